From an optimization exercise on the open Yosys and OpenROAD flow, aimed at small area, a short achievable clock period and few clock cycles; shortcuts taken in it are not production practice. Where RTL was checked, it was by simulation tests only, not by an equivalence proof against the original. Order is by start time. A run may have started before the one above it ended, and the first run may already hold edits. Not every run is shown, and edits may drop behaviour that the tests do not exercise. The RTL of run 1 was laid out without a check of its function. Power is estimated from default activity; no workload was simulated.

<file path="design/flow/design.v">
`default_nettype none
package core_pkg;
    typedef enum logic [6:0] {
        OPC_OP     = 7'b0110011,
        OPC_OP_IMM = 7'b0010011,
        OPC_LOAD   = 7'b0000011,
        OPC_STORE  = 7'b0100011,
        OPC_BRANCH = 7'b1100011,
        OPC_JAL    = 7'b1101111
    } opcode_e;
    typedef enum logic [2:0] {ALU_ADD, ALU_SUB, ALU_AND, ALU_OR, ALU_XOR, ALU_SLT} alu_op_e;
    typedef enum logic [1:0] {BR_NONE, BR_BEQ, BR_BNE, BR_JUMP} br_op_e;
    typedef enum logic [1:0] {WB_ALU, WB_MEM, WB_PC4} wb_sel_e;
    typedef struct packed {
        logic    reg_we;
        logic    mem_read;
        logic    mem_write;
        logic    b_is_imm;
        alu_op_e alu_op;
        br_op_e  br_op;
        wb_sel_e wb_sel;
    } ctrl_t;
    typedef struct packed {
        logic                    we;
        logic [5-1:0] rd;
        logic [64-1:0]   data;
    } bypass_t;
    typedef struct packed {
        logic                  taken;
        logic [64-1:0] target;
    } redirect_t;
endpackage
`default_nettype wire
`timescale 1ns/1ps
`default_nettype none
module pfx_add #(parameter int W = 64) (
    input  logic [W-1:0] a,
    input  logic [W-1:0] b,
    input  logic         cin,
    output logic [W-1:0] s,
    output logic         cout
);
    localparam int L = $clog2(W);
    logic [W-1:0] g [L+1];
    logic [W-1:0] p [L+1];
    logic [W-1:0] hp;
    logic [W:0]   c;
    assign hp = a ^ b;
    always_comb begin
        g[0] = a & b;
        p[0] = hp;
        g[0][0] = (a[0] & b[0]) | (hp[0] & cin);
        p[0][0] = 1'b0;
        for (int l = 0; l < L; l++) begin
            for (int i = 0; i < W; i++) begin
                if ((i >> l) & 1) begin
                    g[l+1][i] = g[l][i] | (p[l][i] & g[l][((i >> l) << l) - 1]);
                    p[l+1][i] = p[l][i] & p[l][((i >> l) << l) - 1];
                end else begin
                    g[l+1][i] = g[l][i];
                    p[l+1][i] = p[l][i];
                end
            end
        end
        c[0] = cin;
        for (int i = 0; i < W; i++) c[i+1] = g[L][i];
    end
    assign s    = hp ^ c[W-1:0];
    assign cout = c[W];
endmodule
module pfx_inc #(parameter int W = 64, parameter bit DEC = 1'b0) (
    input  logic [W-1:0] x,
    output logic [W-1:0] s
);
    localparam int L = $clog2(W);
    logic [W-1:0] t [L+1];
    logic [W-1:0] c;
    always_comb begin
        t[0] = DEC ? ~x : x;
        for (int l = 0; l < L; l++) begin
            for (int i = 0; i < W; i++) begin
                if ((i >> l) & 1) t[l+1][i] = t[l][i] & t[l][((i >> l) << l) - 1];
                else              t[l+1][i] = t[l][i];
            end
        end
        c[0] = 1'b1;
        for (int i = 1; i < W; i++) c[i] = t[L][i-1];
    end
    assign s = x ^ c;
endmodule
module off_add #(parameter int W = 64, parameter int NL = 21) (
    input  logic [W-1:0]  a,
    input  logic [NL-1:0] off,
    output logic [W-1:0]  s
);
    logic [NL-1:0]   lo;
    logic            co;
    logic [W-NL-1:0] hi_inc, hi_dec;
    pfx_add #(.W(NL)) u_lo (.a(a[NL-1:0]), .b(off), .cin(1'b0), .s(lo), .cout(co));
    pfx_inc #(.W(W-NL), .DEC(1'b0)) u_inc (.x(a[W-1:NL]), .s(hi_inc));
    pfx_inc #(.W(W-NL), .DEC(1'b1)) u_dec (.x(a[W-1:NL]), .s(hi_dec));
    always_comb begin
        case ({co, off[NL-1]})
            2'b10:   s = {hi_inc, lo};
            2'b01:   s = {hi_dec, lo};
            default: s = {a[W-1:NL], lo};
        endcase
    end
endmodule
`default_nettype wire
`timescale 1ns/1ps
`default_nettype none
module core_top (
    input  logic                    clk,
    input  logic                    rst,
    output logic [64-1:0]   pc,
    input  logic [32-1:0]   inst,
    output logic [64-1:0]   dmem_addr,
    output logic                    dmem_we,
    output logic [64-1:0]   dmem_wdata,
    output logic                    dmem_re,
    input  logic [64-1:0]   dmem_rdata,
    input  logic                    mem_stall,
    output logic                    commit_valid,
    output logic [64-1:0]   commit_pc,
    output logic [5-1:0] commit_rd,
    output logic                    commit_we,
    output logic [64-1:0]   commit_data
);
    logic [6:0] opc;
    logic [2:0] f3;
    logic [6:0] f7;
    logic [4:0] rd, rs1, rs2;
    assign opc = inst[6:0];
    assign f3  = inst[14:12];
    assign f7  = inst[31:25];
    assign rd  = inst[11:7];
    assign rs1 = inst[19:15];
    assign rs2 = inst[24:20];
    logic is_op, is_opimm, is_load, is_store, is_bropc, is_jal;
    assign is_op    = (opc == 7'b0110011);
    assign is_opimm = (opc == 7'b0010011);
    assign is_load  = (opc == 7'b0000011);
    assign is_store = (opc == 7'b0100011);
    assign is_bropc = (opc == 7'b1100011);
    assign is_jal   = (opc == 7'b1101111);
    logic f7z, op_add, op_sub, op_and, op_or, op_xor, op_slt;
    assign f7z    = (f7 == 7'h00);
    assign op_add = is_op && f7z && (f3 == 3'b000);
    assign op_sub = is_op && (f7 == 7'h20) && (f3 == 3'b000);
    assign op_and = is_op && f7z && (f3 == 3'b111);
    assign op_or  = is_op && f7z && (f3 == 3'b110);
    assign op_xor = is_op && f7z && (f3 == 3'b100);
    assign op_slt = is_op && f7z && (f3 == 3'b010);
    logic d_addi, d_ld, d_sd, d_br, d_we, d_pred;
    assign d_addi = is_opimm && (f3 == 3'b000);
    assign d_ld   = is_load && (f3 == 3'b011);
    assign d_sd   = is_store && (f3 == 3'b011);
    assign d_br   = is_bropc && (f3[2:1] == 2'b00);
    assign d_we   = (rd != 5'd0) &&
                    (op_add || op_sub || op_and || op_or || op_xor || op_slt ||
                     d_addi || d_ld || is_jal);
    assign d_pred = is_jal || (d_br && inst[31]);
    logic [12:0] d_imm;
    always_comb begin
        if (is_store)      d_imm = {inst[31], inst[31:25], inst[11:7]};
        else if (is_bropc) d_imm = {inst[31], inst[7], inst[30:25], inst[11:8], 1'b0};
        else               d_imm = {inst[31], inst[31:20]};
    end
    logic [20:0] off;
    logic [63:0] pred_tgt;
    logic [63:0] pc_inc;
    assign off = is_jal ? {inst[31], inst[19:12], inst[20], inst[30:21], 1'b0}
                        : {{8{inst[31]}}, inst[31], inst[7], inst[30:25], inst[11:8], 1'b0};
    off_add #(.W(64), .NL(21)) u_pred (.a(pc), .off(off), .s(pred_tgt));
    pfx_inc #(.W(62)) u_pcinc (.x(pc[63:2]), .s(pc_inc[63:2]));
    assign pc_inc[1:0] = pc[1:0];
    logic        ex_valid;
    logic [63:0] ex_pc;
    logic [63:0] ex_a;
    logic [63:0] ex_b;
    logic [12:0] ex_imm;
    logic [4:0]  ex_rd;
    logic        ex_we;
    logic        ex_s_addsub, ex_sub, ex_s_and, ex_s_or, ex_s_xor, ex_s_slt, ex_s_addi;
    logic        ex_ld, ex_sd, ex_br, ex_bne, ex_jal, ex_pred;
    logic [63:0] imm64;
    logic [63:0] addr;
    logic [63:0] bsub;
    logic [63:0] sum;
    logic        lt;
    logic [63:0] pc4;
    logic [63:0] res;
    assign imm64 = {{51{ex_imm[12]}}, ex_imm};
    off_add #(.W(64), .NL(13)) u_addr (.a(ex_a), .off(ex_imm), .s(addr));
    assign bsub  = ex_b ^ {64{ex_sub}};
    pfx_add #(.W(64)) u_sum (.a(ex_a), .b(bsub), .cin(ex_sub), .s(sum), .cout());
    assign lt    = (ex_a[63] != ex_b[63]) ? ex_a[63] : sum[63];
    pfx_inc #(.W(62)) u_pc4 (.x(ex_pc[63:2]), .s(pc4[63:2]));
    assign pc4[1:0] = ex_pc[1:0];
    assign res = ({64{ex_s_addsub}} & sum) |
                 ({64{ex_s_addi}}   & addr) |
                 ({64{ex_s_and}}    & (ex_a & ex_b)) |
                 ({64{ex_s_or}}     & (ex_a | ex_b)) |
                 ({64{ex_s_xor}}    & (ex_a ^ ex_b)) |
                 ({64{ex_s_slt}}    & {63'd0, lt}) |
                 ({64{ex_ld}}       & dmem_rdata) |
                 ({64{ex_jal}}      & pc4);
    logic taken, mispredict, stall;
    logic [63:0] fix_tgt;
    assign taken      = ex_br && ((ex_a == ex_b) ^ ex_bne);
    assign mispredict = ex_valid && ex_br && (taken != ex_pred);
    logic [63:0] br_tgt;
    off_add #(.W(64), .NL(13)) u_brt (.a(ex_pc), .off(ex_imm), .s(br_tgt));
    assign fix_tgt    = ex_pred ? pc4 : br_tgt;
    assign stall      = mem_stall && ex_valid && (ex_ld || ex_sd);
    assign dmem_addr  = addr;
    assign dmem_wdata = ex_b;
    assign dmem_we    = ex_valid && ex_sd;
    assign dmem_re    = ex_valid && ex_ld;
    logic [63:0] regs [1:31];
    logic [63:0] rv1, rv2, fa, fb;
    logic        fwd1, fwd2;
    assign rv1  = (rs1 == 5'd0) ? 64'd0 : regs[rs1];
    assign rv2  = (rs2 == 5'd0) ? 64'd0 : regs[rs2];
    assign fwd1 = ex_valid && ex_we && (ex_rd == rs1);
    assign fwd2 = ex_valid && ex_we && (ex_rd == rs2);
    assign fa   = fwd1 ? res : rv1;
    assign fb   = fwd2 ? res : rv2;
    always_ff @(posedge clk) begin
        if (ex_valid && ex_we && !stall) begin
            regs[ex_rd] <= res;
        end
    end
    always_ff @(posedge clk) begin
        if (rst) begin
            pc <= 64'h0000_0000_0000_0000;
        end else begin
            if (stall)           pc <= ex_pc;
            else if (mispredict) pc <= fix_tgt;
            else if (d_pred)     pc <= pred_tgt;
            else                 pc <= pc_inc;
        end
    end
    always_ff @(posedge clk) begin
        if (rst) begin
            ex_valid <= 1'b0;
        end else begin
            ex_valid <= !mispredict && !stall;
        end
    end
    always_ff @(posedge clk) begin
        begin
            ex_pc       <= pc;
            ex_a        <= fa;
            ex_b        <= fb;
            ex_imm      <= d_imm;
            ex_rd       <= rd;
            ex_we       <= d_we;
            ex_s_addsub <= op_add || op_sub;
            ex_sub      <= op_sub || op_slt;
            ex_s_and    <= op_and;
            ex_s_or     <= op_or;
            ex_s_xor    <= op_xor;
            ex_s_slt    <= op_slt;
            ex_s_addi   <= d_addi;
            ex_ld       <= d_ld;
            ex_sd       <= d_sd;
            ex_br       <= d_br;
            ex_bne      <= f3[0];
            ex_jal      <= is_jal;
            ex_pred     <= d_pred;
        end
    end
    always_ff @(posedge clk) begin
        if (rst) begin
            commit_valid <= 1'b0;
        end else begin
            commit_valid <= ex_valid && !stall;
        end
    end
    always_ff @(posedge clk) begin
        commit_pc   <= ex_pc;
        commit_rd   <= ex_rd;
        commit_we   <= ex_we;
        commit_data <= res;
    end
endmodule
`default_nettype wire
</file>
<file path="design/flow/run.sh">
#!/bin/bash
# synth_recipe.tcl (not shown) runs the flow's synth.tcl, then flattens the netlist and writes it again
# the make line also repeats each setting of config.mk as NAME=value (left out here)
make -C /OpenROAD-flow-scripts/flow DESIGN_CONFIG=/design/flow/config.mk WORK_HOME=/design/flow/orfs CLKGATE_MAP_FILE= SYNTH_SCRIPT=/design/flow/synth_recipe.tcl finish
</file>
<file path="design/flow/config.mk">
export PLATFORM = sky130hd
export DESIGN_NAME = core_top
export DESIGN_NICKNAME = core_top
export VERILOG_FILES = /design/flow/design.v
export SDC_FILE = /design/flow/constraint.sdc
export NUM_CORES = 4
export LEC_CHECK = 0
export CAP_MARGIN = 20
export CORE_MARGIN = 2
export CORE_UTILIZATION = 30
export PLACE_DENSITY = 0.45
export SLEW_MARGIN = 20
</file>
<file path="design/flow/constraint.sdc">
create_clock -name core_clock -period 6.5 [get_ports {clk}]
set_input_delay 1.3000 -clock core_clock [delete_from_list [all_inputs] [get_ports {clk}]]
set_output_delay 1.3000 -clock core_clock [all_outputs]
set_load 0.01 [all_outputs]
</file>
==> results of run 1 <==
-- cells in the mapped netlist, types with 49 or more instances --
| library cell | number |
|---|---|
| mux2i_1 | 365 |
| edfxtp_1 | 1984 |
| o22ai_1 | 129 |
| a211oi_1 | 71 |
| nand3_1 | 113 |
| o21ai_0 | 181 |
| buf_1 | 190 |
| mux4_2 | 1056 |
| nor4_1 | 65 |
| a31oi_1 | 55 |
| xnor2_1 | 143 |
| o221ai_1 | 52 |
| xor2_1 | 129 |
| nor2_1 | 388 |
| nand4_1 | 54 |
| dfxtp_1 | 424 |
| a22oi_1 | 60 |
| clkbuf_1 | 341 |
| a21oi_1 | 345 |
| inv_1 | 250 |
| nand2_1 | 326 |
| a221oi_1 | 49 |
| ha_1 | 247 |
| nor3_1 | 97 |
-- kinds of logic (layout without fill, tap and decap cells) --
group	after synthesis	in the layout	synth area share (%)
AO/OA/AOI/OAI	1292	1292	7.18
buffers and inverters	814	1605	2.64
multiplexers	1445	1445	23.1
flip-flops	2408	2408	56.9
adder cells (fa/ha/maj)	265	265	2.88
XOR/XNOR	272	272	1.99
AND/OR/NAND/NOR	1298	1298	5.31
other	0	17	0
-- through the flow --
| stage | utilization, % | worst slack (ps) | setup TNS (ps) |
|---|---|---|---|
| detailed placement | 33.5 | 128 | 0 |
| CTS | 35.9 | -128 | -254 |
| floorplan | - | 670 | 0 |
| global route | 35.9 | -71.3 | -118 |
| global placement | 33.4 | 200 | 0 |
| finish | 35.9 | 227 | 0 |
-- worst min-delay path by stage --
stage | start | endpoint | slack (ps) | cells after the start
CTS | ex_pc[1] | commit_pc[1] | 390 | 0
global route | ex_pc[1] | commit_pc[1] | 410 | 0
finish | ex_pc[1] | commit_pc[1] | 400 | 0
detailed placement | ex_pc[1] | commit_pc[1] | 380 | 0
floorplan | ex_pc[15] | commit_pc[15] | 330 | 0
global placement | ex_pc[1] | commit_pc[1] | 380 | 0
-- power by group through the flow --
stage          sequential, mW  clock [mW]  combinational [mW]
6_report                 16.7        16.1                2.51
5_1_grt                  16.7        17.0                2.63
4_1_cts                  16.7        16.5                2.50
3_5_place_dp             17.0           0                2.48
3_3_place_gp             17.0           0                2.48
2_1_floorplan            16.9           0                1.37
-- what timing repair did --
item	in CTS	in global routing
endpoints found under the hold margin	0	0
hold buffers	0	0
setup buffers	6	5
resized for setup	57	72
pin swaps	6	17
endpoints found under the setup margin	46	38
-- sequential cells by signal (all words and copies together) (netlist names), 5 cells and up --
| signal | flops |
|---|---|
| regs | 1984 |
| commit_data | 64 |
| commit_pc | 64 |
| ex_a | 64 |
| ex_b | 64 |
| ex_pc | 64 |
| pc | 64 |
| ex_imm | 13 |
| commit_rd | 5 |
| ex_rd | 5 |
-- final cells by class --
| class | count | area share [%] |
|---|---|---|
| antenna | 17 | 0.0299 |
| clock buffer | 404 | 5.75 |
| clock inverter | 125 | 0.813 |
| inverter | 255 | 0.672 |
| multi-input combinational | 4572 | 34.5 |
| sequential | 2408 | 47.8 |
| tap | 5242 | 4.60 |
| timing repair buffer | 821 | 5.81 |
-- metal layers --
metal  wire, um  global-route usage [%]  vias to the layer above  share of wire, %
met2     230000                    38.2                     3818                45
li1           -                       -                    32900                 -
met4      19100                    8.06                        4               3.8
met5         29                       0                        -            0.0057
met1     218000                    34.2                    43000                43
met3      38200                    4.06                      731               7.6
==> results by group, run 1 <==
Run status
  • Status: finished clean

Timing
  • RSZ-0062 raised after global routing: yes
  • Period utilisation layout: 96.5%
  • Fmax achieved: 159 MHz
  • Clock skew: 69.3 ps
  • Slew @ Worst Pin: 1250 ps
  • Finish-stage setup viols: 0
  • Final period demand of the worst path: 6270 ps
  • Slew Limit Fails: 0
  • Worst hold slack: 400 ps
  • Slew headroom: 14.5%
  • Hold Vio Cnt, Final: 0

Placed design
  • PortBufs: 427
  • DP Wirelength: 327 mm
  • Routability cong.: 0.963
  • DP Area: 0.133 mm^2
  • # placed instances: 13300

Power
  • P_sw: 8.51 mW
  • Combinational group share of total power: 7.1%
  • Pwr Density: 248 mW/mm^2
  • Int Pwr: 26.8 mW
  • Sequential power share: 47.2%
  • Tot Pwr: 35.3 mW
  • Leakage: 44.0 nW
  • Clock Power Share: 45.7%
  • Sw frac: 24.1%
  • Max IR drop VDD: 0.171 mV

Global routing
  • GR Util All Layers: 24.3%
  • Pin count of the biggest net entering global routing: 122
  • Initial antenna violation count: 40
  • Vias in the first global route: 80200
  • GRT Residual Overflow: 0
  • Global-route wire length before repair: 687 mm

Logic synthesis
  • Synth area leaders: edfxtp_1 50%, mux4_2 20%, dfxtp_1 7.1%, mux2i_1 3.1%, ha_1 2.6%
  • Post-synth cell types: 106
  • Yosys warns: 22
  • Number of flops mapped to enable cells by yosys: 1984
  • Seq/Total Area, Yosys: 56.9%
  • Syn_area_per_cell: 15.4 um^2
  • Top FF cell, synth: edfxtp_1
  • Post-Syn Area: 0.120 mm^2
  • Syn Inst Count: 7794
  • Synth top area share: 49.8%
  • Largest area contributor in the netlist: edfxtp_1
  • FF+latch count, synth: 2408
  • Asr flop ratio synth: 0%

Layout
  • Commonest cells after routing, fill and taps aside: 1984 x edfxtp_1, 1056 x mux4_2, 416 x dfxtp_1
  • Final cell count without fillers: 13800
  • Register area: 0.0681 mm^2
  • Post-Layout Inst Area: 0.142 mm^2
  • Multi-input gate area: 0.0492 mm^2
  • Fillers: 37500
  • Share of cells above drive strength 1: 24.3%
  • Synth-to-Final Area Change: 19.0%
  • Commonest non-fill, non-tap cell in the layout: edfxtp_1
  • Net count reported at finish: 8713

Die
  • Rows: 231
  • Initial core utilization: 30.2%
  • Core area: 0.397 mm^2
  • DIE WIDTH: 636 um
  • Ports: 428
  • DIE AREA: 0.404 mm^2
  • Die Y: 636 um

Clock network
  • Htree depth: 5
  • CTS Root Buffer Type: clkbuf_16
  • Clock slew at reported path FFs: 60 ps
  • Max clock buf depth: 4
  • Total CTS buffers: 291
  • CTS tree: built
  • Clock Latency Late Sink: 930 ps
  • Clk sinks: 2408

Min path
  • Worst Hold Class: reg2reg

Setup path
  • CP max-delay cell: clkdlybuf4s50_1
  • Critical Path RT: 5200 ps
  • Worst Path Max Fanout: 16
  • Reg-to-Reg End: pc[59]
  • Crit path max-delay family: compound AO/OA/AOI/OAI gates
  • Kind of critical path: reg2out
  • CP Capture Type: output pin
  • Register-to-register setup slack: 440 ps
  • Critical Path Source: ex_a[0]
  • Bufs and invs on worst path: 3
  • Top cell by count, worst path: o21a_1
  • Worst setup path endpoint: dmem_addr[41]
  • Crit path DAT: 4970 ps
  • Crit-path max cell delay: 600 ps
  • Critical Path Start Type: register
  • Worst Reg-to-Reg Cells: 24
  • Cell Chain, Critical Path: ha_1, inv_1, fa_2, nor2b_1, o21a_1, o21a_1, o21ai_2, a211oi_2, o31ai_1, nand2b_1, a21oi_2, ha_4, buf_12, nand3_1, o41ai_1, nand2_1, xnor2_4, clkdlybuf4s50_1
  • Crit. path cell count: 18
  • RR Startpoint: ex_pc[0]

Routing
  • WL/cell: 36.5 um
  • Post-Route WL: 505 mm
  • DRC viols: 0
  • Drt first pass iters: 6
  • DRT antenna net count: 0
  • Via count: 80400
  • DR iter-0 viols: 9545
  • DR vias/cell: 5.81

Flow run
  • Max_cap viols: 0
==> inputs of run 2 (changes only) <==
==> design/flow/design.v (replaced) <==
`default_nettype none
package core_pkg;
    typedef enum logic [6:0] {
        OPC_OP     = 7'b0110011,
        OPC_OP_IMM = 7'b0010011,
        OPC_LOAD   = 7'b0000011,
        OPC_STORE  = 7'b0100011,
        OPC_BRANCH = 7'b1100011,
        OPC_JAL    = 7'b1101111
    } opcode_e;
    typedef enum logic [2:0] {ALU_ADD, ALU_SUB, ALU_AND, ALU_OR, ALU_XOR, ALU_SLT} alu_op_e;
    typedef enum logic [1:0] {BR_NONE, BR_BEQ, BR_BNE, BR_JUMP} br_op_e;
    typedef enum logic [1:0] {WB_ALU, WB_MEM, WB_PC4} wb_sel_e;
    typedef struct packed {
        logic    reg_we;
        logic    mem_read;
        logic    mem_write;
        logic    b_is_imm;
        alu_op_e alu_op;
        br_op_e  br_op;
        wb_sel_e wb_sel;
    } ctrl_t;
    typedef struct packed {
        logic                    we;
        logic [5-1:0] rd;
        logic [64-1:0]   data;
    } bypass_t;
    typedef struct packed {
        logic                  taken;
        logic [64-1:0] target;
    } redirect_t;
endpackage
`default_nettype wire
`timescale 1ns/1ps
`default_nettype none
module rf_read (
    input  logic [31*64-1:0] r,
    input  logic [4:0]       rs,
    output logic [63:0]      v
);
    logic [63:0] w [32];
    always_comb begin
        w[0] = 64'd0;
        for (int i = 1; i < 32; i++) w[i] = r[(i-1)*64 +: 64];
    end
    assign v = w[rs];
endmodule
`default_nettype wire
`timescale 1ns/1ps
`default_nettype none
module pfx_add #(parameter int W = 64) (
    input  logic [W-1:0] a,
    input  logic [W-1:0] b,
    input  logic         cin,
    output logic [W-1:0] s,
    output logic         cout
);
    localparam int L = (W > 32) ? 6 : (W > 16) ? 5 : (W > 8) ? 4 : (W > 4) ? 3 : (W > 2) ? 2 : 1;
    logic [W-1:0] g [L+1];
    logic [W-1:0] p [L+1];
    logic [W-1:0] hp;
    logic [W:0]   c;
    assign hp = a ^ b;
    always_comb begin
        g[0] = a & b;
        p[0] = hp;
        g[0][0] = (a[0] & b[0]) | (hp[0] & cin);
        p[0][0] = 1'b0;
        for (int l = 0; l < L; l++) begin
            for (int i = 0; i < W; i++) begin
                if ((i >> l) & 1) begin
                    g[l+1][i] = g[l][i] | (p[l][i] & g[l][((i >> l) << l) - 1]);
                    p[l+1][i] = p[l][i] & p[l][((i >> l) << l) - 1];
                end else begin
                    g[l+1][i] = g[l][i];
                    p[l+1][i] = p[l][i];
                end
            end
        end
        c[0] = cin;
        for (int i = 0; i < W; i++) c[i+1] = g[L][i];
    end
    assign s    = hp ^ c[W-1:0];
    assign cout = c[W];
endmodule
module pfx_mask #(parameter int W = 64, parameter bit DEC = 1'b0) (
    input  logic [W-1:0] x,
    output logic [W-1:0] m
);
    localparam int L = (W > 32) ? 6 : (W > 16) ? 5 : (W > 8) ? 4 : (W > 4) ? 3 : (W > 2) ? 2 : 1;
    logic [W-1:0] t [L+1];
    always_comb begin
        t[0] = DEC ? ~x : x;
        for (int l = 0; l < L; l++) begin
            for (int i = 0; i < W; i++) begin
                if ((i >> l) & 1) t[l+1][i] = t[l][i] & t[l][((i >> l) << l) - 1];
                else              t[l+1][i] = t[l][i];
            end
        end
        m[0] = 1'b1;
        for (int i = 1; i < W; i++) m[i] = t[L][i-1];
    end
endmodule
module off_add #(parameter int W = 64, parameter int NL = 21, parameter bit POS = 1'b0) (
    input  logic [W-1:0]  a,
    input  logic [NL-1:0] off,
    output logic [W-1:0]  s
);
    logic [NL-1:0]   lo;
    logic            co;
    logic [W-NL-1:0] mi, md;
    pfx_add #(.W(NL)) u_lo (.a(a[NL-1:0]), .b(off), .cin(1'b0), .s(lo), .cout(co));
    pfx_mask #(.W(W-NL), .DEC(1'b0)) u_inc (.x(a[W-1:NL]), .m(mi));
    if (POS) begin : g_pos
        assign md = '0;
        assign s  = {a[W-1:NL] ^ (mi & {(W-NL){co}}), lo};
    end else begin : g_sgn
        pfx_mask #(.W(W-NL), .DEC(1'b1)) u_dec (.x(a[W-1:NL]), .m(md));
        assign s = {a[W-1:NL] ^ ((mi & {(W-NL){co & ~off[NL-1]}}) |
                                 (md & {(W-NL){~co & off[NL-1]}})), lo};
    end
endmodule
module fetch_add (
    input  logic [63:0] pc,
    input  logic [20:0] off,
    output logic [63:0] pc_inc,
    output logic [63:0] tgt
);
    logic [20:0] lo;
    logic        co;
    logic [42:0] mi, md;
    logic [18:0] ml;
    pfx_add #(.W(21)) u_lo (.a(pc[20:0]), .b(off), .cin(1'b0), .s(lo), .cout(co));
    pfx_mask #(.W(43), .DEC(1'b0)) u_inc (.x(pc[63:21]), .m(mi));
    pfx_mask #(.W(43), .DEC(1'b1)) u_dec (.x(pc[63:21]), .m(md));
    pfx_mask #(.W(19), .DEC(1'b0)) u_low (.x(pc[20:2]), .m(ml));
    assign tgt = {pc[63:21] ^ ((mi & {43{co & ~off[20]}}) | (md & {43{~co & off[20]}})), lo};
    assign pc_inc = {pc[63:21] ^ (mi & {43{&pc[20:2]}}), pc[20:2] ^ ml, pc[1:0]};
endmodule
`default_nettype wire
`default_nettype none
module ex_alu (
    input  logic [63:0] a,
    input  logic [63:0] b,
    input  logic        sub,
    input  logic        s_and,
    input  logic        s_or,
    input  logic        s_xor,
    input  logic        s_jal,
    input  logic [63:0] alt,
    output logic [63:0] sum,
    output logic        lt,
    output logic [63:0] oth
);
    logic [63:0] bsub;
    assign bsub = b ^ {64{sub}};
    pfx_add #(.W(64)) u_sum (.a(a), .b(bsub), .cin(sub), .s(sum), .cout());
    assign lt   = (a[63] != b[63]) ? a[63] : sum[63];
    assign oth = ({64{s_and}} & (a & b)) |
                 ({64{s_or}}  & (a | b)) |
                 ({64{s_xor}} & (a ^ b)) |
                 ({64{s_jal}} & alt);
endmodule
module fmux #(parameter bit USE_L = 1'b1, parameter bit USE_T = 1'b0) (
    input  logic        sS,
    input  logic        sL,
    input  logic        sT,
    input  logic [63:0] sum,
    input  logic        lt,
    input  logic [63:0] tgt,
    input  logic [63:0] rest,
    output logic [63:0] y
);
    always_comb begin
        if (sS)                y = sum;
        else if (USE_L && sL)  y = {63'd0, lt};
        else if (USE_T && sT)  y = tgt;
        else                   y = rest;
    end
endmodule
`default_nettype wire
`timescale 1ns/1ps
`default_nettype none
module core_top (
    input  logic                    clk,
    input  logic                    rst,
    output logic [64-1:0]   pc,
    input  logic [32-1:0]   inst,
    output logic [64-1:0]   dmem_addr,
    output logic                    dmem_we,
    output logic [64-1:0]   dmem_wdata,
    output logic                    dmem_re,
    input  logic [64-1:0]   dmem_rdata,
    input  logic                    mem_stall,
    output logic                    commit_valid,
    output logic [64-1:0]   commit_pc,
    output logic [5-1:0] commit_rd,
    output logic                    commit_we,
    output logic [64-1:0]   commit_data
);
    logic [6:0] opc;
    logic [2:0] f3;
    logic [6:0] f7;
    logic [4:0] rd, rs1, rs2;
    assign opc = inst[6:0];
    assign f3  = inst[14:12];
    assign f7  = inst[31:25];
    assign rd  = inst[11:7];
    assign rs1 = inst[19:15];
    assign rs2 = inst[24:20];
    logic is_op, is_opimm, is_load, is_store, is_bropc, is_jal;
    assign is_op    = (opc == 7'b0110011);
    assign is_opimm = (opc == 7'b0010011);
    assign is_load  = (opc == 7'b0000011);
    assign is_store = (opc == 7'b0100011);
    assign is_bropc = (opc == 7'b1100011);
    assign is_jal   = (opc == 7'b1101111);
    logic f7z, op_add, op_sub, op_and, op_or, op_xor, op_slt;
    assign f7z    = (f7 == 7'h00);
    assign op_add = is_op && f7z && (f3 == 3'b000);
    assign op_sub = is_op && (f7 == 7'h20) && (f3 == 3'b000);
    assign op_and = is_op && f7z && (f3 == 3'b111);
    assign op_or  = is_op && f7z && (f3 == 3'b110);
    assign op_xor = is_op && f7z && (f3 == 3'b100);
    assign op_slt = is_op && f7z && (f3 == 3'b010);
    logic d_addi, d_ld, d_sd, d_br, d_we, d_pred, d_bimm;
    assign d_addi = is_opimm && (f3 == 3'b000);
    assign d_ld   = is_load && (f3 == 3'b011);
    assign d_sd   = is_store && (f3 == 3'b011);
    assign d_br   = is_bropc && (f3[2:1] == 2'b00);
    assign d_we   = (rd != 5'd0) &&
                    (op_add || op_sub || op_and || op_or || op_xor || op_slt ||
                     d_addi || d_ld || is_jal);
    assign d_pred = is_jal || (d_br && (inst[31] || f3[0]));
    assign d_bimm = d_addi || d_ld || d_sd;
    logic [11:0] d_imm12;
    logic [12:0] d_boff;
    assign d_imm12 = is_store ? {inst[31:25], inst[11:7]} : inst[31:20];
    assign d_boff  = {inst[31], inst[7], inst[30:25], inst[11:8], 1'b0};
    logic [20:0] off;
    logic [63:0] pred_tgt;
    logic [63:0] pc_inc;
    assign off = inst[2] ? {inst[31], inst[19:12], inst[20], inst[30:21], 1'b0}
                         : {{8{d_boff[12]}}, d_boff};
    fetch_add u_fadd (.pc(pc), .off(off), .pc_inc(pc_inc), .tgt(pred_tgt));
    logic        ex_valid;
    logic [63:0] ex_pc;
    logic [63:0] ex_a;      
    logic [63:0] ex_b;      
    logic [63:0] ex_alt;    
    logic [4:0]  ex_rd;
    logic        ex_we;
    logic        ex_s_sum, ex_sub, ex_s_and, ex_s_or, ex_s_xor, ex_s_slt;
    logic        ex_ld, ex_sd, ex_br, ex_bne, ex_jal, ex_pred;
    logic        m_valid;
    logic [63:0] m_pc;
    logic [63:0] m_res;     
    logic [63:0] m_wdata;
    logic [4:0]  m_rd;
    logic        m_we;
    logic        m_ld;
    logic        m_mre, m_mwe;
    logic [63:0] sum, oth;
    logic        lt;
    ex_alu u_alu (.a(ex_a), .b(ex_b), .sub(ex_sub), .s_and(ex_s_and), .s_or(ex_s_or),
        .s_xor(ex_s_xor), .s_jal(ex_jal), .alt(ex_alt), .sum(sum), .lt(lt), .oth(oth));
    logic taken, mispredict;
    assign taken      = (ex_a == ex_b) ^ ex_bne;
    assign mispredict = ex_valid && ex_br && (taken != ex_pred);
    logic        stall;
    logic [63:0] m_result;
    assign stall    = mem_stall && (m_mre || m_mwe);
    assign m_result = m_ld ? dmem_rdata : m_res;
    assign dmem_addr  = m_res;
    assign dmem_wdata = m_wdata;
    assign dmem_we    = m_mwe;
    assign dmem_re    = m_mre;
    assign commit_valid = m_valid && !stall;
    assign commit_pc    = m_pc;
    assign commit_rd    = m_rd;
    assign commit_we    = m_we;
    assign commit_data  = m_result;
    logic [63:0] regs [1:31];
    logic [63:0] rv1, rv2, ra, rb, ralt, pc_oth;
    logic [63:0] ex_a_d, ex_b_d, ex_alt_d, m_res_d, pc_d;
    logic        sel_tgt;
    logic        e1, e2, m1, m2, use2, hz, kill, go;
    logic [31*64-1:0] rflat;
    always_comb begin
        for (int r = 1; r < 32; r++) rflat[(r-1)*64 +: 64] = regs[r];
    end
    rf_read u_rd1 (.r(rflat), .rs(rs1), .v(rv1));
    rf_read u_rd2 (.r(rflat), .rs(rs2), .v(rv2));
    assign e1 = ex_valid && ex_we && (ex_rd == rs1);
    assign e2 = ex_valid && ex_we && (ex_rd == rs2);
    assign m1 = m_valid && m_we && (m_rd == rs1);
    assign m2 = m_valid && m_we && (m_rd == rs2);
    assign ra   = e1 ? oth : (m1 ? m_result : rv1);
    assign rb   = e2 ? oth : (m2 ? m_result : rv2);
    assign ralt = d_sd ? rb : pc_inc;
    fmux u_fa (.sS(e1 && ex_s_sum), .sL(e1 && ex_s_slt), .sT(1'b0), .sum(sum), .lt(lt),
        .tgt(64'd0), .rest(ra), .y(ex_a_d));
    fmux u_fb (.sS(e2 && ex_s_sum && !d_bimm), .sL(e2 && ex_s_slt && !d_bimm), .sT(1'b0),
        .sum(sum), .lt(lt), .tgt(64'd0),
        .rest(d_bimm ? {{52{d_imm12[11]}}, d_imm12} : rb), .y(ex_b_d));
    fmux #(.USE_T(1'b1)) u_falt (.sS(d_sd && e2 && ex_s_sum), .sL(d_sd && e2 && ex_s_slt),
        .sT(!d_sd && !d_pred), .sum(sum), .lt(lt), .tgt(pred_tgt), .rest(ralt), .y(ex_alt_d));
    fmux u_fres (.sS(ex_s_sum), .sL(ex_s_slt), .sT(1'b0), .sum(sum), .lt(lt), .tgt(64'd0),
        .rest(oth), .y(m_res_d));
    assign use2 = is_op || is_store || is_bropc;
    assign hz   = ex_ld && (e1 || (e2 && use2));
    assign sel_tgt = d_pred && !hz && !mispredict && !stall;
    assign pc_oth  = stall ? m_pc : (mispredict ? ex_alt : (hz ? pc : pc_inc));
    fmux #(.USE_L(1'b0), .USE_T(1'b1)) u_fpc (.sS(1'b0), .sL(1'b0), .sT(sel_tgt),
        .sum(64'd0), .lt(1'b0), .tgt(pred_tgt), .rest(pc_oth), .y(pc_d));
    assign kill = mispredict || stall;
    assign go   = !kill && !hz;
    always_ff @(posedge clk) begin
        if (m_valid && m_we && !stall) begin
            regs[m_rd] <= m_result;
        end
    end
    always_ff @(posedge clk) begin
        if (rst) begin
            pc <= 64'h0000_0000_0000_0000;
        end else begin
            pc <= pc_d;
        end
    end
    always_ff @(posedge clk) begin
        if (rst) begin
            ex_valid <= 1'b0;
            m_valid  <= 1'b0;
            m_mre    <= 1'b0;
            m_mwe    <= 1'b0;
        end else begin
            ex_valid <= go;
            m_valid  <= ex_valid && !stall;
            m_mre    <= ex_valid && !stall && ex_ld;
            m_mwe    <= ex_valid && !stall && ex_sd;
        end
    end
    always_ff @(posedge clk) begin
        ex_pc    <= pc;
        ex_a     <= ex_a_d;
        ex_b     <= ex_b_d;
        ex_alt   <= ex_alt_d;
        ex_rd    <= rd;
        ex_we    <= d_we;
        ex_s_sum <= op_add || op_sub || d_bimm;   
        ex_sub   <= op_sub || op_slt;
        ex_s_and <= op_and;
        ex_s_or  <= op_or;
        ex_s_xor <= op_xor;
        ex_s_slt <= op_slt;
        ex_ld    <= d_ld;
        ex_sd    <= d_sd;
        ex_br    <= d_br;
        ex_bne   <= f3[0];
        ex_jal   <= is_jal;
        ex_pred  <= d_pred;
    end
    always_ff @(posedge clk) begin
        m_pc    <= ex_pc;
        m_res   <= m_res_d;
        m_wdata <= ex_alt;
        m_rd    <= ex_rd;
        m_we    <= ex_we;
        m_ld    <= ex_ld;
    end
endmodule
`default_nettype wire
--- a/design/flow/config.mk
+++ b/design/flow/config.mk
@@ -8,5 +8,7 @@
 export CAP_MARGIN = 20
 export CORE_MARGIN = 2
-export CORE_UTILIZATION = 30
-export PLACE_DENSITY = 0.45
+export CORE_UTILIZATION = 40
+export PLACE_DENSITY = 0.5
+export SETUP_SLACK_MARGIN = 2.9
 export SLEW_MARGIN = 20
+export SYNTH_HIERARCHICAL = 1
==> results by group, run 2 <==
Die
  • Rows: 204 (-12%)
  • DIE WIDTH: 560 um (-12%)
  • Initial core utilization: 40.1% (+9.9 points)
  • DIE AREA: 0.313 mm^2 (-22%)
  • Core area: 0.308 mm^2 (-22%)
  • Die Y: 560 um (-12%)
  • Ports: 428 (unchanged)

Global routing
  • GRT Residual Overflow: 0 (unchanged)
  • GR Util All Layers: 39.3% (+15 points)
  • Global-route wire length before repair: 849 mm (+24%)
  • Pin count of the biggest net entering global routing: 101 (-17%)
  • Initial antenna violation count: 70 (+75%)
  • Vias in the first global route: 97000 (+21%)

Placed design
  • Routability cong.: 0.958 (-0.54%)
  • DP Wirelength: 393 mm (+20%)
  • DP Area: 0.136 mm^2 (+2.4%)
  • PortBufs: 427 (unchanged)

Logic synthesis
  • Syn Inst Count: 9901 (+27%)
  • Syn_area_per_cell: 12.5 um^2 (-19%)
  • Yosys warns: 24 (+9.1%)
  • Post-Syn Area: 0.124 mm^2 (+3.2%)

Clock network
  • Max clock buf depth: 4 (unchanged)
  • Htree depth: 5 (unchanged)
  • Clock Latency Late Sink: 970 ps (+40 ps)
  • Clock slew at reported path FFs: 60 ps (about the same)
  • Clk sinks: 2525 (+4.9%)
  • CTS tree: built
  • CTS Root Buffer Type: clkbuf_16
  • Total CTS buffers: 295 (+1.4%)

Routing
  • DR top layer: met5
  • DRC viols: 0 (unchanged)
  • WL met1: 244 mm (+12%)
  • Detail Route met2 WL: 272 mm (+18%)
  • Via count: 104000 (+30%)
  • DR iter-0 viols: 16800 (+76%)
  • Post-Route WL: 653 mm (+29%)
  • WL/cell: 42.3 um (+16%)
  • DR vias/cell: 6.75 (+16%)
  • Met3 routed WL: 90.0 mm (+140%)
  • Drt first pass iters: 9 (+3)
  • DRT antenna net count: 0 (unchanged)

Timing
  • Finish-stage setup viols: 0 (unchanged)
  • Slew @ Worst Pin: 1160 ps (-83.6 ps)
  • Setup TNS: 0 ps (unchanged)
  • Slew headroom: 22.5% (+7.9 points)
  • Fmax achieved: 251 MHz (+57%)
  • Hold Vio Cnt, Final: 0 (unchanged)
  • Final period demand of the worst path: 3990 ps (-2280 ps)
  • RSZ-0062 raised after global routing: yes
  • Clock skew: 75.4 ps (+6.03 ps)
  • Slew Limit Fails: 0 (unchanged)
  • Period utilisation layout: 61.4% (-35 points)

Power
  • Leakage: 56.1 nW (+28%)
  • Pwr Density: 251 mW/mm^2 (+1.1%)
  • Max IR drop VDD: 0.215 mV (+26%)

Layout
  • Post-Layout Inst Area: 0.158 mm^2 (+11%)
  • Synth-to-Final Area Change: 27.9%
  • Multi-input gate area: 0.0547 mm^2 (+11%)
  • Largest Register: regs
  • Net count reported at finish: 11400 (+31%)
  • Fillers: 26300 (-30%)
  • Commonest cells after routing, fill and taps aside: 1984 x edfxtp_1, 1273 x a22oi_1, 657 x buf_4
  • Register area: 0.0705 mm^2 (+3.5%)
  • Share of cells above drive strength 1: 26.3% (+2.0 points)
  • Fin util: 51.3% (+15 points)
  • Max reg flops: 1984 (unchanged)
  • Commonest non-fill, non-tap cell in the layout: edfxtp_1

Min path
  • Hold Crit Depth: 0 (unchanged)
  • Worst Hold Class: reg2reg

Setup path
  • Worst Path Max Fanout: 12 (-4)
  • CP max-delay cell: a21oi_4
  • Crit path DAT: 4810 ps (-160 ps)
  • Critical Path RT: 7320 ps (+2120 ps)
  • Cell Chain, Critical Path: buf_12, xor2_1, ha_1, buf_4, and4_1, nand3_1, nand2b_1, a21oi_4, o2111ai_4, buf_4, a31oi_1, a31oi_1, xnor2_2, nand2_1, o21ai_1
  • CP Capture Type: register
  • Worst Reg-to-Reg Cells: 15 (-38%)
  • Critical Path Start Type: register
  • Crit-path max cell delay: 470 ps (-130 ps)
  • Kind of critical path: reg2reg

Run status
  • Status: finished clean

Flow run
  • Max_cap viols: 0 (unchanged)
run 2: timing repair:
item / 4_1_cts / 5_1_grt
hold buffers: 0 / 0
cloned: 61 / 26
gates resized for setup: 1137 / 552
pin swaps: 161 / 281
setup endpoints to repair: 382 / 378
setup buffers: 328 / 214
run 2: worst max-delay path, delay by kind of cell (launching register included):
kind	cells	cell delay [ps]
and+or+nand+nor	4	710
buffers and inverters	3	510
AOI/OAI and AO/OA	5	1440
adders and majority gates	1	360
xor gates and xnor gates	2	450
DFF	1	400
run 2: path summary, 6_finish.rpt:
kind                  start         to  slack (ps)
hold reg to reg   ex_pc[16]   m_pc[16]         320
setup / recovery     ex_sub  m_res[62]        2510
hold / removal    ex_pc[16]   m_pc[16]         320
setup reg to reg     ex_sub  m_res[62]        2510
run 2: metrics by stage:
stage | std cells | power [mW] | hold slack (ps) | setup slack (ps)
floorplan | 9967 | 20.0 | 310 | 2290
CTS | 15200 | 39.1 | 319 | 2600
global route | 15400 | 40.4 | 324 | 2510
detailed placement | 14300 | 22.2 | 312 | 666
global placement | 14200 | 22.1 | 310 | 693
finish | 15400 | 39.6 | 322 | 2510
run 2: report_power, final:
part           internal (mW)  switching (mW)
clock                   9.48            7.13
combinational           2.06            3.14
sequential              17.5           0.356
run 2: per-layer routing:
layer	track usage, %	vias to the layer above
met3	13.9	1913
met5	0	-
met1	50.4	52800
met2	57.0	8162
li1	-	41300
met4	22.8	38
run 2: area by class of cell:
class / instances / area share [%]
flip-flops and latches: 2525 / 44.6
inverters: 206 / 0.506
repair buffers: 1535 / 11.1
clock buffers: 375 / 4.99
clock inverters: 150 / 0.907
repair inverters: 2 / 0.00633
multi-input cells: 6493 / 34.6
well taps: 4120 / 3.26
diodes: 32 / 0.0507
Testbench counts for the RTL of run 2, summed over its fixed seeds: cycles 52,737.
==> inputs of run 3 (changes only) <==
--- a/design/flow/config.mk
+++ b/design/flow/config.mk
@@ -10,5 +10,5 @@
 export CORE_UTILIZATION = 40
 export PLACE_DENSITY = 0.5
-export SETUP_SLACK_MARGIN = 2.9
+export SETUP_SLACK_MARGIN = 2.4
 export SLEW_MARGIN = 20
 export SYNTH_HIERARCHICAL = 1
==> results by group, run 3 <==
Clock network
  • CTS tree: built
  • Hold buffers post-CTS: 0 (unchanged)
  • Max clock buf depth: 4 (unchanged)
  • Clk sinks: 2525 (unchanged)
  • Total CTS buffers: 289 (-2.0%)
  • Htree depth: 5 (unchanged)
  • Clock Latency Late Sink: 950 ps (-20 ps)
  • CTS Root Buffer Type: clkbuf_16
  • Clock slew at reported path FFs: 60 ps (about the same)

Setup path
  • Crit-path max cell delay: 690 ps (+220 ps)
  • Kind of critical path: in2reg
  • Critical Path Start Type: input pin
  • CP max-delay cell: or4_1
  • Crit path DAT: 5200 ps (+390 ps)
  • Worst Path Max Fanout: 28 (+16)
  • Critical Path RT: 7320 ps (about the same)
  • CP Capture Type: register
  • Cell Chain, Critical Path: buf_12, nand2b_1, buf_4, nor2_4, buf_12, buf_4, a22oi_1, nand4_1, or4_1, mux2i_1, o21ai_1, mux2_2, mux2i_1, o21ai_2

Global routing
  • Global-route wire length before repair: 820 mm (-3.4%)
  • Initial antenna violation count: 93 (+33%)
  • GRT Residual Overflow: 0 (unchanged)
  • GR Util All Layers: 37.7% (-1.6 points)
  • Vias in the first global route: 95000 (-2.1%)
  • Pin count of the biggest net entering global routing: 129 (+28%)

Layout
  • Post-Layout Inst Area: 0.147 mm^2 (-7.0%)
  • Final cell count without fillers: 14900 (-3.4%)
  • Multi-input gate area: 0.0508 mm^2 (-7.1%)
  • Synth-to-Final Area Change: 19.0%
  • Net count reported at finish: 10800 (-4.7%)
  • Commonest non-fill, non-tap cell in the layout: edfxtp_1
  • Commonest cells after routing, fill and taps aside: 1984 x edfxtp_1, 1332 x a22oi_1, 601 x nand2_1
  • Register area: 0.0704 mm^2 (about the same)
  • Max reg flops: 1984 (unchanged)
  • Fin util: 47.7% (-3.6 points)
  • Fillers: 27300 (+3.7%)
  • Share of cells above drive strength 1: 17.5% (-8.8 points)
  • Largest Register: regs

Routing
  • WL/cell: 41.5 um (-2.0%)
  • DRT antenna net count: 0 (unchanged)
  • Post-Route WL: 619 mm (-5.3%)
  • DRC viols: 0 (unchanged)
  • DR vias/cell: 6.78 (+0.37%)
  • DR iter-0 viols: 16300 (-3.3%)
  • Drt first pass iters: 8 (-1)
  • Via count: 101000 (-3.1%)

Timing
  • Worst hold slack: 311 ps (-11.4 ps)
  • Setup TNS: 0 ps (unchanged)
  • Finish-stage setup viols: 0 (unchanged)
  • Slew @ Worst Pin: 1350 ps (+185 ps)
  • Hold Vio Cnt, Final: 0 (unchanged)
  • Slew Limit Fails: 0 (unchanged)
  • Period utilisation layout: 67.5% (+6.1 points)
  • Clock skew: 59.1 ps (-16.2 ps)
  • RSZ-0062 raised after global routing: yes
  • Final period demand of the worst path: 4380 ps (+396 ps)
  • Slew headroom: 10.2% (-12 points)
  • Setup WS post-layout: 2120 ps (-396 ps)
  • Fmax achieved: 228 MHz (-9.0%)

Die
  • Initial core utilization: 40.1% (unchanged)
  • Ports: 428 (unchanged)
  • DIE AREA: 0.313 mm^2 (unchanged)
  • Rows: 204 (unchanged)
  • Die Y: 560 um (unchanged)
  • Core area: 0.308 mm^2 (unchanged)
  • DIE WIDTH: 560 um (unchanged)

Power
  • Clock Power Share: 42.6% (+0.7 points)
  • Pwr Density: 262 mW/mm^2 (+4.7%)
  • Combinational group share of total power: 11.3% (-1.8 points)
  • Sequential power share: 46.1% (+1.1 points)
  • Leakage: 51.5 nW (-8.2%)
  • Sw frac: 26.5% (-0.34 points)
  • Max IR drop VDD: 0.187 mV (-13%)
  • Tot Pwr: 38.6 mW (-2.6%)
  • Int Pwr: 28.4 mW (-2.2%)
  • P_sw: 10.2 mW (-3.8%)

Placed design
  • PortBufs: 427 (unchanged)
  • # placed instances: 14200 (-0.36%)
  • Routability cong.: 0.977 (+2.0%)
  • DP Wirelength: 387 mm (-1.6%)
  • Pre-CTS setup slack: 934 ps (+268 ps)
  • DP Area: 0.135 mm^2 (-0.80%)

Flow run
  • Max_cap viols: 0 (unchanged)

Run status
  • Status: finished clean

Logic synthesis
  • Post-Syn Area: 0.124 mm^2 (unchanged)
  • Syn_area_per_cell: 12.5 um^2 (unchanged)
  • Syn Inst Count: 9901 (unchanged)
  • Yosys warns: 24 (unchanged)

Min path
  • Worst Hold Class: reg2reg
## run 3: worst paths after layout
| kind | startpoint | to | slack, ps | cells past startpoint |
|---|---|---|---|---|
| max | inst[23] | ex_alt[19] | 2120 | 14 |
| min reg2reg | ex_pc[7] | m_pc[7] | 310 | 0 |
| max reg2reg | ex_sub | ex_b[0] | 2460 | 18 |
| min | ex_pc[7] | m_pc[7] | 310 | 0 |
## run 3: power groups by stage
stage / Sequential (mW) / Combinational, mW / Clock [mW]
2_1_floorplan: 18.0 / 1.95 / 0
3_3_place_gp: 18.1 / 3.89 / 0
3_5_place_dp: 18.1 / 3.93 / 0
4_1_cts: 17.8 / 4.06 / 16.5
5_1_grt: 17.8 / 4.43 / 17.1
6_report: 17.8 / 4.35 / 16.4
## run 3: worst max-delay path, delay by kind of cell
kind                   cells  cell delay [ps]
buffers and inverters      4              950
AOI/OAI and AO/OA          3              580
and+or+nand+nor            4             1250
muxes                      3              850
## run 3: area by class of cell
class	instances	area share, %
clock inverter	157	1.05
inverter	206	0.533
timing repair buffer	1012	7.17
timing repair inverter	1	0.00340
tap	4120	3.51
multi-input combinational	6486	34.6
antenna	45	0.0766
clock buffer	356	5.20
sequential	2525	47.9
## run 3: layer usage
| layer | part of all wire, % | GRT usage (%) | vias to the layer above | wire length, um |
|---|---|---|---|---|
| li1 | - | - | 40200 | - |
| met1 | 38 | 48.8 | 51300 | 234000 |
| met2 | 42 | 55.0 | 7831 | 260000 |
| met3 | 13 | 12.6 | 1714 | 82600 |
| met4 | 6.6 | 21.0 | 32 | 41000 |
| met5 | 0.031 | 0.686 | - | 190 |
## run 3: repair_timing
action,4_1_cts,5_1_grt
cloned,27,9
gates resized for setup,242,129
endpoints found under the setup margin,339,199
endpoints found under the hold margin,0,0
setup buffers,70,42
pin swaps,14,24
==> inputs of run 4 (changes only) <==
--- a/design/flow/design.v
+++ b/design/flow/design.v
@@ -54,4 +54,5 @@
     input  logic         cin,
     output logic [W-1:0] s,
+    output logic         ctop,
     output logic         cout
 );
@@ -82,4 +83,5 @@
     end
     assign s    = hp ^ c[W-1:0];
+    assign ctop = c[W-1];
     assign cout = c[W];
 endmodule
@@ -150,11 +152,12 @@
     input  logic [63:0] alt,
     output logic [63:0] sum,
+    output logic [63:0] sumn,
     output logic        lt,
     output logic [63:0] oth
 );
-    logic [63:0] bsub;
-    assign bsub = b ^ {64{sub}};
-    pfx_add #(.W(64)) u_sum (.a(a), .b(bsub), .cin(sub), .s(sum), .cout());
-    assign lt   = (a[63] != b[63]) ? a[63] : sum[63];
+    logic c63;
+    pfx_add #(.W(64)) u_sum (.a(a), .b(b), .cin(sub), .s(sum), .ctop(c63), .cout());
+    assign sumn = ~sum;
+    assign lt   = (a[63] == b[63]) ? a[63] : ~c63;
     assign oth = ({64{s_and}} & (a & b)) |
                  ({64{s_or}}  & (a | b)) |
@@ -162,9 +165,13 @@
                  ({64{s_jal}} & alt);
 endmodule
-module fmux #(parameter bit USE_L = 1'b1, parameter bit USE_T = 1'b0) (
+module fmux #(parameter bit USE_L = 1'b1, parameter bit USE_T = 1'b0,
+              parameter bit USE_N = 1'b0) (
     input  logic        sS,
+    input  logic        sN,
     input  logic        sL,
+    input  logic        inv,
     input  logic        sT,
     input  logic [63:0] sum,
+    input  logic [63:0] sumn,
     input  logic        lt,
     input  logic [63:0] tgt,
@@ -174,5 +181,6 @@
     always_comb begin
         if (sS)                y = sum;
-        else if (USE_L && sL)  y = {63'd0, lt};
+        else if (USE_N && sN)  y = sumn;
+        else if (USE_L && sL)  y = {63'd0, lt} ^ {64{USE_N && inv}};
         else if (USE_T && sT)  y = tgt;
         else                   y = rest;
@@ -224,5 +232,5 @@
     assign op_xor = is_op && f7z && (f3 == 3'b100);
     assign op_slt = is_op && f7z && (f3 == 3'b010);
-    logic d_addi, d_ld, d_sd, d_br, d_we, d_pred, d_bimm;
+    logic d_addi, d_ld, d_sd, d_br, d_we, d_pred, d_bimm, d_sub;
     assign d_addi = is_opimm && (f3 == 3'b000);
     assign d_ld   = is_load && (f3 == 3'b011);
@@ -234,4 +242,5 @@
     assign d_pred = is_jal || (d_br && (inst[31] || f3[0]));
     assign d_bimm = d_addi || d_ld || d_sd;
+    assign d_sub  = op_sub || op_slt;
     logic [11:0] d_imm12;
     logic [12:0] d_boff;
@@ -261,8 +270,9 @@
     logic        m_ld;
     logic        m_mre, m_mwe;
-    logic [63:0] sum, oth;
+    logic [63:0] sum, sumn, oth;
     logic        lt;
     ex_alu u_alu (.a(ex_a), .b(ex_b), .sub(ex_sub), .s_and(ex_s_and), .s_or(ex_s_or),
-        .s_xor(ex_s_xor), .s_jal(ex_jal), .alt(ex_alt), .sum(sum), .lt(lt), .oth(oth));
+        .s_xor(ex_s_xor), .s_jal(ex_jal), .alt(ex_alt), .sum(sum), .sumn(sumn), .lt(lt),
+        .oth(oth));
     logic taken, mispredict;
     assign taken      = (ex_a == ex_b) ^ ex_bne;
@@ -276,9 +286,14 @@
     assign dmem_we    = m_mwe;
     assign dmem_re    = m_mre;
-    assign commit_valid = m_valid && !stall;
-    assign commit_pc    = m_pc;
-    assign commit_rd    = m_rd;
-    assign commit_we    = m_we;
-    assign commit_data  = m_result;
+    always_ff @(posedge clk) begin
+        if (rst) commit_valid <= 1'b0;
+        else     commit_valid <= m_valid && !stall;
+    end
+    always_ff @(posedge clk) begin
+        commit_pc   <= m_pc;
+        commit_rd   <= m_rd;
+        commit_we   <= m_we;
+        commit_data <= m_result;
+    end
     logic [63:0] regs [1:31];
     logic [63:0] rv1, rv2, ra, rb, ralt, pc_oth;
@@ -299,19 +314,22 @@
     assign rb   = e2 ? oth : (m2 ? m_result : rv2);
     assign ralt = d_sd ? rb : pc_inc;
-    fmux u_fa (.sS(e1 && ex_s_sum), .sL(e1 && ex_s_slt), .sT(1'b0), .sum(sum), .lt(lt),
-        .tgt(64'd0), .rest(ra), .y(ex_a_d));
-    fmux u_fb (.sS(e2 && ex_s_sum && !d_bimm), .sL(e2 && ex_s_slt && !d_bimm), .sT(1'b0),
-        .sum(sum), .lt(lt), .tgt(64'd0),
-        .rest(d_bimm ? {{52{d_imm12[11]}}, d_imm12} : rb), .y(ex_b_d));
-    fmux #(.USE_T(1'b1)) u_falt (.sS(d_sd && e2 && ex_s_sum), .sL(d_sd && e2 && ex_s_slt),
-        .sT(!d_sd && !d_pred), .sum(sum), .lt(lt), .tgt(pred_tgt), .rest(ralt), .y(ex_alt_d));
-    fmux u_fres (.sS(ex_s_sum), .sL(ex_s_slt), .sT(1'b0), .sum(sum), .lt(lt), .tgt(64'd0),
-        .rest(oth), .y(m_res_d));
+    fmux u_fa (.sS(e1 && ex_s_sum), .sN(1'b0), .sL(e1 && ex_s_slt), .inv(1'b0), .sT(1'b0),
+        .sum(sum), .sumn(sumn), .lt(lt), .tgt(64'd0), .rest(ra), .y(ex_a_d));
+    fmux #(.USE_N(1'b1)) u_fb (.sS(e2 && ex_s_sum && !d_bimm && !d_sub),
+        .sN(e2 && ex_s_sum && d_sub), .sL(e2 && ex_s_slt && !d_bimm), .inv(d_sub), .sT(1'b0),
+        .sum(sum), .sumn(sumn), .lt(lt), .tgt(64'd0),
+        .rest(d_bimm ? {{52{d_imm12[11]}}, d_imm12} : (rb ^ {64{d_sub}})), .y(ex_b_d));
+    fmux #(.USE_T(1'b1)) u_falt (.sS(d_sd && e2 && ex_s_sum), .sN(1'b0),
+        .sL(d_sd && e2 && ex_s_slt), .inv(1'b0), .sT(!d_sd && !d_pred), .sum(sum),
+        .sumn(sumn), .lt(lt), .tgt(pred_tgt), .rest(ralt), .y(ex_alt_d));
+    fmux u_fres (.sS(ex_s_sum), .sN(1'b0), .sL(ex_s_slt), .inv(1'b0), .sT(1'b0), .sum(sum),
+        .sumn(sumn), .lt(lt), .tgt(64'd0), .rest(oth), .y(m_res_d));
     assign use2 = is_op || is_store || is_bropc;
     assign hz   = ex_ld && (e1 || (e2 && use2));
     assign sel_tgt = d_pred && !hz && !mispredict && !stall;
     assign pc_oth  = stall ? m_pc : (mispredict ? ex_alt : (hz ? pc : pc_inc));
-    fmux #(.USE_L(1'b0), .USE_T(1'b1)) u_fpc (.sS(1'b0), .sL(1'b0), .sT(sel_tgt),
-        .sum(64'd0), .lt(1'b0), .tgt(pred_tgt), .rest(pc_oth), .y(pc_d));
+    fmux #(.USE_L(1'b0), .USE_T(1'b1)) u_fpc (.sS(1'b0), .sN(1'b0), .sL(1'b0), .inv(1'b0),
+        .sT(sel_tgt), .sum(64'd0), .sumn(64'd0), .lt(1'b0), .tgt(pred_tgt), .rest(pc_oth),
+        .y(pc_d));
     assign kill = mispredict || stall;
     assign go   = !kill && !hz;
@@ -349,5 +367,5 @@
         ex_we    <= d_we;
         ex_s_sum <= op_add || op_sub || d_bimm;   
-        ex_sub   <= op_sub || op_slt;
+        ex_sub   <= d_sub;
         ex_s_and <= op_and;
         ex_s_or  <= op_or;
--- a/design/flow/config.mk
+++ b/design/flow/config.mk
@@ -8,7 +8,7 @@
 export CAP_MARGIN = 20
 export CORE_MARGIN = 2
-export CORE_UTILIZATION = 40
-export PLACE_DENSITY = 0.5
-export SETUP_SLACK_MARGIN = 2.4
+export CORE_UTILIZATION = 35
+export PLACE_DENSITY = 0.45
+export SETUP_SLACK_MARGIN = 2.9
 export SLEW_MARGIN = 20
 export SYNTH_HIERARCHICAL = 1
==> results by group, run 4 <==
Run status
  • Status: finished clean

Timing
  • Hold Vio Cnt, Final: 0 (unchanged)
  • Period utilisation layout: 60.2% (-7.3 points)
  • Finish-stage setup viols: 0 (unchanged)
  • Slew @ Worst Pin: 1250 ps (-102 ps)
  • Slew Limit Fails: 0 (unchanged)
  • Worst hold slack: 318 ps (+6.88 ps)
  • Fmax achieved: 256 MHz (+12%)
  • Slew headroom: 17.0% (+6.8 points)
  • Setup WS post-layout: 2590 ps (+472 ps)
  • RSZ-0062 raised after global routing: yes
  • Final period demand of the worst path: 3910 ps (-472 ps)
  • Clock skew: 79.2 ps (+20.1 ps)
  • Setup TNS: 0 ps (unchanged)

Setup path
  • CP max-delay cell: or4_4
  • Worst Path Max Fanout: 6 (-79%)
  • Kind of critical path: in2reg
  • Critical Path RT: 7320 ps (about the same)
  • CP Capture Type: register
  • Worst Reg-to-Reg Cells: 11 (-7)
  • Critical Path Start Type: input pin
  • Cell Chain, Critical Path: buf_16, buf_12, or3b_4, nor2_4, buf_12, buf_6, buf_16, buf_16, buf_12, a22oi_2, nand4_1, or4_4, mux2_4, mux2i_4, mux2i_1, nand2_1, nor2b_4, o22ai_1, o21ai_1
  • Crit path DAT: 4740 ps (-460 ps)
  • Crit-path max cell delay: 690 ps (about the same)

Min path
  • Worst Hold Class: reg2reg
  • Hold Crit Depth: 0 (unchanged)

Layout
  • Net count reported at finish: 11800 (+8.6%)
  • Commonest non-fill, non-tap cell in the layout: edfxtp_1
  • Final cell count without fillers: 16600 (+11%)
  • Synth-to-Final Area Change: 27.8%
  • Share of cells above drive strength 1: 26.1% (+8.6 points)
  • Commonest cells after routing, fill and taps aside: 1984 x edfxtp_1, 1148 x a22oi_1, 833 x nand2_1
  • Largest Register: regs
  • Max reg flops: 1984 (unchanged)

Logic synthesis
  • Syn Inst Count: 10400 (+5.2%)
  • Post-Syn Area: 0.128 mm^2 (+3.6%)
  • Yosys warns: 25 (+4.2%)
  • Syn_area_per_cell: 12.3 um^2 (-1.5%)

Routing
  • Post-Route WL: 681 mm (+10%)
  • DR vias/cell: 6.45 (-4.9%)
  • DR iter-0 viols: 16000 (-1.6%)
  • DRC viols: 0 (unchanged)
  • Drt first pass iters: 6 (-2)
  • WL/cell: 41.1 um (-0.93%)
  • DRT antenna net count: 0 (unchanged)
  • Via count: 107000 (+5.6%)

Clock network
  • Max clock buf depth: 4 (unchanged)
  • Clock slew at reported path FFs: 60 ps (about the same)
  • CTS Root Buffer Type: clkbuf_16
  • Clock Latency Late Sink: 990 ps (+40 ps)
  • Htree depth: 5 (unchanged)
  • CTS tree: built
  • Total CTS buffers: 316 (+9.3%)
  • Clk sinks: 2660 (+5.3%)

Global routing
  • Vias in the first global route: 99900 (+5.1%)
  • Initial antenna violation count: 68 (-27%)
  • GR Util All Layers: 35.1% (-2.6 points)
  • Global-route wire length before repair: 893 mm (+8.9%)
  • GRT Residual Overflow: 0 (unchanged)
  • Pin count of the biggest net entering global routing: 133 (+3.1%)

Placed design
  • # placed instances: 15400 (+8.5%)
  • PortBufs: 427 (unchanged)
  • Pre-CTS setup slack: 519 ps (-415 ps)
  • DP Wirelength: 413 mm (+6.7%)
  • Routability cong.: 0.946 (-3.2%)

Die
  • Core area: 0.365 mm^2 (+18%)
  • Initial core utilization: 35.1% (-5.0 points)
  • Rows: 222 (+8.8%)
  • DIE WIDTH: 609 um (+8.8%)
  • DIE AREA: 0.371 mm^2 (+18%)
  • Ports: 428 (unchanged)
  • Die Y: 609 um (+8.8%)

Power
  • Pwr Density: 259 mW/mm^2 (-1.4%)
  • Max IR drop VDD: 0.204 mV (+9.1%)
  • Leakage: 56.5 nW (+9.8%)

Flow run
  • Max_cap viols: 0 (unchanged)
run 4: critical path: cells and delay by family:
family	cells	cell delay, ps
simple gates	6	1280
buf+inv	7	1010
mux	3	720
compound gates	3	340
run 4: repair_timing:
item                                    4_1_cts  5_1_grt
endpoints found under the hold margin         0        0
cloned                                       57        6
setup buffers                               390       94
gates resized for setup                     635      278
endpoints found under the setup margin      452      460
pin swaps                                   263      185
hold buffers                                  0        0
run 4: layout make-up:
class	instances	area, um^2
well taps	4816	6030
flip-flops and latches	2660	73200
clock buffers	420	8730
fillers	33000	201000
multi-input cells	6766	55700
clock inverters	148	1670
repair buffers	1452	17300
inverters	257	977
diodes	43	108
run 4: power breakdown:
group | switching, mW | leakage [nW] | internal (mW)
Sequential | 0.340 | 20.8 | 18.3
Combinational | 3.18 | 30.7 | 2.24
Clock | 7.72 | 5.08 | 10.6
run 4: path summary, 6_finish.rpt:
path	to	slack (ps)	from
worst max-delay path	ex_b[63]	2590	inst[20]
worst min-delay path	m_pc[19]	320	ex_pc[19]
worst max register to register	ex_b[34]	2790	m_rd[2]
worst min register to register	m_pc[19]	320	ex_pc[19]
run 4: metal layers:
metal	GRT usage, %	up-vias	wire, um
met5	0	-	227
met4	20.4	28	48200
met3	9.07	1793	75300
met2	53.0	7566	293000
met1	45.5	54700	264000
li1	-	42700	-
run 4: metrics by stage:
| step | area, um^2 | power [mW] | util (%) |
|---|---|---|---|
| finish | 164000 | 42.4 | 44.9 |
| global route | 164000 | 43.3 | 44.8 |
| CTS | 161000 | 42.1 | 44.2 |
| detailed placement | 143000 | 23.4 | 39.1 |
| global placement | 143000 | 23.4 | 39.1 |
| floorplan | 132000 | 21.2 | - |
Testbench counts for the RTL of run 4, summed over its fixed seeds: cycles 52,865.
==> inputs of run 5 (changes only) <==
--- a/design/flow/config.mk
+++ b/design/flow/config.mk
@@ -10,5 +10,5 @@
 export CORE_UTILIZATION = 35
 export PLACE_DENSITY = 0.45
-export SETUP_SLACK_MARGIN = 2.9
+export SETUP_SLACK_MARGIN = 3.2
 export SLEW_MARGIN = 20
 export SYNTH_HIERARCHICAL = 1
==> results by group, run 5 <==
Setup path
  • Top cell by count, worst path: buf_12
  • CP max-delay cell: or4_4
  • Critical Path Source: inst[21]
  • Worst Reg-to-Reg Cells: 14 (+3)
  • Critical Path Start Type: input pin
  • Worst Path Max Fanout: 5 (-1)
  • Kind of critical path: in2reg
  • CP Capture Type: register
  • Crit-path max cell delay: 700 ps (about the same)
  • Critical Path RT: 7310 ps (about the same)
  • Crit. path cell count: 17 (-2)
  • RR Startpoint: ex_b[0]
  • Crit path max-delay family: simple AND/OR/NAND/NOR gates
  • Bufs and invs on worst path: 5 (-2)
  • Cell Chain, Critical Path: buf_16, buf_12, nor3b_4, buf_12, and2_4, buf_12, clkbuf_16, a22oi_2, o211ai_1, or4_4, mux2_4, mux2i_4, mux2i_1, nand2_1, nor2b_1, o22ai_1, o21ai_1
  • Crit path DAT: 4690 ps (-50 ps)

Clock network
  • Clock slew at reported path FFs: 60 ps (about the same)
  • Htree depth: 5 (unchanged)
  • Clock Latency Late Sink: 990 ps (about the same)
  • Clk sinks: 2660 (unchanged)
  • Total CTS buffers: 315 (-0.32%)
  • CTS Root Buffer Type: clkbuf_16
  • Hold buffers post-CTS: 0 (unchanged)
  • Max clock buf depth: 4 (unchanged)
  • CTS tree: built

Die
  • Initial core utilization: 35.1% (unchanged)
  • DIE AREA: 0.371 mm^2 (unchanged)
  • Rows: 222 (unchanged)
  • Die Y: 609 um (unchanged)
  • Core area: 0.365 mm^2 (unchanged)
  • Ports: 428 (unchanged)
  • DIE WIDTH: 609 um (unchanged)

Power
  • Max IR drop VDD: 0.189 mV (-7.5%)
  • Leakage: 58.6 nW (+3.6%)
  • Pwr Density: 252 mW/mm^2 (-2.8%)

Layout
  • Synth-to-Final Area Change: 32.4%
  • Share of cells above drive strength 1: 30.7% (+4.6 points)
  • Max reg flops: 1984 (unchanged)
  • Commonest cells after routing, fill and taps aside: 1984 x edfxtp_1, 1099 x a22oi_1, 835 x nand2_1
  • Net count reported at finish: 12000 (+1.8%)
  • Commonest non-fill, non-tap cell in the layout: edfxtp_1
  • Final cell count without fillers: 16800 (+1.2%)
  • Largest Register: regs
  • Post-Layout Inst Area: 0.170 mm^2 (+3.6%)
  • Fin util: 46.5% (+1.6 points)

Logic synthesis
  • Yosys warns: 25 (unchanged)
  • Syn_area_per_cell: 12.3 um^2 (unchanged)
  • Post-Syn Area: 0.128 mm^2 (unchanged)
  • Syn Inst Count: 10400 (unchanged)

Routing
  • DR vias/cell: 6.47 (+0.42%)
  • DRT antenna net count: 0 (unchanged)
  • Via count: 108000 (+1.6%)
  • Post-Route WL: 711 mm (+4.5%)
  • DR iter-0 viols: 16600 (+3.4%)
  • Drt first pass iters: 9 (+3)
  • WL/cell: 42.4 um (+3.2%)
  • DRC viols: 0 (unchanged)

Placed design
  • # placed instances: 15400 (-0.25%)
  • DP Wirelength: 408 mm (-1.2%)
  • Routability cong.: 0.908 (-4.0%)
  • DP Area: 0.143 mm^2 (+0.21%)
  • PortBufs: 427 (unchanged)

Timing
  • Clock skew: 61.4 ps (-17.8 ps)
  • Finish-stage setup viols: 0 (unchanged)
  • Slew Limit Fails: 0 (unchanged)
  • Hold Vio Cnt, Final: 0 (unchanged)
  • Period utilisation layout: 59.8% (-0.43 points)
  • Slew headroom: 23.4% (+6.4 points)
  • Slew @ Worst Pin: 1150 ps (-96.3 ps)
  • Final period demand of the worst path: 3880 ps (-27.8 ps)
  • Setup TNS: 0 ps (unchanged)
  • RSZ-0062 raised after global routing: yes
  • Fmax achieved: 257 MHz (+0.72%)

Global routing
  • GRT Residual Overflow: 0 (unchanged)
  • Global-route wire length before repair: 918 mm (+2.8%)
  • Pin count of the biggest net entering global routing: 129 (-3.0%)
  • Initial antenna violation count: 71 (+4.4%)
  • GR Util All Layers: 36.2% (+1.1 points)
  • Vias in the first global route: 101000 (+1.4%)

Min path
  • Worst Min Path Start: ex_pc[19]
  • Worst Hold Class: reg2reg
  • Hold Crit Depth: 0 (unchanged)

Run status
  • Status: finished clean

Flow run
  • Max_cap viols: 0 (unchanged)
==> run 5: per-layer routing <==
metal	up-vias	global-route usage [%]	routed length [um]
met4	36	20.4	50200
met2	7902	54.2	305000
met3	1858	10.2	84600
met5	-	0.181	333
li1	43200	-	-
met1	55500	46.9	271000
==> run 5: worst reg2reg max path, cell delays in order, from the launching register on <==
cell     delay (ps)
dfxtp_4         360
xor2_1          190
nor4_4          580
nand4_1         360
nor4_4          530
mux2i_4         380
buf_6           130
buf_12          150
buf_16          150
buf_12          110
o21ai_0          60
o21ai_1         270
mux2i_1         120
o21ai_1         120
nor2b_1         130
==> run 5: layout make-up <==
cell class,count,area (um^2)
Multi-Input combinational cell,6782,58300
Clock buffer,421,8750
Sequential cell,2660,73400
Tap cell,4816,6030
Timing Repair Buffer,1645,20500
Clock inverter,151,1540
Fill cell,32400,195000
Antenna cell,27,67.6
Inverter,257,982
==> run 5: worst paths after layout <==
kind / to / slack [ps]
worst max-delay path: ex_b[59] / 2620
worst max register to register: pc[50] / 2760
worst min-delay path: m_pc[19] / 320
worst min register to register: m_pc[19] / 320
==> run 5: through the flow <==
| step | hold WS (ps) | setup slack [ps] | total power [mW] |
|---|---|---|---|
| 2_1_floorplan | 310 | 2330 | 21.2 |
| 3_3_place_gp | 310 | 583 | 23.4 |
| 3_5_place_dp | 312 | 704 | 23.4 |
| 4_1_cts | 318 | 2770 | 42.2 |
| 5_1_grt | 328 | 2610 | 43.5 |
| 6_report | 322 | 2620 | 42.7 |
==> run 5: report_power, final <==
part,total [mW],internal (mW),switching (mW)
clock network,18.2,10.5,7.68
registers,18.7,18.3,0.361
logic,5.80,2.45,3.35
total,42.7,31.3,11.4
==> run 5: repair_timing <==
action                     4_1_cts  5_1_grt
hold endpoints to repair         0        0
pin swaps                      346      404
gates resized for setup       1128      563
gates cloned                   103       32
setup buffers                  471      188
setup endpoints to repair      606      383
==> inputs of run 6 (changes only) <==
==> design/flow/design.v: back to that of run 2 <==
--- a/design/flow/config.mk
+++ b/design/flow/config.mk
@@ -8,7 +8,8 @@
 export CAP_MARGIN = 20
 export CORE_MARGIN = 2
-export CORE_UTILIZATION = 35
-export PLACE_DENSITY = 0.45
-export SETUP_SLACK_MARGIN = 3.2
+export CORE_UTILIZATION = 40
+export CTS_BUF_LIST = sky130_fd_sc_hd__clkbuf_8
+export PLACE_DENSITY = 0.5
+export SETUP_SLACK_MARGIN = 2.9
 export SLEW_MARGIN = 20
 export SYNTH_HIERARCHICAL = 1
==> results by group, run 6 <==
Run status
  • Status: finished clean

Placed design
  • Routability cong.: 0.958 (+5.5%)
  • Pre-CTS setup slack: 666 ps (-37.9 ps)
  • DP Wirelength: 393 mm (-3.6%)
  • PortBufs: 427 (unchanged)
  • # placed instances: 14300 (-7.2%)

Clock network
  • Total CTS buffers: 445 (+41%)
  • Clock Latency Late Sink: 1160 ps (+170 ps)
  • Hold buffers post-CTS: 0 (unchanged)
  • CTS Root Buffer Type: clkbuf_8
  • Htree depth: 5 (unchanged)
  • CTS tree: built
  • Clock slew at reported path FFs: 60 ps (about the same)
  • Max clock buf depth: 4 (unchanged)
  • Clk sinks: 2525 (-5.1%)

Global routing
  • Global-route wire length before repair: 838 mm (-8.7%)
  • Vias in the first global route: 97300 (-4.0%)
  • GR Util All Layers: 38.6% (+2.4 points)
  • Initial antenna violation count: 64 (-9.9%)
  • Pin count of the biggest net entering global routing: 101 (-22%)
  • GRT Residual Overflow: 0 (unchanged)

Power
  • Leakage: 54.7 nW (-6.5%)
  • Max IR drop VDD: 0.163 mV (-14%)
  • Pwr Density: 242 mW/mm^2 (-3.8%)

Timing
  • Period utilisation layout: 62.4% (+2.6 points)
  • Setup WS post-layout: 2450 ps (-168 ps)
  • Clock skew: 63.1 ps (+1.75 ps)
  • Worst hold slack: 322 ps (+0.569 ps)
  • Final period demand of the worst path: 4050 ps (+168 ps)
  • Finish-stage setup viols: 0 (unchanged)
  • Hold Vio Cnt, Final: 0 (unchanged)
  • Slew Limit Fails: 0 (unchanged)
  • Fmax achieved: 247 MHz (-4.1%)
  • Slew @ Worst Pin: 1170 ps (+16.1 ps)
  • RSZ-0062 raised after global routing: yes
  • Setup TNS: 0 ps (unchanged)
  • Slew headroom: 22.3% (-1.1 points)

Routing
  • Post-Route WL: 640 mm (-10%)
  • DRT antenna net count: 0 (unchanged)
  • Via count: 104000 (-4.6%)
  • WL/cell: 41.2 um (-3.0%)
  • DR iter-0 viols: 16600 (+0.060%)
  • DR vias/cell: 6.66 (+2.9%)
  • DRC viols: 0 (unchanged)
  • Drt first pass iters: 9 (unchanged)

Setup path
  • Crit-path max cell delay: 430 ps (-270 ps)
  • Worst Reg-to-Reg Cells: 19 (+5)
  • Critical Path Source: m_ld
  • Kind of critical path: reg2out
  • CP max-delay cell: mux2_4
  • Register-to-register setup slack: 2460 ps (-300 ps)
  • Worst setup path endpoint: commit_data[20]
  • CP Capture Type: output pin
  • Worst Path Max Fanout: 5 (unchanged)
  • Cell Chain, Critical Path: buf_12, buf_12, buf_16, buf_6, mux2_4, buf_6
  • RR Startpoint: ex_sub
  • Critical Path Start Type: register
  • Reg-to-Reg End: m_res[53]
  • Critical Path RT: 5200 ps (-2110 ps)
  • Crit path DAT: 2750 ps (-1940 ps)

Die
  • Initial core utilization: 40.1% (+5.0 points)
  • Core area: 0.308 mm^2 (-16%)
  • Rows: 204 (-8.1%)
  • Die Y: 560 um (-8.1%)
  • Ports: 428 (unchanged)
  • DIE AREA: 0.313 mm^2 (-15%)
  • DIE WIDTH: 560 um (-8.1%)

Logic synthesis
  • Syn Inst Count: 9901 (-4.9%)
  • Yosys warns: 24 (-4.0%)
  • Post-Syn Area: 0.124 mm^2 (-3.5%)
  • Syn_area_per_cell: 12.5 um^2 (+1.5%)

Min path
  • Worst Hold Class: reg2reg
  • Worst Min Path Start: ex_pc[7]

Layout
  • Max reg flops: 1984 (unchanged)
  • Final cell count without fillers: 15500 (-7.3%)
  • Commonest cells after routing, fill and taps aside: 1984 x edfxtp_1, 1302 x a22oi_1, 604 x buf_4
  • Commonest non-fill, non-tap cell in the layout: edfxtp_1
  • Synth-to-Final Area Change: 24.0%
  • Largest Register: regs
  • Share of cells above drive strength 1: 24.9% (-5.8 points)
  • Fillers: 27000 (-17%)
  • Net count reported at finish: 11400 (-5.2%)

Flow run
  • Max_cap viols: 0 (unchanged)
==> run 6: how the worst min path moves through the flow <==
stage,cells after the start,end
after floorplan,0,m_pc[0]
after global placement,0,m_pc[62]
after detailed placement,0,m_pc[11]
after CTS,0,m_pc[8]
after global routing,0,m_pc[60]
final,0,m_pc[7]
==> run 6: through the flow <==
step / cell area, um^2 / power, mW / utilization (%)
detailed placement: 136000 / 22.2 / 44.1
floorplan: 125000 / 20.0 / -
finish: 153000 / 37.1 / 49.8
global placement: 136000 / 22.1 / 44.0
CTS: 150000 / 36.7 / 48.6
global route: 153000 / 37.9 / 49.7
==> run 6: what timing repair did <==
item / in CTS / in global routing
setup buffers: 233 / 158
endpoints found under the setup margin: 446 / 761
pin swaps: 95 / 87
gates cloned: 42 / 20
gates resized for setup: 954 / 370
==> run 6: where the power goes <==
group	internal [mW]	switching, mW
Clock	7.31	7.16
Combinational	1.82	3.01
Sequential	17.5	0.355
==> run 6: area by class of cell <==
cell class	count	area (um^2)	area share (%)
Sequential cell	2525	70600	46.0
Multi-Input combinational cell	6487	53300	34.7
Timing Repair Buffer	1365	15000	9.80
Clock buffer	476	6550	4.27
Tap cell	4120	5150	3.36
Clock inverter	323	1840	1.20
Inverter	206	796	0.519
Antenna cell	35	87.6	0.0571
Timing Repair inverter	2	10.0	0.00653
==> run 6: routing by layer <==
| metal | GRT usage (%) | routed length (um) | part of all wire (%) |
|---|---|---|---|
| met5 | 0 | 246 | 0.038 |
| met4 | 21.6 | 42500 | 6.6 |
| met3 | 13.4 | 85600 | 13 |
| met2 | 56.4 | 270000 | 42 |
| met1 | 49.8 | 241000 | 38 |
==> run 6: critical path, delay by kind of cell, from the launching register on <==
kind,cells,cell delay [ps]
buf+inv,5,740
mux,1,430
flops,1,370
Testbench counts for the RTL of run 6, summed over its fixed seeds: cycles 52,737.
==> inputs of run 7 (changes only) <==
--- a/design/flow/config.mk
+++ b/design/flow/config.mk
@@ -8,7 +8,6 @@
 export CAP_MARGIN = 20
 export CORE_MARGIN = 2
-export CORE_UTILIZATION = 40
-export CTS_BUF_LIST = sky130_fd_sc_hd__clkbuf_8
-export PLACE_DENSITY = 0.5
+export CORE_UTILIZATION = 46
+export PLACE_DENSITY = 0.56
 export SETUP_SLACK_MARGIN = 2.9
 export SLEW_MARGIN = 20
==> results by group, run 7 <==
Logic synthesis
  • Syn_area_per_cell: 12.5 um^2 (unchanged)
  • Yosys warns: 24 (unchanged)
  • Post-Syn Area: 0.124 mm^2 (unchanged)
  • Syn Inst Count: 9901 (unchanged)

Setup path
  • Worst Reg-to-Reg Cells: 16 (-3)
  • Worst setup path endpoint: m_res[0]
  • Worst Path Max Fanout: 7 (+2)
  • CP Capture Type: register
  • RR Startpoint: ex_sub
  • Critical Path RT: 7270 ps (+2070 ps)
  • Kind of critical path: reg2reg
  • Critical Path Start Type: register
  • Critical Path Source: ex_sub
  • Reg-to-Reg End: m_res[0]
  • Crit path DAT: 4750 ps (+2000 ps)
  • Register-to-register setup slack: 2520 ps (+60 ps)

Routing
  • Via count: 106000 (+2.5%)
  • DRT antenna net count: 0 (unchanged)
  • Post-Route WL: 633 mm (-0.99%)
  • Drt first pass iters: 14 (+5)
  • DR iter-0 viols: 19100 (+15%)
  • DR vias/cell: 7.20 (+8.1%)
  • WL/cell: 43.0 um (+4.5%)
  • DRC viols: 0 (unchanged)

Global routing
  • Initial antenna violation count: 82 (+28%)
  • Global-route wire length before repair: 820 mm (-2.2%)
  • Pin count of the biggest net entering global routing: 131 (+30%)
  • Vias in the first global route: 97400 (+0.10%)
  • GR Util All Layers: 43.6% (+5.0 points)
  • GRT Residual Overflow: 0 (unchanged)

Clock network
  • Htree depth: 5 (unchanged)
  • Clock slew at reported path FFs: 60 ps (about the same)
  • Clock Latency Late Sink: 930 ps (-230 ps)
  • CTS Root Buffer Type: clkbuf_16
  • Total CTS buffers: 284 (-36%)
  • Max clock buf depth: 4 (unchanged)
  • CTS tree: built
  • Clk sinks: 2525 (unchanged)

Layout
  • Fillers: 21600 (-20%)
  • Max reg flops: 1984 (unchanged)
  • Net count reported at finish: 11200 (-0.99%)
  • Commonest non-fill, non-tap cell in the layout: edfxtp_1
  • Commonest cells after routing, fill and taps aside: 1984 x edfxtp_1, 1291 x a22oi_1, 626 x buf_4
  • Synth-to-Final Area Change: 24.7%
  • Share of cells above drive strength 1: 24.1% (-0.88 points)
  • Largest Register: regs

Placed design
  • Pre-CTS setup slack: 854 ps (+188 ps)
  • PortBufs: 427 (unchanged)
  • DP Wirelength: 371 mm (-5.6%)
  • Routability cong.: 0.982 (+2.5%)

Min path
  • Worst Hold Class: reg2reg

Power
  • Int Pwr: 28.7 mW (+8.0%)
  • Sequential power share: 45.6% (-2.4 points)
  • Pwr Density: 253 mW/mm^2 (+4.7%)
  • Sw frac: 26.5% (-1.9 points)
  • Clock Power Share: 41.8% (+2.8 points)
  • Combinational group share of total power: 12.6% (-0.4 points)
  • P_sw: 10.3 mW (-1.7%)
  • Leakage: 54.9 nW (+0.27%)
  • Tot Pwr: 39.1 mW (+5.3%)
  • Max IR drop VDD: 0.194 mV (+20%)

Timing
  • Clock skew: 44.1 ps (-19.0 ps)
  • Slew @ Worst Pin: 1360 ps (+194 ps)
  • Final period demand of the worst path: 3980 ps (-72.4 ps)
  • Finish-stage setup viols: 0 (unchanged)
  • Setup TNS: 0 ps (unchanged)
  • Setup WS post-layout: 2520 ps (+72.4 ps)
  • Hold Vio Cnt, Final: 0 (unchanged)
  • Worst hold slack: 323 ps (+0.270 ps)
  • Slew Limit Fails: 0 (unchanged)
  • Slew headroom: 9.41% (-13 points)
  • Fmax achieved: 251 MHz (+1.8%)
  • Period utilisation layout: 61.2% (-1.1 points)
  • RSZ-0062 raised after global routing: yes

Flow run
  • Max_cap viols: 0 (unchanged)

Die
  • Initial core utilization: 46.2% (+6.1 points)
  • DIE WIDTH: 522 um (-6.7%)
  • Die Y: 522 um (-6.7%)
  • DIE AREA: 0.273 mm^2 (-13%)
  • Core area: 0.268 mm^2 (-13%)
  • Ports: 428 (unchanged)
  • Rows: 190 (-6.9%)

Run status
  • Status: finished clean
## run 7: worst min-delay path by stage
stage                          end  startpoint  slack, ps  depth (start not counted)
after floorplan            m_pc[0]    ex_pc[0]        310                          0
after global routing      m_pc[31]   ex_pc[31]        320                          0
final                     m_pc[61]   ex_pc[61]        320                          0
after global placement    m_pc[15]   ex_pc[15]        310                          0
after detailed placement  m_pc[11]   ex_pc[11]        310                          0
after CTS                 m_pc[51]   ex_pc[51]        320                          0
## run 7: routing by layer
layer / part of all wire (%) / GRT usage [%] / routed length (um) / up-vias
met5: 0.074 / 0.298 / 467 / -
met4: 8.3 / 29.8 / 52800 / 62
met3: 16 / 18.5 / 102000 / 2490
met2: 41 / 61.1 / 258000 / 9818
met1: 35 / 54.2 / 220000 / 52700
li1: - / - / - / 41100
## run 7: critical path, cell delays in order, from the launching register on
cell	delay [ps]
dfxtp_4	380
buf_8	150
buf_12	150
buf_12	150
xor2_1	140
ha_1	330
nand2_2	90
nor4b_4	360
nand2_1	150
o211ai_4	550
o2111ai_4	200
a211oi_4	280
a211oi_4	110
xnor2_2	160
mux2_4	320
mux2i_2	170
o21ai_2	120
## run 7: power groups by stage
stage	Combinational (mW)	Clock [mW]	Sequential (mW)
floorplan	1.99	0	18.0
global placement	3.89	0	18.1
detailed placement	3.93	0	18.1
CTS	4.37	16.3	17.8
global route	4.97	16.9	17.8
finish	4.94	16.3	17.8
## run 7: area by class of cell
cell class	instances	area, um^2	area share [%]
Timing Repair inverter	2	10.0	0.00649
Clock buffer	358	7630	4.95
Antenna cell	44	110	0.0714
Tap cell	3552	4440	2.88
Timing Repair Buffer	1414	15900	10.3
Clock inverter	139	1480	0.959
Inverter	206	803	0.521
Multi-Input combinational cell	6487	53400	34.6
Sequential cell	2525	70500	45.7
## run 7: metrics by stage
stage          instances  cell area, um^2  util (%)
2_1_floorplan       9967           125000         -
3_3_place_gp       13700           135000      50.3
3_5_place_dp       13700           135000      50.3
4_1_cts            14500           150000      56.0
5_1_grt            14700           154000      57.6
6_report           14700           154000      57.6
## run 7: what timing repair did
action	4_1_cts	5_1_grt
pin swaps	145	174
cloned	59	33
hold endpoints to repair	0	0
setup buffers	261	174
hold buffers	0	0
resized for setup	852	447
endpoints found under the setup margin	382	361
==> inputs of run 8 (changes only) <==
--- a/design/flow/design.v
+++ b/design/flow/design.v
@@ -54,4 +54,5 @@
     input  logic         cin,
     output logic [W-1:0] s,
+    output logic         ctop,
     output logic         cout
 );
@@ -82,4 +83,5 @@
     end
     assign s    = hp ^ c[W-1:0];
+    assign ctop = c[W-1];
     assign cout = c[W];
 endmodule
@@ -150,11 +152,12 @@
     input  logic [63:0] alt,
     output logic [63:0] sum,
+    output logic [63:0] sumn,
     output logic        lt,
     output logic [63:0] oth
 );
-    logic [63:0] bsub;
-    assign bsub = b ^ {64{sub}};
-    pfx_add #(.W(64)) u_sum (.a(a), .b(bsub), .cin(sub), .s(sum), .cout());
-    assign lt   = (a[63] != b[63]) ? a[63] : sum[63];
+    logic c63;
+    pfx_add #(.W(64)) u_sum (.a(a), .b(b), .cin(sub), .s(sum), .ctop(c63), .cout());
+    assign sumn = ~sum;
+    assign lt   = (a[63] == b[63]) ? a[63] : ~c63;
     assign oth = ({64{s_and}} & (a & b)) |
                  ({64{s_or}}  & (a | b)) |
@@ -162,9 +165,13 @@
                  ({64{s_jal}} & alt);
 endmodule
-module fmux #(parameter bit USE_L = 1'b1, parameter bit USE_T = 1'b0) (
+module fmux #(parameter bit USE_L = 1'b1, parameter bit USE_T = 1'b0,
+              parameter bit USE_N = 1'b0) (
     input  logic        sS,
+    input  logic        sN,
     input  logic        sL,
+    input  logic        inv,
     input  logic        sT,
     input  logic [63:0] sum,
+    input  logic [63:0] sumn,
     input  logic        lt,
     input  logic [63:0] tgt,
@@ -174,5 +181,6 @@
     always_comb begin
         if (sS)                y = sum;
-        else if (USE_L && sL)  y = {63'd0, lt};
+        else if (USE_N && sN)  y = sumn;
+        else if (USE_L && sL)  y = {63'd0, lt} ^ {64{USE_N && inv}};
         else if (USE_T && sT)  y = tgt;
         else                   y = rest;
@@ -224,5 +232,5 @@
     assign op_xor = is_op && f7z && (f3 == 3'b100);
     assign op_slt = is_op && f7z && (f3 == 3'b010);
-    logic d_addi, d_ld, d_sd, d_br, d_we, d_pred, d_bimm;
+    logic d_addi, d_ld, d_sd, d_br, d_we, d_pred, d_bimm, d_sub;
     assign d_addi = is_opimm && (f3 == 3'b000);
     assign d_ld   = is_load && (f3 == 3'b011);
@@ -234,4 +242,5 @@
     assign d_pred = is_jal || (d_br && (inst[31] || f3[0]));
     assign d_bimm = d_addi || d_ld || d_sd;
+    assign d_sub  = op_sub || op_slt;
     logic [11:0] d_imm12;
     logic [12:0] d_boff;
@@ -261,8 +270,9 @@
     logic        m_ld;
     logic        m_mre, m_mwe;
-    logic [63:0] sum, oth;
+    logic [63:0] sum, sumn, oth;
     logic        lt;
     ex_alu u_alu (.a(ex_a), .b(ex_b), .sub(ex_sub), .s_and(ex_s_and), .s_or(ex_s_or),
-        .s_xor(ex_s_xor), .s_jal(ex_jal), .alt(ex_alt), .sum(sum), .lt(lt), .oth(oth));
+        .s_xor(ex_s_xor), .s_jal(ex_jal), .alt(ex_alt), .sum(sum), .sumn(sumn), .lt(lt),
+        .oth(oth));
     logic taken, mispredict;
     assign taken      = (ex_a == ex_b) ^ ex_bne;
@@ -299,19 +309,22 @@
     assign rb   = e2 ? oth : (m2 ? m_result : rv2);
     assign ralt = d_sd ? rb : pc_inc;
-    fmux u_fa (.sS(e1 && ex_s_sum), .sL(e1 && ex_s_slt), .sT(1'b0), .sum(sum), .lt(lt),
-        .tgt(64'd0), .rest(ra), .y(ex_a_d));
-    fmux u_fb (.sS(e2 && ex_s_sum && !d_bimm), .sL(e2 && ex_s_slt && !d_bimm), .sT(1'b0),
-        .sum(sum), .lt(lt), .tgt(64'd0),
-        .rest(d_bimm ? {{52{d_imm12[11]}}, d_imm12} : rb), .y(ex_b_d));
-    fmux #(.USE_T(1'b1)) u_falt (.sS(d_sd && e2 && ex_s_sum), .sL(d_sd && e2 && ex_s_slt),
-        .sT(!d_sd && !d_pred), .sum(sum), .lt(lt), .tgt(pred_tgt), .rest(ralt), .y(ex_alt_d));
-    fmux u_fres (.sS(ex_s_sum), .sL(ex_s_slt), .sT(1'b0), .sum(sum), .lt(lt), .tgt(64'd0),
-        .rest(oth), .y(m_res_d));
+    fmux u_fa (.sS(e1 && ex_s_sum), .sN(1'b0), .sL(e1 && ex_s_slt), .inv(1'b0), .sT(1'b0),
+        .sum(sum), .sumn(sumn), .lt(lt), .tgt(64'd0), .rest(ra), .y(ex_a_d));
+    fmux #(.USE_N(1'b1)) u_fb (.sS(e2 && ex_s_sum && !d_bimm && !d_sub),
+        .sN(e2 && ex_s_sum && d_sub), .sL(e2 && ex_s_slt && !d_bimm), .inv(d_sub), .sT(1'b0),
+        .sum(sum), .sumn(sumn), .lt(lt), .tgt(64'd0),
+        .rest(d_bimm ? {{52{d_imm12[11]}}, d_imm12} : (rb ^ {64{d_sub}})), .y(ex_b_d));
+    fmux #(.USE_T(1'b1)) u_falt (.sS(d_sd && e2 && ex_s_sum), .sN(1'b0),
+        .sL(d_sd && e2 && ex_s_slt), .inv(1'b0), .sT(!d_sd && !d_pred), .sum(sum),
+        .sumn(sumn), .lt(lt), .tgt(pred_tgt), .rest(ralt), .y(ex_alt_d));
+    fmux u_fres (.sS(ex_s_sum), .sN(1'b0), .sL(ex_s_slt), .inv(1'b0), .sT(1'b0), .sum(sum),
+        .sumn(sumn), .lt(lt), .tgt(64'd0), .rest(oth), .y(m_res_d));
     assign use2 = is_op || is_store || is_bropc;
     assign hz   = ex_ld && (e1 || (e2 && use2));
     assign sel_tgt = d_pred && !hz && !mispredict && !stall;
     assign pc_oth  = stall ? m_pc : (mispredict ? ex_alt : (hz ? pc : pc_inc));
-    fmux #(.USE_L(1'b0), .USE_T(1'b1)) u_fpc (.sS(1'b0), .sL(1'b0), .sT(sel_tgt),
-        .sum(64'd0), .lt(1'b0), .tgt(pred_tgt), .rest(pc_oth), .y(pc_d));
+    fmux #(.USE_L(1'b0), .USE_T(1'b1)) u_fpc (.sS(1'b0), .sN(1'b0), .sL(1'b0), .inv(1'b0),
+        .sT(sel_tgt), .sum(64'd0), .sumn(64'd0), .lt(1'b0), .tgt(pred_tgt), .rest(pc_oth),
+        .y(pc_d));
     assign kill = mispredict || stall;
     assign go   = !kill && !hz;
@@ -349,5 +362,5 @@
         ex_we    <= d_we;
         ex_s_sum <= op_add || op_sub || d_bimm;   
-        ex_sub   <= op_sub || op_slt;
+        ex_sub   <= d_sub;
         ex_s_and <= op_and;
         ex_s_or  <= op_or;
--- a/design/flow/config.mk
+++ b/design/flow/config.mk
@@ -8,6 +8,6 @@
 export CAP_MARGIN = 20
 export CORE_MARGIN = 2
-export CORE_UTILIZATION = 46
-export PLACE_DENSITY = 0.56
+export CORE_UTILIZATION = 40
+export PLACE_DENSITY = 0.5
 export SETUP_SLACK_MARGIN = 2.9
 export SLEW_MARGIN = 20
==> results by group, run 8 <==
Run status
  • Status: finished clean

Layout
  • Largest Register: regs
  • Synth-to-Final Area Change: 29.4%
  • Max reg flops: 1984 (unchanged)
  • Commonest cells after routing, fill and taps aside: 1984 x edfxtp_1, 1106 x a22oi_1, 652 x buf_4
  • Share of cells above drive strength 1: 28.6% (+4.5 points)
  • Commonest non-fill, non-tap cell in the layout: edfxtp_1
  • Fin util: 52.0% (-5.6 points)
  • Net count reported at finish: 11700 (+4.1%)

Global routing
  • Pin count of the biggest net entering global routing: 101 (-23%)
  • Initial antenna violation count: 64 (-22%)
  • Global-route wire length before repair: 873 mm (+6.5%)
  • GRT Residual Overflow: 0 (unchanged)
  • Vias in the first global route: 99500 (+2.2%)
  • GR Util All Layers: 40.2% (-3.4 points)

Setup path
  • Crit path max-delay family: simple AND/OR/NAND/NOR gates
  • Kind of critical path: in2reg
  • Register-to-register setup slack: 2780 ps (+260 ps)
  • Crit path DAT: 4740 ps (about the same)
  • Reg-to-Reg End: pc[41]
  • Worst Reg-to-Reg Cells: 10 (-6)
  • CP Capture Type: register
  • Worst setup path endpoint: ex_b[55]
  • Crit. path cell count: 16 (unchanged)
  • Critical Path RT: 7260 ps (about the same)
  • Critical Path Source: inst[21]
  • Critical Path Start Type: input pin
  • RR Startpoint: ex_b[0]
  • Cell Chain, Critical Path: buf_16, buf_12, and3b_4, and2_4, buf_12, buf_16, a22oi_1, nand3_2, or4_4, mux2_4, mux2i_4, mux2i_1, nand2_1, nor2b_1, o22ai_1, o21ai_1
  • CP max-delay cell: or4_4
  • Bufs and invs on worst path: 4 (+1)
  • Crit-path max cell delay: 510 ps (-40 ps)
  • Worst Path Max Fanout: 13 (+6)

Timing
  • Slew @ Worst Pin: 1350 ps (-11.6 ps)
  • Fmax achieved: 252 MHz (+0.15%)
  • RSZ-0062 raised after global routing: yes
  • Setup WS post-layout: 2530 ps (+5.93 ps)
  • Slew Limit Fails: 0 (unchanged)
  • Setup TNS: 0 ps (unchanged)
  • Hold Vio Cnt, Final: 0 (unchanged)
  • Worst hold slack: 320 ps (-2.98 ps)
  • Slew headroom: 10.1% (+0.68 points)
  • Period utilisation layout: 61.2% (-0.091 points)
  • Clock skew: 72.5 ps (+28.5 ps)
  • Final period demand of the worst path: 3970 ps (-5.93 ps)
  • Finish-stage setup viols: 0 (unchanged)

Die
  • Ports: 428 (unchanged)
  • DIE AREA: 0.318 mm^2 (+17%)
  • Core area: 0.312 mm^2 (+17%)
  • Rows: 205 (+7.9%)
  • Die Y: 564 um (+8.0%)
  • Initial core utilization: 40.2% (-6.0 points)
  • DIE WIDTH: 564 um (+8.0%)

Placed design
  • Pre-CTS setup slack: 717 ps (-137 ps)
  • DP Wirelength: 386 mm (+4.0%)
  • Routability cong.: 0.961 (-2.1%)
  • PortBufs: 427 (unchanged)

Clock network
  • CTS tree: built
  • Clock Latency Late Sink: 980 ps (+50 ps)
  • Clk sinks: 2525 (unchanged)
  • Total CTS buffers: 297 (+4.6%)
  • Htree depth: 5 (unchanged)
  • Max clock buf depth: 4 (unchanged)
  • CTS Root Buffer Type: clkbuf_16
  • Clock slew at reported path FFs: 60 ps (about the same)

Power
  • P_sw: 10.7 mW (+3.8%)
  • Sequential power share: 44.8% (-0.8 points)
  • Clock Power Share: 41.7% (about the same)
  • Tot Pwr: 39.7 mW (+1.7%)
  • Combinational group share of total power: 13.5% (+0.9 points)
  • Pwr Density: 245 mW/mm^2 (-3.4%)
  • Leakage: 57.5 nW (+4.8%)
  • Int Pwr: 29.0 mW (+0.88%)
  • Max IR drop VDD: 0.229 mV (+18%)
  • Sw frac: 27.1% (+0.57 points)

Routing
  • DRT antenna net count: 0 (unchanged)
  • WL/cell: 42.4 um (-1.5%)
  • DR iter-0 viols: 16900 (-11%)
  • DR vias/cell: 6.77 (-6.1%)
  • Via count: 107000 (+0.73%)
  • Post-Route WL: 669 mm (+5.7%)
  • DRC viols: 0 (unchanged)
  • Drt first pass iters: 7 (-7)

Logic synthesis
  • Syn_area_per_cell: 12.4 um^2 (-1.0%)
  • Yosys warns: 25 (+4.2%)
  • Syn Inst Count: 10100 (+2.5%)
  • Post-Syn Area: 0.125 mm^2 (+1.5%)

Min path
  • Worst Hold Class: reg2reg

Flow run
  • Max_cap viols: 0 (unchanged)
==> run 8: cell types whose count changed in the layout (fill, tap and decap cells not counted), moves of 63 or more <==
cell	delta
and3_1	-91
a22oi_2	+191
a22oi_1	-185
nand2_1	+63
buf_6	+74
and3_4	+87
buf_12	+69
xor2_1	-66
==> run 8: worst register-to-register path, stage by stage, from the launching register on <==
cell and delay [ps]:
dfxtp_4 370, xor2_4 240, nor4_4 440, nand4_1 280, nor4_4 660, mux2i_4 400
and4b_4 440, buf_8 260, mux2i_1 230, o21ai_1 90, nor2b_2 150
==> run 8: per-layer routing <==
layer  track usage, %  wire [um]
met1             50.1     243000
met2             58.1     279000
met3             15.7      95500
met4             25.4      51000
met5                0        862
==> run 8: area by class of cell <==
class	instances	area (um^2)
diodes	40	100
fillers	26600	150000
inverters	258	980
flip-flops and latches	2525	70500
clock buffers	356	7810
clock inverters	173	1490
well taps	4140	5180
repair buffers	1629	19300
multi-input cells	6675	57000
==> run 8: worst min path at each step <==
stage                   start  cells past startpoint  slack, ps       end
floorplan            ex_pc[0]                      0        310   m_pc[0]
global placement    ex_pc[31]                      0        310  m_pc[31]
detailed placement  ex_pc[18]                      0        310  m_pc[18]
CTS                  ex_pc[4]                      0        320   m_pc[4]
global route        ex_pc[36]                      0        330  m_pc[36]
finish               ex_pc[4]                      0        320   m_pc[4]
==> run 8: through the flow <==
| stage | cell area (um^2) | instances |
|---|---|---|
| 5_1_grt | 162000 | 15800 |
| 2_1_floorplan | 129000 | 10200 |
| 6_report | 162000 | 15800 |
| 3_5_place_dp | 138000 | 14400 |
| 4_1_cts | 158000 | 15600 |
| 3_3_place_gp | 138000 | 14400 |
==> run 8: power by group through the flow <==
stage	sequential, mW	combinational, mW	clock [mW]
after floorplan	18.0	2.34	0
after global placement	18.1	4.12	0
after detailed placement	18.1	4.16	0
after CTS	17.8	4.88	16.6
after global routing	17.8	5.46	17.2
final	17.8	5.36	16.6
==> run 8: what timing repair did <==
action / CTS / global route
resized for setup: 1149 / 477
hold buffers: 0 / 0
endpoints found under the hold margin: 0 / 0
endpoints found under the setup margin: 991 / 600
gates cloned: 108 / 19
pin swaps: 360 / 283
setup buffers: 511 / 146
Testbench counts for the RTL of run 8, summed over its fixed seeds: cycles 52,737.
==> inputs of run 9 (changes only) <==
==> design/flow/design.v: back to that of run 2 <==
--- a/design/flow/config.mk
+++ b/design/flow/config.mk
@@ -8,6 +8,7 @@
 export CAP_MARGIN = 20
 export CORE_MARGIN = 2
-export CORE_UTILIZATION = 40
-export PLACE_DENSITY = 0.5
+export CORE_UTILIZATION = 46
+export CTS_BUF_LIST = sky130_fd_sc_hd__clkbuf_8
+export PLACE_DENSITY = 0.56
 export SETUP_SLACK_MARGIN = 2.9
 export SLEW_MARGIN = 20
==> results by group, run 9 <==
Min path
  • Hold Crit Depth: 0 (unchanged)
  • Worst Hold Class: reg2reg

Logic synthesis
  • Syn_area_per_cell: 12.5 um^2 (+1.0%)
  • Post-Syn Area: 0.124 mm^2 (-1.4%)
  • Syn Inst Count: 9901 (-2.4%)
  • Yosys warns: 24 (-4.0%)

Timing
  • Slew Limit Fails: 0 (unchanged)
  • Slew headroom: 18.8% (+8.7 points)
  • Hold Vio Cnt, Final: 0 (unchanged)
  • Setup TNS: 0 ps (unchanged)
  • RSZ-0062 raised after global routing: yes
  • Final period demand of the worst path: 4100 ps (+130 ps)
  • Worst hold slack: 315 ps (-4.22 ps)
  • Period utilisation layout: 63.1% (+2.0 points)
  • Clock skew: 85.2 ps (+12.7 ps)
  • Setup WS post-layout: 2400 ps (-130 ps)
  • Finish-stage setup viols: 0 (unchanged)
  • Slew @ Worst Pin: 1210 ps (-133 ps)
  • Fmax achieved: 244 MHz (-3.2%)

Layout
  • Max reg flops: 1984 (unchanged)
  • Synth-to-Final Area Change: 22.4%
  • Fillers: 22000 (-17%)
  • Commonest cells after routing, fill and taps aside: 1984 x edfxtp_1, 1303 x a22oi_1, 574 x nand2_1
  • Commonest non-fill, non-tap cell in the layout: edfxtp_1
  • Net count reported at finish: 11300 (-3.7%)
  • Post-Layout Inst Area: 0.151 mm^2 (-6.8%)
  • Share of cells above drive strength 1: 23.6% (-4.9 points)
  • Largest Register: regs

Setup path
  • Worst Reg-to-Reg Cells: 19 (+9)
  • Crit path DAT: 2800 ps (-1940 ps)
  • Worst Path Max Fanout: 8 (-5)
  • Kind of critical path: reg2out
  • Register-to-register setup slack: 2400 ps (-380 ps)
  • RR Startpoint: ex_sub
  • Reg-to-Reg End: m_res[40]
  • CP Capture Type: output pin
  • Critical Path RT: 5200 ps (-2060 ps)
  • Critical Path Start Type: register
  • Worst setup path endpoint: commit_data[40]
  • Critical Path Source: m_ld

Clock network
  • Clk sinks: 2525 (unchanged)
  • Max clock buf depth: 4 (unchanged)
  • CTS tree: built
  • Clock Latency Late Sink: 1180 ps (+200 ps)
  • Htree depth: 5 (unchanged)
  • Clock slew at reported path FFs: 60 ps (about the same)
  • Total CTS buffers: 433 (+46%)
  • Hold buffers post-CTS: 0 (unchanged)
  • CTS Root Buffer Type: clkbuf_8

Die
  • DIE WIDTH: 522 um (-7.4%)
  • Rows: 190 (-7.3%)
  • DIE AREA: 0.273 mm^2 (-14%)
  • Ports: 428 (unchanged)
  • Initial core utilization: 46.2% (+6.0 points)
  • Die Y: 522 um (-7.4%)
  • Core area: 0.268 mm^2 (-14%)

Routing
  • DRT antenna net count: 0 (unchanged)
  • Post-Route WL: 621 mm (-7.3%)
  • DR vias/cell: 7.06 (+4.4%)
  • DR iter-0 viols: 18100 (+6.9%)
  • Via count: 105000 (-1.6%)
  • WL/cell: 41.7 um (-1.6%)
  • Drt first pass iters: 10 (+3)
  • DRC viols: 0 (unchanged)

Placed design
  • PortBufs: 427 (unchanged)
  • Pre-CTS setup slack: 854 ps (+137 ps)
  • Routability cong.: 0.982 (+2.2%)
  • DP Wirelength: 371 mm (-3.8%)
  • DP Area: 0.135 mm^2 (-2.6%)

Run status
  • Status: finished clean

Global routing
  • Global-route wire length before repair: 812 mm (-7.0%)
  • Pin count of the biggest net entering global routing: 131 (+30%)
  • Vias in the first global route: 98000 (-1.5%)
  • GR Util All Layers: 43.0% (+2.8 points)
  • GRT Residual Overflow: 0 (unchanged)
  • Initial antenna violation count: 71 (+11%)

Power
  • Max IR drop VDD: 0.170 mV (-26%)
  • Leakage: 54.3 nW (-5.6%)
  • Pwr Density: 246 mW/mm^2 (+0.51%)
  • Tot Pwr: 37.2 mW (-6.3%)

Flow run
  • Max_cap viols: 0 (unchanged)
run 9: worst min path at each step:
stage / slack, ps / to / startpoint
global placement: 310 / m_pc[15] / ex_pc[15]
global route: 310 / m_pc[28] / ex_pc[28]
finish: 320 / m_pc[28] / ex_pc[28]
detailed placement: 310 / m_pc[11] / ex_pc[11]
CTS: 290 / m_pc[28] / ex_pc[28]
floorplan: 310 / m_pc[0] / ex_pc[0]
run 9: worst max-delay path, stage by stage, from the launching register on:
cell and delay [ps]:
dfxtp_4 360, buf_12 160, buf_12 130, buf_16 130, buf_12 130, buf_6 110, mux2_4 450, buf_6 190
run 9: routing by layer:
| metal | wire length, um | up-vias | part of all wire (%) | track usage (%) |
|---|---|---|---|---|
| li1 | - | 41200 | - | - |
| met1 | 218000 | 52000 | 35 | 54.0 |
| met2 | 254000 | 9583 | 41 | 60.8 |
| met3 | 98000 | 2325 | 16 | 17.4 |
| met4 | 50500 | 60 | 8.1 | 28.4 |
| met5 | 478 | - | 0.077 | 0.158 |
run 9: repair_timing:
action / 4_1_cts / 5_1_grt
pin swaps: 93 / 113
setup buffers: 216 / 130
setup endpoints to repair: 441 / 376
gates cloned: 39 / 23
resized for setup: 767 / 392
run 9: cell type report:
type                       instances  area [um^2]  share of cell area [%]
inverter                         206          800                   0.528
multi-input combinational       6482        52700                    34.8
timing repair inverter             2         10.0                 0.00662
sequential                      2525        70600                    46.6
tap                             3552         4440                    2.94
timing repair buffer            1299        14200                    9.40
antenna                           39         97.6                  0.0645
clock inverter                   316         2100                    1.39
clock buffer                     465         6400                    4.23
run 9: power by group:
group	internal, mW	switching (mW)	leakage (nW)	total, mW
clock network	7.57	7.11	4.84	14.7
registers	17.5	0.350	20.0	17.8
logic	1.76	2.94	29.4	4.71
total	26.8	10.4	54.3	37.2
run 9: through the flow:
stage | cells | util, %
2_1_floorplan | 9967 | -
3_3_place_gp | 13700 | 50.3
3_5_place_dp | 13700 | 50.3
4_1_cts | 14700 | 55.3
5_1_grt | 14900 | 56.5
6_report | 14900 | 56.5
Testbench counts for the RTL of run 9, summed over its fixed seeds: cycles 52,737.
==> inputs of run 10 (changes only) <==
--- a/design/flow/config.mk
+++ b/design/flow/config.mk
@@ -11,5 +11,5 @@
 export CTS_BUF_LIST = sky130_fd_sc_hd__clkbuf_8
 export PLACE_DENSITY = 0.56
-export SETUP_SLACK_MARGIN = 2.9
+export SETUP_SLACK_MARGIN = 2.7
 export SLEW_MARGIN = 20
 export SYNTH_HIERARCHICAL = 1
==> results by group, run 10 <==
Logic synthesis
  • Syn_area_per_cell: 12.5 um^2 (unchanged)
  • Yosys warns: 24 (unchanged)
  • Post-Syn Area: 0.124 mm^2 (unchanged)
  • Syn Inst Count: 9901 (unchanged)

Timing
  • Finish-stage setup viols: 0 (unchanged)
  • RSZ-0062 raised after global routing: yes
  • Hold Vio Cnt, Final: 0 (unchanged)
  • Clock skew: 70.1 ps (-15.1 ps)
  • Setup TNS: 0 ps (unchanged)
  • Slew Limit Fails: 0 (unchanged)
  • Slew @ Worst Pin: 1200 ps (-18.3 ps)
  • Slew headroom: 20.0% (+1.2 points)
  • Fmax achieved: 248 MHz (+1.8%)
  • Final period demand of the worst path: 4030 ps (-72.7 ps)
  • Period utilisation layout: 62.0% (-1.1 points)

Die
  • Core area: 0.268 mm^2 (unchanged)
  • Initial core utilization: 46.2% (unchanged)
  • Ports: 428 (unchanged)
  • Die Y: 522 um (unchanged)
  • DIE AREA: 0.273 mm^2 (unchanged)
  • DIE WIDTH: 522 um (unchanged)
  • Rows: 190 (unchanged)

Setup path
  • CP Capture Type: output pin
  • Cell Chain, Critical Path: buf_12, buf_16, mux2i_1, buf_4, clkinvlp_4, buf_6
  • Critical Path Start Type: register
  • CP max-delay cell: dfxtp_4
  • Bufs and invs on worst path: 5 (-1)
  • RR Startpoint: ex_sub
  • Critical Path RT: 5200 ps (about the same)
  • Worst Path Max Fanout: 7 (-1)
  • Crit-path max cell delay: 370 ps (-80 ps)
  • Crit path max-delay family: buffers and inverters
  • Kind of critical path: reg2out
  • Critical Path Source: m_ld
  • Crit path DAT: 2730 ps (-70 ps)

Min path
  • Worst Hold Class: reg2reg
  • Worst Min Path Start: ex_pc[3]

Routing
  • Via count: 103000 (-1.6%)
  • DRC viols: 0 (unchanged)
  • DRT antenna net count: 0 (unchanged)
  • Post-Route WL: 605 mm (-2.6%)
  • WL/cell: 40.9 um (-1.9%)
  • DR vias/cell: 7.00 (-0.86%)
  • Drt first pass iters: 9 (-1)
  • DR iter-0 viols: 18900 (+4.8%)

Power
  • Max IR drop VDD: 0.183 mV (+7.2%)
  • Leakage: 53.0 nW (-2.3%)
  • Pwr Density: 249 mW/mm^2 (+1.2%)

Layout
  • Max reg flops: 1984 (unchanged)
  • Synth-to-Final Area Change: 20.0%
  • Largest Register: regs
  • Final cell count without fillers: 14800 (-0.75%)
  • Commonest cells after routing, fill and taps aside: 1984 x edfxtp_1, 1305 x a22oi_1, 595 x nand2_1
  • Net count reported at finish: 11200 (-0.92%)
  • Commonest non-fill, non-tap cell in the layout: edfxtp_1
  • Share of cells above drive strength 1: 21.5% (-2.2 points)

Clock network
  • Htree depth: 5 (unchanged)
  • Clk sinks: 2525 (unchanged)
  • CTS tree: built
  • CTS Root Buffer Type: clkbuf_8
  • Clock Latency Late Sink: 1160 ps (-20 ps)
  • Clock slew at reported path FFs: 60 ps (about the same)
  • Hold buffers post-CTS: 0 (unchanged)
  • Max clock buf depth: 4 (unchanged)
  • Total CTS buffers: 434 (+0.23%)

Placed design
  • PortBufs: 427 (unchanged)
  • DP Wirelength: 372 mm (about the same)
  • # placed instances: 13600 (-0.073%)
  • Routability cong.: 0.973 (-0.93%)

Global routing
  • Pin count of the biggest net entering global routing: 129 (-1.5%)
  • Initial antenna violation count: 61 (-14%)
  • Global-route wire length before repair: 802 mm (-1.2%)
  • Vias in the first global route: 97000 (-0.98%)
  • GRT Residual Overflow: 0 (unchanged)
  • GR Util All Layers: 42.5% (-0.54 points)

Run status
  • Status: finished clean

Flow run
  • Max_cap viols: 0 (unchanged)
==> run 10: worst paths after layout <==
| kind | end | slack, ps | cells after the start |
|---|---|---|---|
| max reg2reg | m_res[0] | 2500 | 17 |
| max | commit_data[7] | 2470 | 6 |
| min reg2reg | m_pc[3] | 320 | 0 |
| min | m_pc[3] | 320 | 0 |
==> run 10: layout make-up <==
cell class,instances,area [um^2]
diodes,34,85.1
clock buffers,462,6360
clock inverters,318,2140
fillers,22400,119000
inverters,206,805
multi-input cells,6484,51500
flip-flops and latches,2525,70400
well taps,3552,4440
repair buffers,1193,12500
repair inverters,1,5.00
==> run 10: layer usage <==
metal / vias to the layer above / share of wire, % / GRT usage, % / wire (um)
met4: 22 / 6.9 / 24.7 / 41600
li1: 40900 / - / - / -
met3: 1961 / 16 / 17.2 / 96100
met2: 9086 / 41 / 60.8 / 250000
met1: 51500 / 36 / 54.0 / 217000
met5: - / 0.025 / 0 / 153
==> run 10: power breakdown <==
group / switching (mW) / internal (mW)
combinational: 2.80 / 1.60
clock: 7.06 / 7.63
sequential: 0.334 / 17.5
==> run 10: timing repair <==
| item | CTS | global route |
|---|---|---|
| cloned | 40 | 7 |
| pin swaps | 50 | 53 |
| resized for setup | 664 | 235 |
| setup buffers | 172 | 94 |
| endpoints found under the setup margin | 375 | 306 |
==> run 10: stage by stage <==
| step | utilization, % | power [mW] | hold slack (ps) | cell area (um^2) | setup WS, ps |
|---|---|---|---|---|---|
| after CTS | 54.7 | 36.5 | 303 | 146000 | 2450 |
| after detailed placement | 50.1 | 22.0 | 312 | 134000 | 755 |
| after global placement | 50.1 | 21.9 | 310 | 134000 | 700 |
| after global routing | 55.4 | 37.7 | 302 | 148000 | 2400 |
| after floorplan | - | 20.0 | 310 | 124000 | 2160 |
| final | 55.4 | 36.9 | 316 | 148000 | 2470 |
==> inputs of run 11 (changes only) <==
--- a/design/flow/config.mk
+++ b/design/flow/config.mk
@@ -11,5 +11,5 @@
 export CTS_BUF_LIST = sky130_fd_sc_hd__clkbuf_8
 export PLACE_DENSITY = 0.56
-export SETUP_SLACK_MARGIN = 2.7
+export SETUP_SLACK_MARGIN = 2.5
 export SLEW_MARGIN = 20
 export SYNTH_HIERARCHICAL = 1
==> results by group, run 11 <==
Run status
  • Status: finished clean

Die
  • Rows: 190 (unchanged)
  • Core area: 0.268 mm^2 (unchanged)
  • Ports: 428 (unchanged)
  • DIE WIDTH: 522 um (unchanged)
  • Die Y: 522 um (unchanged)
  • DIE AREA: 0.273 mm^2 (unchanged)
  • Initial core utilization: 46.2% (unchanged)

Power
  • Pwr Density: 250 mW/mm^2 (+0.39%)
  • Combinational group share of total power: 11.8% (about the same)
  • Tot Pwr: 36.6 mW (-0.86%)
  • Max IR drop VDD: 0.166 mV (-9.3%)
  • Sw frac: 27.8% (+0.13 points)
  • Int Pwr: 26.4 mW (-1.0%)
  • P_sw: 10.2 mW (-0.38%)
  • Sequential power share: 48.7% (+0.5 points)
  • Leakage: 52.3 nW (-1.3%)
  • Clock Power Share: 39.6% (-0.2 points)

Clock network
  • CTS tree: built
  • Total CTS buffers: 434 (unchanged)
  • Max clock buf depth: 4 (unchanged)
  • Hold buffers post-CTS: 0 (unchanged)
  • Clock Latency Late Sink: 1140 ps (-20 ps)
  • Clock slew at reported path FFs: 70 ps (about the same)
  • Htree depth: 5 (unchanged)
  • Clk sinks: 2525 (unchanged)
  • CTS Root Buffer Type: clkbuf_8

Timing
  • Slew headroom: 10.9% (-9.1 points)
  • Finish-stage setup viols: 0 (unchanged)
  • Final period demand of the worst path: 4200 ps (+171 ps)
  • Clock skew: 75.9 ps (+5.83 ps)
  • Period utilisation layout: 64.7% (+2.6 points)
  • Slew @ Worst Pin: 1330 ps (+136 ps)
  • Slew Limit Fails: 0 (unchanged)
  • RSZ-0062 raised after global routing: yes
  • Setup TNS: 0 ps (unchanged)
  • Fmax achieved: 238 MHz (-4.1%)
  • Hold Vio Cnt, Final: 0 (unchanged)

Setup path
  • Critical Path RT: 7540 ps (+2340 ps)
  • Register-to-register setup slack: 2530 ps (+30 ps)
  • Kind of critical path: in2reg
  • Crit path DAT: 5240 ps (+2510 ps)
  • Critical Path Start Type: input pin
  • CP Capture Type: register
  • Worst Path Max Fanout: 40 (+33)

Global routing
  • Global-route wire length before repair: 793 mm (-1.1%)
  • GR Util All Layers: 42.0% (-0.50 points)
  • GRT Residual Overflow: 0 (unchanged)
  • Met2 Use GR: 60.5% (-0.25 points)
  • M1 GR Usage: 52.6% (-1.4 points)
  • Busiest grt layer: met2
  • Pin count of the biggest net entering global routing: 131 (+1.6%)
  • Initial antenna violation count: 64 (+4.9%)
  • Vias in the first global route: 96200 (-0.83%)
  • Grt met3 use: 17.3% (+0.092 points)

Routing
  • DR iter-0 viols: 17500 (-7.4%)
  • DR vias/cell: 7.00 (about the same)
  • Via count: 103000 (-0.82%)
  • WL/cell: 40.9 um (-0.14%)
  • Post-Route WL: 599 mm (-0.95%)
  • DRC viols: 0 (unchanged)
  • Drt first pass iters: 10 (+1)
  • DRT antenna net count: 0 (unchanged)

Logic synthesis
  • Syn_area_per_cell: 12.5 um^2 (unchanged)
  • Post-Syn Area: 0.124 mm^2 (unchanged)
  • Syn Inst Count: 9901 (unchanged)
  • Yosys warns: 24 (unchanged)

Layout
  • Net count reported at finish: 11100 (-0.99%)
  • Max reg flops: 1984 (unchanged)
  • Share of cells above drive strength 1: 19.7% (-1.8 points)
  • Commonest cells after routing, fill and taps aside: 1984 x edfxtp_1, 1308 x a22oi_1, 600 x nand2_1
  • Final cell count without fillers: 14700 (-0.81%)
  • Commonest non-fill, non-tap cell in the layout: edfxtp_1
  • Synth-to-Final Area Change: 18.5%
  • Largest Register: regs

Placed design
  • DP Wirelength: 370 mm (-0.57%)
  • PortBufs: 427 (unchanged)
  • Routability cong.: 0.958 (-1.6%)
  • # placed instances: 13600 (-0.051%)

Flow run
  • Max_cap viols: 0 (unchanged)

Min path
  • Worst Hold Class: reg2reg
## run 11: final timing paths
check             end  cells past startpoint      start
max reg2reg  m_res[0]                     17     ex_sub
min reg2reg  m_pc[60]                      0  ex_pc[60]
max          ex_a[16]                     10   inst[19]
min          m_pc[60]                      0  ex_pc[60]
## run 11: area by class of cell
class                      count  area (um^2)
clock inverter               324         2080
multi-input combinational   6482        50900
timing repair buffer        1085        11400
clock buffer                 457         6290
tap                         3552         4440
sequential                  2525        70400
antenna                       25         62.6
inverter                     206          792
fill                       22400       121000
## run 11: critical path, cell delays in order
cell and delay [ps]:
buf_6 200, nor2_4 990, and2_4 930, buf_4 390
a32oi_1 90, nand4_1 140, or4_1 250, mux2i_1 260
o21ai_0 290, a22o_1 150
## run 11: metrics by stage
step / hold slack [ps] / setup WS (ps) / utilization [%] / instance area (um^2)
floorplan: 310 / 2160 / - / 124000
global placement: 310 / 734 / 50.1 / 134000
detailed placement: 312 / 707 / 50.2 / 134000
CTS: 318 / 2340 / 54.2 / 145000
global route: 326 / 2400 / 54.7 / 146000
finish: 318 / 2300 / 54.7 / 146000
## run 11: timing repair
action,4_1_cts,5_1_grt
setup buffers,96,74
pin swaps,13,31
gates cloned,27,12
resized for setup,419,164
setup endpoints to repair,343,261
## run 11: power by group through the flow
stage,Combinational [mW],Sequential [mW],Clock (mW)
4_1_cts,4.00,17.8,14.5
6_report,4.31,17.8,14.5
2_1_floorplan,1.96,18.0,0
3_5_place_dp,3.90,18.1,0
3_3_place_gp,3.87,18.1,0
5_1_grt,4.38,17.8,15.2
## run 11: layer usage
metal / wire (um) / vias up
met3: 91700 / 1945
met4: 42500 / 46
met1: 215000 / 51300
li1: - / 40700
met2: 250000 / 8578
met5: 503 / -
==> inputs of run 12 (changes only) <==
--- a/design/flow/config.mk
+++ b/design/flow/config.mk
@@ -11,5 +11,5 @@
 export CTS_BUF_LIST = sky130_fd_sc_hd__clkbuf_8
 export PLACE_DENSITY = 0.56
-export SETUP_SLACK_MARGIN = 2.5
+export SETUP_SLACK_MARGIN = 2.3
 export SLEW_MARGIN = 20
 export SYNTH_HIERARCHICAL = 1
==> results by group, run 12 <==
Global routing
  • Vias in the first global route: 95500 (-0.74%)
  • GRT Residual Overflow: 0 (unchanged)
  • Initial antenna violation count: 60 (-6.3%)
  • GR Util All Layers: 40.7% (-1.2 points)
  • Pin count of the biggest net entering global routing: 131 (unchanged)
  • Global-route wire length before repair: 774 mm (-2.5%)

Timing
  • Hold Vio Cnt, Final: 0 (unchanged)
  • Setup TNS: 0 ps (unchanged)
  • Worst hold slack: 315 ps (-3.53 ps)
  • Clock skew: 72.8 ps (-3.12 ps)
  • Slew @ Worst Pin: 1330 ps (-5.37 ps)
  • Slew headroom: 11.5% (+0.66 points)
  • Finish-stage setup viols: 0 (unchanged)
  • Slew Limit Fails: 0 (unchanged)
  • Final period demand of the worst path: 4480 ps (+281 ps)
  • Fmax achieved: 223 MHz (-6.3%)
  • Period utilisation layout: 69.0% (+4.3 points)
  • RSZ-0062 raised after global routing: yes

Die
  • Initial core utilization: 46.2% (unchanged)
  • Ports: 428 (unchanged)
  • Rows: 190 (unchanged)
  • Core area: 0.268 mm^2 (unchanged)
  • DIE WIDTH: 522 um (unchanged)
  • Die Y: 522 um (unchanged)
  • DIE AREA: 0.273 mm^2 (unchanged)

Logic synthesis
  • Post-Syn Area: 0.124 mm^2 (unchanged)
  • Syn Inst Count: 9901 (unchanged)
  • Syn_area_per_cell: 12.5 um^2 (unchanged)
  • Yosys warns: 24 (unchanged)

Layout
  • Net count reported at finish: 10900 (-1.0%)
  • Synth-to-Final Area Change: 16.7%
  • Fin util: 53.9% (-0.80 points)
  • Share of cells above drive strength 1: 17.4% (-2.3 points)
  • Commonest non-fill, non-tap cell in the layout: edfxtp_1
  • Fillers: 22700 (+1.2%)
  • Largest Register: regs
  • Commonest cells after routing, fill and taps aside: 1984 x edfxtp_1, 1348 x a22oi_1, 604 x nand2_1
  • Max reg flops: 1984 (unchanged)

Setup path
  • CP Capture Type: register
  • Kind of critical path: in2reg
  • Crit path DAT: 5410 ps (+170 ps)
  • Worst Path Max Fanout: 22 (-45%)
  • Critical Path Start Type: input pin
  • Critical Path RT: 7430 ps (-110 ps)

Run status
  • Status: finished clean

Routing
  • DRT antenna net count: 0 (unchanged)
  • Post-Route WL: 582 mm (-2.8%)
  • DRC viols: 0 (unchanged)
  • DR vias/cell: 6.98 (-0.28%)
  • DR iter-0 viols: 17000 (-3.0%)
  • Drt first pass iters: 8 (-2)
  • WL/cell: 39.9 um (-2.3%)
  • Via count: 102000 (-0.83%)

Clock network
  • CTS Root Buffer Type: clkbuf_8
  • Clock Latency Late Sink: 1090 ps (-50 ps)
  • Htree depth: 5 (unchanged)
  • Max clock buf depth: 4 (unchanged)
  • Total CTS buffers: 434 (unchanged)
  • Clk sinks: 2525 (unchanged)
  • Clock slew at reported path FFs: 60 ps (about the same)
  • CTS tree: built

Power
  • Max IR drop VDD: 0.157 mV (-5.5%)
  • Tot Pwr: 36.3 mW (-0.67%)
  • Pwr Density: 252 mW/mm^2 (+0.80%)
  • Leakage: 51.5 nW (-1.5%)

Placed design
  • Routability cong.: 0.978 (+2.1%)
  • DP Wirelength: 369 mm (about the same)
  • PortBufs: 427 (unchanged)

Flow run
  • Max_cap viols: 0 (unchanged)

Min path
  • Worst Hold Class: reg2reg
## run 12: report_power, final
part / total, mW / internal, mW / switching [mW] / leakage, nW
sequential: 17.8 / 17.5 / 0.325 / 20.0
combinational: 4.17 / 1.47 / 2.70 / 26.8
clock: 14.4 / 7.39 / 6.98 / 4.70
total: 36.3 / 26.3 / 10.0 / 51.5
## run 12: worst max-delay path, cell delays in order
cell     delay [ps]
buf_4           500
or2_2           540
nor2_4          320
buf_4           390
a21oi_1         270
nand3_1         230
or4_1           620
mux2i_1         700
o21ai_0         170
a22o_1          230
## run 12: timing repair
action / 4_1_cts / 5_1_grt
setup endpoints to repair: 272 / 181
cloned: 3 / 9
gates resized for setup: 140 / 83
pin swaps: 5 / 14
setup buffers: 32 / 53
hold buffers: 0 / 0
## run 12: area by class of cell
class / instances / area (um^2) / area share [%]
sequential: 2525 / 70400 / 48.8
timing repair inverter: 1 / 5.00 / 0.00347
timing repair buffer: 985 / 10100 / 7.01
clock inverter: 316 / 1890 / 1.31
multi-input combinational: 6468 / 50000 / 34.7
clock buffer: 468 / 6440 / 4.46
antenna: 55 / 138 / 0.0954
inverter: 206 / 788 / 0.546
tap: 3552 / 4440 / 3.08
## run 12: path summary, 6_finish.rpt
path,slack [ps],startpoint,cells after the start,to
max,2020,inst[19],10,ex_a[29]
min reg2reg,310,ex_pc[33],0,m_pc[33]
max reg2reg,2410,ex_b[0],17,m_res[42]
min,310,ex_pc[33],0,m_pc[33]
## run 12: stage by stage
step / worst slack [ps] / area (um^2) / std cells
final: 2020 / 144000 / 14600
after global placement: 837 / 134000 / 13600
after floorplan: 1260 / 124000 / 9967
after global routing: 2250 / 144000 / 14500
after CTS: 2040 / 143000 / 14500
after detailed placement: 801 / 134000 / 13600
## run 12: per-layer routing
| layer | global-route usage (%) | vias up | wire (um) | share of wire [%] |
|---|---|---|---|---|
| li1 | - | 40500 | - | - |
| met1 | 51.6 | 50900 | 214000 | 37 |
| met2 | 59.1 | 8438 | 245000 | 42 |
| met3 | 15.3 | 1913 | 83500 | 14 |
| met4 | 24.2 | 38 | 39500 | 6.8 |
| met5 | 0.123 | - | 273 | 0.047 |

[static timing again, ports no longer ideal]
The flow's constraints put no driver on any port. The routed layouts listed below were extracted and timed again, unchanged, in two steps.
Step 1: set_driving_cell puts a clkbuf_16 on clk and a buf_2 on each other input, an assumption about the parent block.
Step 2, shift: input delay + t, output delay - t, t = (earliest + latest rising clock arrival at the registers) / 2. This alone moves slack from input paths to output paths.
a / b / c = ideal ports / drivers / drivers and shift; a / b = the first two.
run | shift t [ns] | slack for setup (ns) | hold slack, ns | latest minus earliest clock arrival (ns) | worst slew at a driven data input, ns
run 1 | 1.009 | 0.227 / 0.118 / -0.010 | 0.400 / 0.400 / 0.400 | 0.070 / 0.070 | 0.17
run 2 | 1.039 | 2.511 / 2.419 / 1.380 | 0.322 / 0.322 / 0.322 | 0.083 / 0.084 | 0.52
run 3 | 1.016 | 2.115 / 2.118 / 1.102 | 0.311 / 0.311 / 0.311 | 0.071 / 0.071 | 0.32
run 4 | 1.062 | 2.587 / 2.232 / 1.170 | 0.318 / 0.318 / 0.318 | 0.081 / 0.081 | 0.63
run 5 | 1.062 | 2.615 / 2.197 / 1.134 | 0.322 / 0.322 / 0.322 | 0.073 / 0.073 | 0.64
run 6 | 1.226 | 2.447 / 2.350 / 1.153 | 0.322 / 0.322 / 0.322 | 0.073 / 0.072 | 0.48
run 7 | 1.014 | 2.519 / 2.232 / 1.218 | 0.323 / 0.323 / 0.323 | 0.054 / 0.054 | 0.60
run 8 | 1.055 | 2.525 / 2.201 / 1.145 | 0.320 / 0.320 / 0.320 | 0.076 / 0.077 | 0.54
run 9 | 1.254 | 2.396 / 2.287 / 1.221 | 0.315 / 0.315 / 0.315 | 0.092 / 0.093 | 0.49
run 10 | 1.230 | 2.468 / 2.371 / 1.157 | 0.316 / 0.316 / 0.316 | 0.081 / 0.081 | 0.28
run 11 | 1.214 | 2.297 / 2.282 / 1.136 | 0.318 / 0.318 / 0.318 | 0.092 / 0.092 | 0.14
run 12 | 1.154 | 2.017 / 2.015 / 0.861 | 0.315 / 0.315 / 0.315 | 0.107 / 0.107 | 0.18
With both steps, setup timing fails in run 1, where it was met with ideal ports. For run 5, which loses most, drivers alone change the setup slack by -0.418 ns; drivers and shift together by -1.481 ns.
